From an optimization exercise on the open Yosys and OpenROAD flow, aimed at small area, a short achievable clock period and few clock cycles per item; shortcuts taken in it are not production practice.
Only simulation tests tie the RTL to the original design; equivalence was not proved.
Runs are listed by start time; runs that overlapped did not see each other's results, and the first one shown may already differ from the original design.
Some runs may be left out. An edit can pass the tests and still lose a function that they never use.
Power figures rest on the tool's default switching activity, not on a simulated workload.

[flow/config.mk]
export PLATFORM = sky130hd
export DESIGN_NAME = phold_core
export DESIGN_NICKNAME = phold_core
export VERILOG_FILES = /design/flow/design.v
export SDC_FILE = /design/flow/constraint.sdc
export NUM_CORES = 4
export LEC_CHECK = 0
export CAP_MARGIN = 20
export CORE_MARGIN = 2
export CORE_UTILIZATION = 40
export SLEW_MARGIN = 20
[flow/constraint.sdc]
create_clock -name core_clock -period 6.0 [get_ports {clk}]
set_input_delay 1.2000 -clock core_clock [delete_from_list [all_inputs] [get_ports {clk}]]
set_output_delay 1.2000 -clock core_clock [all_outputs]
set_load 0.01 [all_outputs]
[flow/design.v]
package phold_pkg;
   localparam int time_w  = 16;        
   localparam int lp_id_w = 3;
   localparam int lp_num  = 1 << lp_id_w;
   localparam int msg_w   = 32;        
   localparam int rnd_w   = 8;
   localparam int min_gap = 10;        
   localparam int msg_time_lsb = 0;
   localparam int msg_lp_lsb   = 16;
   localparam int msg_type_bit = 19;
   typedef enum logic {
      ev_regular = 1'b0,
      ev_cancel  = 1'b1
   } event_type_e;
endpackage
package history_pkg;
   localparam int hist_depth = 16;     
   localparam int hist_idx_w = 4;
   localparam int hist_cnt_w = 5;      
   localparam int hist_offset_lsb = 20;
   localparam int hist_offset_w   = 8;
   localparam int hist_target_lsb = 28;
   typedef enum logic [1:0] {
      fv_keep,
      fv_expired,
      fv_annihilate,
      fv_rollback
   } filter_verdict_e;
endpackage
`timescale 1ns/1ps
import phold_pkg::*;
import history_pkg::*;
module history_store (
   input  logic                                 clk,
   input  logic                                 rst_n,
   input  logic [phold_pkg::lp_id_w-1:0]        rd_lp,
   input  logic [history_pkg::hist_idx_w-1:0]   rd_idx,
   output logic [phold_pkg::msg_w-1:0]          rd_entry,
   output logic [history_pkg::hist_cnt_w-1:0]   count,
   input  logic                                 wr_en,
   input  logic [history_pkg::hist_idx_w-1:0]   wr_idx,
   input  logic [phold_pkg::msg_w-1:0]          wr_entry,
   input  logic                                 set_count,
   input  logic [history_pkg::hist_cnt_w-1:0]   new_count
);
   logic [msg_w-1:0]      mem [0:lp_num*hist_depth-1];
   logic [hist_cnt_w-1:0] counts [0:lp_num-1];
   assign count = counts[rd_lp];      
   always_ff @(posedge clk) begin
      if (wr_en) begin
         mem[{rd_lp, wr_idx}] <= wr_entry;
      end
      rd_entry <= mem[{rd_lp, rd_idx}];
   end
   always_ff @(posedge clk or negedge rst_n) begin
      if (!rst_n) begin
         for (int i = 0; i < lp_num; i++) begin
            counts[i] <= '0;
         end
      end else if (set_count) begin
         counts[rd_lp] <= new_count;
      end
   end
endmodule
`timescale 1ns/1ps
import phold_pkg::*;
import history_pkg::*;
module history_filter (
   input  logic                                 clk,
   input  logic                                 rst_n,
   input  logic                                 clear,
   input  logic                                 entry_vld,
   input  logic [phold_pkg::msg_w-1:0]          entry,
   input  logic [phold_pkg::time_w-1:0]         cur_time,
   input  logic                                cur_type,
   input  logic [phold_pkg::time_w-1:0]         gvt,
   output logic [1:0]                           verdict,
   output logic                                 discard_cur,
   output logic                                 cancel_pending,
   output logic [phold_pkg::msg_w-1:0]          cancel_msg
);
   logic [time_w-1:0]        entry_time;
   logic                     entry_type;
   logic [hist_offset_w-1:0] entry_offset;
   logic [lp_id_w-1:0]       entry_target;
   logic                     annihilate;
   assign entry_time   = entry[msg_time_lsb +: time_w];
   assign entry_type   = (entry[msg_type_bit]);
   assign entry_offset = entry[hist_offset_lsb +: hist_offset_w];
   assign entry_target = entry[hist_target_lsb +: lp_id_w];
   always_comb begin
      if (entry_time < gvt) begin
         verdict = fv_expired;                  
      end else if (entry_type != cur_type && entry_time == cur_time && !discard_cur) begin
         verdict = fv_annihilate;               
      end else if (cur_type == ev_regular && entry_type == ev_regular &&
                   entry_time > cur_time) begin
         verdict = fv_rollback;                 
      end else begin
         verdict = fv_keep;
      end
   end
   assign annihilate = entry_vld && (verdict == fv_annihilate);
   always_ff @(posedge clk or negedge rst_n) begin
      if (!rst_n) begin
         discard_cur    <= 1'b0;
         cancel_pending <= 1'b0;
      end else if (clear) begin
         discard_cur    <= 1'b0;
         cancel_pending <= 1'b0;
      end else if (annihilate) begin
         discard_cur <= 1'b1;
         if (cur_type == ev_cancel) begin
            cancel_pending <= 1'b1;    
         end
      end
   end
   always_ff @(posedge clk) begin
      if (annihilate && cur_type == ev_cancel) begin
         cancel_msg <= {12'h000, 1'b1, entry_target, 16'(entry_time + {8'b0, entry_offset})};
      end
   end
endmodule
`timescale 1ns/1ps
import phold_pkg::*;
import history_pkg::*;
module event_fifo (
   input  logic                          clk,
   input  logic                          rst_n,
   input  logic                          flush,
   input  logic                          wr_en,
   input  logic [phold_pkg::msg_w-1:0]   din,
   input  logic                          rd_en,
   output logic [phold_pkg::msg_w-1:0]   dout,
   output logic                          empty
);
   logic [msg_w-1:0]      mem [0:hist_depth-1];
   logic [hist_idx_w-1:0] wr_ptr;
   logic [hist_idx_w-1:0] rd_ptr;
   logic [hist_cnt_w-1:0] fill;
   logic                  do_wr;
   logic                  do_rd;
   assign do_wr = wr_en && !flush && (fill != hist_cnt_w'(hist_depth));    
   assign do_rd = rd_en && !flush && !empty;
   assign empty = (fill == '0);
   assign dout  = mem[rd_ptr];          
   always_ff @(posedge clk or negedge rst_n) begin
      if (!rst_n) begin
         wr_ptr <= '0;
         rd_ptr <= '0;
         fill   <= '0;
      end else if (flush) begin
         wr_ptr <= '0;
         rd_ptr <= '0;
         fill   <= '0;
      end else begin
         if (do_wr) wr_ptr <= wr_ptr + 1'b1;
         if (do_rd) rd_ptr <= rd_ptr + 1'b1;
         if (do_wr && !do_rd) begin
            fill <= fill + 1'b1;
         end else if (!do_wr && do_rd) begin
            fill <= fill - 1'b1;
         end
      end
   end
   always_ff @(posedge clk) begin
      if (do_wr) mem[wr_ptr] <= din;
   end
endmodule
`timescale 1ns/1ps
import phold_pkg::*;
import history_pkg::*;
module phold_sequencer (
   input  logic                                 clk,
   input  logic                                 rst_n,
   input  logic                                 in_req,
   input  logic [phold_pkg::msg_w-1:0]          in_msg,
   input  logic [phold_pkg::time_w-1:0]         in_gvt,
   input  logic [phold_pkg::rnd_w-1:0]          in_rnd,
   output logic                                 in_ack,
   output logic                                 out_req,
   output logic [phold_pkg::msg_w-1:0]          out_msg,
   input  logic                                 out_ack,
   output logic                                 busy,
   output logic [phold_pkg::lp_id_w-1:0]        rd_lp,
   output logic [history_pkg::hist_idx_w-1:0]   rd_idx,
   input  logic [phold_pkg::msg_w-1:0]          rd_entry,
   input  logic [history_pkg::hist_cnt_w-1:0]   count,
   output logic                                 wr_en,
   output logic [history_pkg::hist_idx_w-1:0]   wr_idx,
   output logic [phold_pkg::msg_w-1:0]          wr_entry,
   output logic                                 set_count,
   output logic [history_pkg::hist_cnt_w-1:0]   new_count,
   output logic                                 clear,
   output logic                                 entry_vld,
   output logic [phold_pkg::time_w-1:0]         cur_time,
   output logic                                cur_type,
   output logic [phold_pkg::time_w-1:0]         gvt,
   input  logic [1:0]                           verdict,
   input  logic                                 discard_cur,
   input  logic                                 cancel_pending,
   input  logic [phold_pkg::msg_w-1:0]          cancel_msg,
   output logic                                 fifo_flush,
   output logic                                 keep_wr_en,
   output logic [phold_pkg::msg_w-1:0]          keep_din,
   output logic                                 keep_rd_en,
   input  logic [phold_pkg::msg_w-1:0]          keep_dout,
   input  logic                                 keep_empty,
   output logic                                 rb_wr_en,
   output logic                                 rb_rd_en,
   input  logic [phold_pkg::msg_w-1:0]          rb_dout,
   input  logic                                 rb_empty
);
   typedef enum logic [2:0] {
      st_idle,
      st_ack,
      st_read,
      st_process,
      st_write,
      st_out_primary,
      st_out_rollback
   } state_e;
   state_e                   state;
   logic [msg_w-1:0]         cur_msg;
   logic [rnd_w-1:0]         rnd;
   logic [lp_id_w-1:0]       cur_lp;
   logic [hist_cnt_w-1:0]    idx;          
   logic [hist_cnt_w-1:0]    keep_cnt;
   logic                     rd_vld;
   logic                     reissue;      
   logic                     gen_push;
   logic                     out_done;
   logic [hist_offset_w-1:0] gen_offset;
   logic [lp_id_w-1:0]       gen_target;
   logic [msg_w-1:0]         gen_msg;
   logic [msg_w-1:0]         gen_entry;
   logic [msg_w-1:0]         primary_msg;
   logic [time_w-1:0]        rb_time;
   logic [lp_id_w-1:0]       rb_lp;
   logic [lp_id_w-1:0]       rb_target;
   logic [hist_offset_w-1:0] rb_offset;
   assign cur_time = cur_msg[msg_time_lsb +: time_w];
   assign cur_lp   = cur_msg[msg_lp_lsb +: lp_id_w];
   assign cur_type = (cur_msg[msg_type_bit]);
   assign gen_offset = 8'(min_gap) + {3'b0, rnd[4:0]};
   assign gen_target = rnd[rnd_w-1:5];
   assign gen_msg    = {12'h000, 1'b0, gen_target, 16'(cur_time + {8'b0, gen_offset})};
   always_comb begin
      gen_entry = {12'h000, cur_type, cur_lp, cur_time};
      gen_entry[hist_offset_lsb +: hist_offset_w] = gen_offset;
      gen_entry[hist_target_lsb +: lp_id_w]       = gen_target;
   end
   always_comb begin
      if (discard_cur && cancel_pending) begin
         primary_msg = cancel_msg;
      end else if (discard_cur || cur_type == ev_cancel) begin
         primary_msg = {12'h000, 1'b1, 3'b000, 16'h0000};    
      end else begin
         primary_msg = gen_msg;
      end
   end
   assign rb_time   = rb_dout[msg_time_lsb +: time_w];
   assign rb_lp     = rb_dout[msg_lp_lsb +: lp_id_w];
   assign rb_target = rb_dout[hist_target_lsb +: lp_id_w];
   assign rb_offset = rb_dout[hist_offset_lsb +: hist_offset_w];
   assign busy       = (state != st_idle);
   assign fifo_flush = (state == st_ack);
   assign clear      = (state == st_ack);
   assign rd_lp      = cur_lp;
   assign rd_idx     = idx[hist_idx_w-1:0];
   assign entry_vld  = rd_vld;
   assign rb_wr_en   = entry_vld && (verdict == fv_rollback);
   assign gen_push   = (state == st_process) && (cur_type == ev_regular) && !discard_cur &&
                       (keep_cnt != hist_cnt_w'(hist_depth));
   assign keep_wr_en = (entry_vld && verdict == fv_keep) || gen_push;
   assign keep_din   = (state == st_process) ? gen_entry : rd_entry;
   assign wr_en      = (state == st_write) && !keep_empty;
   assign keep_rd_en = wr_en;
   assign wr_idx     = idx[hist_idx_w-1:0];
   assign wr_entry   = keep_dout;
   assign set_count  = (state == st_write) && keep_empty;
   assign new_count  = keep_cnt;
   assign out_done = !out_req && !out_ack;    
   assign rb_rd_en = (state == st_out_rollback) && !reissue && out_done;
   always_ff @(posedge clk) begin
      if (state == st_idle && in_req) begin
         cur_msg <= in_msg;
         gvt     <= in_gvt;
         rnd     <= in_rnd;
      end
   end
   always_ff @(posedge clk or negedge rst_n) begin
      if (!rst_n) begin
         state    <= st_idle;
         in_ack   <= 1'b0;
         out_req  <= 1'b0;
         out_msg  <= '0;
         idx      <= '0;
         keep_cnt <= '0;
         rd_vld   <= 1'b0;
         reissue  <= 1'b0;
      end else begin
         case (state)
            st_idle: begin
               if (in_req) begin
                  in_ack <= 1'b1;
                  state  <= st_ack;
               end
            end
            st_ack: begin
               if (!in_req) begin
                  in_ack   <= 1'b0;
                  idx      <= '0;
                  keep_cnt <= '0;
                  state    <= st_read;
               end
            end
            st_read: begin
               if (entry_vld && verdict == fv_keep) keep_cnt <= keep_cnt + 1'b1;
               if (idx != count) begin
                  rd_vld <= 1'b1;
                  idx    <= idx + 1'b1;
               end else begin
                  rd_vld <= 1'b0;
                  if (!rd_vld) state <= st_process;    
               end
            end
            st_process: begin
               idx <= '0;
               if (gen_push) keep_cnt <= keep_cnt + 1'b1;
               state <= st_write;
            end
            st_write: begin
               if (!keep_empty) begin
                  idx <= idx + 1'b1;
               end else begin
                  out_msg <= primary_msg;
                  out_req <= 1'b1;
                  state   <= st_out_primary;
               end
            end
            st_out_primary, st_out_rollback: begin
               if (out_req && out_ack) begin
                  out_req <= 1'b0;
               end else if (out_done) begin
                  if (state == st_out_rollback && !reissue) begin
                     out_msg <= {12'h000, 1'b0, rb_lp, rb_time};
                     reissue <= 1'b1;
                     out_req <= 1'b1;
                  end else if (!rb_empty) begin
                     out_msg <= {12'h000, 1'b1, rb_target, 16'(rb_time + {8'b0, rb_offset})};
                     reissue <= 1'b0;
                     out_req <= 1'b1;
                     state   <= st_out_rollback;
                  end else begin
                     state <= st_idle;
                  end
               end
            end
            default: state <= st_idle;
         endcase
      end
   end
endmodule
`timescale 1ns/1ps
import phold_pkg::*;
import history_pkg::*;
module phold_core (
   input  logic                            clk,
   input  logic                            rst_n,
   input  logic                            in_req,
   input  logic [phold_pkg::msg_w-1:0]     in_msg,
   input  logic [phold_pkg::time_w-1:0]    in_gvt,
   input  logic [phold_pkg::rnd_w-1:0]     in_rnd,
   output logic                            in_ack,
   output logic                            out_req,
   output logic [phold_pkg::msg_w-1:0]     out_msg,
   input  logic                            out_ack,
   output logic                            busy
);
   logic [lp_id_w-1:0]    rd_lp;
   logic [hist_idx_w-1:0] rd_idx;
   logic [hist_idx_w-1:0] wr_idx;
   logic [msg_w-1:0]      rd_entry;
   logic [msg_w-1:0]      wr_entry;
   logic [hist_cnt_w-1:0] count;
   logic [hist_cnt_w-1:0] new_count;
   logic                  wr_en;
   logic                  set_count;
   logic                  clear;
   logic                  entry_vld;
   logic [time_w-1:0]     cur_time;
   logic [time_w-1:0]     gvt;
   logic                  cur_type;
   logic [1:0]            verdict;
   logic                  discard_cur;
   logic                  cancel_pending;
   logic [msg_w-1:0]      cancel_msg;
   logic                  fifo_flush;
   logic                  keep_wr_en;
   logic                  keep_rd_en;
   logic                  keep_empty;
   logic [msg_w-1:0]      keep_din;
   logic [msg_w-1:0]      keep_dout;
   logic                  rb_wr_en;
   logic                  rb_rd_en;
   logic                  rb_empty;
   logic [msg_w-1:0]      rb_dout;
   phold_sequencer i_sequencer (.*);
   history_store i_store (.*);
   history_filter i_filter (
      .clk, .rst_n, .clear, .entry_vld,
      .entry (rd_entry),
      .cur_time, .cur_type, .gvt, .verdict,
      .discard_cur, .cancel_pending, .cancel_msg
   );
   event_fifo i_keep_fifo (
      .clk, .rst_n,
      .flush (fifo_flush),
      .wr_en (keep_wr_en),
      .din   (keep_din),
      .rd_en (keep_rd_en),
      .dout  (keep_dout),
      .empty (keep_empty)
   );
   event_fifo i_rollback_fifo (
      .clk, .rst_n,
      .flush (fifo_flush),
      .wr_en (rb_wr_en),
      .din   (rd_entry),
      .rd_en (rb_rd_en),
      .dout  (rb_dout),
      .empty (rb_empty)
   );
endmodule
[flow/run.sh]
#!/bin/bash
# synth_recipe.tcl (not shown) runs the flow's synth.tcl, then flattens the netlist and writes it again
# the make line also repeats each setting of config.mk as NAME=value (left out here)
make -C /OpenROAD-flow-scripts/flow DESIGN_CONFIG=/design/flow/config.mk WORK_HOME=/design/flow/orfs CLKGATE_MAP_FILE= SYNTH_SCRIPT=/design/flow/synth_recipe.tcl finish
==> summary.txt, run 1 <==
----------------------------------------------------
[Status]
  Outcome ... complete, no violations

[Synth]
  Dominant combinational cell family by area after synthesis ... compound AO/OA/AOI/OAI gates
  Fraction of the mapped netlist area in compound gates ... 10.1%
  Per-instance average area after synthesis ... 19.0 um^2
  Netlist cell types ... 82
  Synth warnings ... 5
  Xor/xnor cell area share of the yosys netlist ... 0.259%
  Fraction of the yosys area taken by sequential cells ... 79.7%
  Multiplexer area fraction after synthesis ... 5.26%
  Top flip-flop cell by instance count after synthesis ... edfxtp_1
  Area share of fa/ha/maj cells after synthesis ... 0.539%
  Post-synth design cell area ... 193000 um^2
  Number of synthesized flops with an enable pin ... 5007
  Instance count of the mapped netlist ... 10100
  Number of storage elements in the synthesis netlist ... 5143
  Post-synth ARST share ... 2.04%
  Post-synthesis simple-gate area fraction ... 2.46%

[Layout]
  Layout net count ... 10700
  Number of fill cells in the layout ... 40000
  Area Growth Syn to Fin ... 14.4%
  Cell Count, Final, Fillers Out ... 17400
  Fraction of final layout cells with drive strength greater than 1 ... 17.6%
  Sequential cell area ... 154000 um^2
  Multi-input logic area ... 37200 um^2

[Global route]
  Overall overflow remaining after global route ... 0
  Total GRT Usage ... 22.6%
  Pin count of the biggest net entering global routing ... 104
  Initial antenna violation count ... 37
  Global-route wire length before repair ... 794000 um
  Vias in the first global route ... 104000

[Timing]
  Slew @ Worst Pin ... 1290 ps
  RSZ-0062 raised after global routing ... false
  Pins over their slew limit ... 0
  Total count of hold-check failures in the final report ... 0
  Portion of the clock cycle consumed by the worst path in the final layout ... 82.8%
  Setup TNS ... 0 ps
  Total of endpoints with negative setup slack in the final report ... 0
  Clock skew after layout ... 70.8 ps
  Final critical-path required period ... 4970 ps
  Headroom to the max-slew limit ... 12.6%
  Max frequency ... 0.201 GHz

[Critical path]
  Cell depth of the worst flop-to-flop path ... 7
  Cell seen most often among critical-path stages ... a31oi_1
  Delay of the slowest critical-path stage ... 1070 ps
  Slowest stage cell on the critical path ... nor3b_4
  Data required time of the critical path ... 6790 ps
  Kind of launch point of the worst setup path ... flip-flop
  Endpoint type of the worst setup path ... flip-flop
  Register-to-register setup slack ... 1030 ps
  Reg2Reg Launch Point ... i_sequencer.idx[2]
  Ordered cell list for the critical path ... nor3b_4 -> buf_12 -> buf_4 -> a221oi_1 -> a31oi_1 -> a31oi_1 -> o2111ai_1
  Data arrival, critical path ... 5760 ps
  Critical path class ... flip-flop to flip-flop
  Endpoint of the most critical register-to-register path ... i_store.rd_entry[1]
  Critical path fanouts, max ... 33

[Power]
  Leakage power ... 67.0 nW
  Net switching share of the total power ... 31.3%
  Power per standard cell area ... 465 nW/um^2
  Worst-case vdd ir drop ... 0.000363 V
  Internal power ... 0.0703 W
  Clk network pwr share ... 29.3%
  Proportion of power drawn by combinational gates ... 22.9%
  Sequential share of power ... 47.8%
  NetSw ... 0.0321 W

[Floorplan]
  Horizontal die dimension ... 698 um
  Die ar. ... 487000 um^2
  Vertical die dimension ... 698 um
  Number of placement rows ... 254
  I/O pin count ... 95
  Initial core utilization ... 40.2%
  Total core area ... 479000 um^2

[CTS]
  TritonCTS buffer count ... 484
  Setup bufs post-CTS ... 0
  Maximum buffer depth of the clock tree ... 4
  Clk slew on worst S/H paths ... 70 ps
  Count of instances resized after the clock tree is built ... 0
  CTS tree ... done
  H-tree depth ... 5
  Total number of clock tree sinks ... 5143
  Worst-skew pair later-pin latency ... 1030 ps
  Cell at the root of the clock tree ... clkbuf_16
  Number of buffers inserted for hold repair after clock tree synthesis ... 0

[Detailed routing]
  Number of vias per cell after detailed routing ... 6.16
  Drt initial violations ... 15400
  Total number of vias ... 107000
  WL final ... 569000 um
  Wire per inst ... 32.7 um
  Pre-Repair DR Iteration Count ... 8
  Post-DRT Antenna Nets ... 0
  Post-detailed-route DRC marker count ... 0

[Job]
  Max-cap viol count ... 0

[Placed design]
  Final weighted congestion of routability-driven global placement ... 0.883
  Estimated wirelength of the detail-placed design ... 320000 um
  Port bufs ... 70
  Placed cells ... 16500

[Min path]
  Hold crit path type ... input pin to async pin

----------------------------------------------------
-- power groups by stage --
stage | sequential, W | clock, W | combinational, W
2_1_floorplan | 0.0493 | 0 | 0.0116
3_3_place_gp | 0.0496 | 0 | 0.0221
3_5_place_dp | 0.0497 | 0 | 0.0229
4_1_cts | 0.0490 | 0.0303 | 0.0229
5_1_grt | 0.0491 | 0.0317 | 0.0246
6_report | 0.0490 | 0.0300 | 0.0234
-- stage by stage --
step	cell area, um^2	hold slack (ps)	util, %	total power [W]	setup WS (ps)
2_1_floorplan	193000	445	-	0.0609	233
3_3_place_gp	205000	459	42.7	0.0718	1080
3_5_place_dp	205000	474	42.7	0.0726	1250
4_1_cts	220000	223	45.9	0.102	1260
5_1_grt	220000	288	46.0	0.105	883
6_report	220000	260	46.0	0.102	1030
-- layer usage --
metal  wire, um  track usage (%)  vias up
met5        170            0.167        -
met4      18900             7.00       20
met3      62200             4.86      953
met2     262000             35.4     6197
met1     225000             31.7    56300
li1           -                -    43600
-- critical path: cells and delay by family (launching register included) --
kind	cells	cell delay, ps
AO/OA/AOI/OAI	4	2110
AND/OR/NAND/NOR	1	1070
buffers and inverters	2	810
flip-flops	1	690
-- sequential cells by signal (all words and copies together), names as in the netlist, 3 cells and up --
signal and cells:
i_keep_fifo.rd_ptr 4, i_store.counts 40, i_sequencer.gvt 16, i_sequencer.out_msg 20
i_store.mem 3968, i_rollback_fifo.fill 5, i_sequencer.keep_cnt 5, i_keep_fifo.wr_ptr 4
i_sequencer.state 3, i_keep_fifo.fill 5, i_rollback_fifo.rd_ptr 4, i_sequencer.cur_msg 20
i_sequencer.rnd 8, i_store.rd_entry 31, i_filter.cancel_msg 19, i_rollback_fifo.wr_ptr 4
i_keep_fifo.mem 496, i_sequencer.idx 5, i_rollback_fifo.mem 480
-- cells in the mapped netlist (17+ instances only) --
master	count	area, um^2
mux2i_1	50	500
o211ai_1	67	503
nand3_1	63	315
o21ai_1	37	185
mux4_2	360	8110
nor2_1	263	987
inv_1	71	267
nand4_1	284	1780
buf_4	20	150
a21oi_1	155	776
buf_1	146	548
a22oi_1	1211	9090
nor3_1	44	220
and2_1	25	156
a221oi_1	361	3160
buf_2	257	1290
nand2_1	181	679
mux2_2	122	1370
ha_1	75	938
a21o_1	18	135
xnor2_1	35	307
xor2_1	22	193
clkbuf_1	235	882
dfrtp_1	105	2630
edfxtp_1	5007	150000
a221o_1	31	310
o21ai_0	206	1030
a22o_1	257	2250
dfxtp_1	31	621
a31oi_1	134	838
o221ai_1	17	149
-- kinds of logic after synthesis --
kind of cell | after synthesis
DFF | 5143
AOI/OAI and AO/OA | 2612
and+or+nand+nor | 945
buffers and inverters | 745
muxes | 545
adders and majority gates | 80
xor gates and xnor gates | 57
other | 1
-- placed cells by master (no fill, tap or decap), types with 67 or more instances in the layout --
cell type / netlist / layout
o21ai_0: 206 / 182
a22oi_1: 1211 / 1211
dfrtp_1: 105 / 94
nor2_4: 0 / 140
inv_1: 71 / 71
mux4_2: 360 / 329
ha_1: 75 / 75
mux2_2: 122 / 122
a31oi_1: 134 / 134
a21oi_1: 155 / 155
buf_4: 20 / 454
clkinv_2: 0 / 95
a221oi_1: 361 / 361
clkdlybuf4s50_1: 0 / 69
edfxtp_1: 5007 / 5007
nand4_1: 284 / 284
o211ai_1: 67 / 67
clkinv_1: 1 / 121
buf_12: 0 / 79
nor2_1: 263 / 117
a22o_1: 257 / 257
clkbuf_1: 235 / 101
nand2_1: 181 / 172
clkbuf_16: 0 / 489
-- worst max path at each step --
stage,startpoint,endpoint,slack [ps],cells after the start
6_report,i_sequencer.idx[2],i_store.rd_entry[1],1030,7
3_5_place_dp,i_sequencer.idx[3],i_store.rd_entry[1],1250,8
3_3_place_gp,i_sequencer.idx[2],i_store.rd_entry[0],1080,9
4_1_cts,i_store.rd_entry[9],i_keep_fifo.fill[4],1260,16
2_1_floorplan,i_store.rd_entry[9],i_keep_fifo.mem[3][0],230,10
5_1_grt,i_store.rd_entry[9],i_keep_fifo.fill[4],880,16
-- area by class of cell --
class	count	area share, %
clock inverters	293	1.18
well taps	6400	3.63
multi-input cells	4251	16.9
flip-flops and latches	5143	69.7
diodes	24	0.0273
repair buffers	607	2.63
inverters	77	0.131
clock buffers	601	5.79
Testbench counts, summed over its fixed seeds: cycles 59,806, events 2,560.
==> run 2, diff against run 1 <==
==> flow/design.v (replaced) <==
package phold_pkg;
   localparam int time_w  = 16;        
   localparam int lp_id_w = 3;
   localparam int lp_num  = 1 << lp_id_w;
   localparam int msg_w   = 32;        
   localparam int rnd_w   = 8;
   localparam int min_gap = 10;        
   localparam int msg_time_lsb = 0;
   localparam int msg_lp_lsb   = 16;
   localparam int msg_type_bit = 19;
   typedef enum logic {
      ev_regular = 1'b0,
      ev_cancel  = 1'b1
   } event_type_e;
endpackage
package history_pkg;
   localparam int hist_depth = 16;     
   localparam int hist_idx_w = 4;
   localparam int hist_cnt_w = 5;      
   localparam int hist_offset_lsb = 20;
   localparam int hist_offset_w   = 8;
   localparam int hist_target_lsb = 28;
   typedef enum logic [1:0] {
      fv_keep,
      fv_expired,
      fv_annihilate,
      fv_rollback
   } filter_verdict_e;
endpackage
`timescale 1ns/1ps
module phold_core (
   input  logic        clk,
   input  logic        rst_n,
   input  logic        in_req,
   input  logic [31:0] in_msg,
   input  logic [15:0] in_gvt,
   input  logic [7:0]  in_rnd,
   output logic        in_ack,
   output logic        out_req,
   output logic [31:0] out_msg,
   input  logic        out_ack,
   output logic        busy
);
   localparam int QD = 2;           
   localparam int QW = 2;           
   logic [23:0] mem   [0:127];
   logic [3:0]  hd    [0:7];
   logic [4:0]  cnt   [0:7];
   logic [15:0] headT [0:7];
   logic [15:0] tailT [0:7];
   logic        buf_v;
   logic [2:0]  buf_lp;
   logic [15:0] buf_t;
   logic        buf_y;
   logic [15:0] buf_g;
   logic [7:0]  buf_r;
   logic        take;                
   always_ff @(posedge clk or negedge rst_n) begin
      if (!rst_n) begin
         in_ack <= 1'b0;
         buf_v  <= 1'b0;
      end else begin
         if (in_ack) begin
            if (!in_req) in_ack <= 1'b0;
         end else if (in_req && (!buf_v || take)) begin
            in_ack <= 1'b1;
         end
         if (!in_ack && in_req && (!buf_v || take)) buf_v <= 1'b1;
         else if (take)                             buf_v <= 1'b0;
      end
   end
   always_ff @(posedge clk) begin
      if (!in_ack && in_req && (!buf_v || take)) begin
         buf_lp <= in_msg[18:16];
         buf_t  <= in_msg[15:0];
         buf_y  <= in_msg[19];
         buf_g  <= in_gvt;
         buf_r  <= in_rnd;
      end
   end
   logic [28:0] q      [0:QD-1];
   logic [QW-1:0] q_cnt;
   logic        push;
   logic [28:0] push_item;
   logic        pop;
   logic        phase;
   logic        push_ok;
   assign push_ok = (q_cnt != QD[QW-1:0]) || pop;
   always_ff @(posedge clk or negedge rst_n) begin
      if (!rst_n) begin
         q_cnt <= '0;
      end else begin
         q_cnt <= q_cnt + (push ? 1'b1 : 1'b0) - (pop ? 1'b1 : 1'b0);
      end
   end
   always_ff @(posedge clk) begin
      for (int i = 0; i < QD; i++) begin
         if (pop) begin
            if (push && (q_cnt - 1'b1) == i[QW-1:0]) q[i] <= push_item;
            else if (i < QD-1)                                 q[i] <= q[i+1];
         end else if (push && q_cnt == i[QW-1:0]) begin
            q[i] <= push_item;
         end
      end
   end
   logic        out_done;
   logic [15:0] child_time;
   logic [19:0] next_msg;
   logic [28:0] qh;
   logic [1:0]  qh_kind;
   logic [2:0]  qh_lp;
   logic [23:0] qh_ent;
   assign qh         = q[0];
   assign qh_kind    = qh[28:27];
   assign qh_lp      = qh[26:24];
   assign qh_ent     = qh[23:0];
   assign out_done   = !out_req && !out_ack;
   assign child_time = qh_ent[15:0] + {11'd0, qh_ent[20:16]} + 16'd10;
   always_comb begin
      case (qh_kind)
         2'd0:    next_msg = {1'b0, qh_ent[23:21], child_time};
         2'd1:    next_msg = {1'b1, 3'b000, 16'h0000};
         default: next_msg = phase ? {1'b0, qh_lp, qh_ent[15:0]}
                                   : {1'b1, qh_ent[23:21], child_time};
      endcase
   end
   assign pop = out_done && (q_cnt != '0) && !(qh_kind == 2'd3 && !phase);
   always_ff @(posedge clk or negedge rst_n) begin
      if (!rst_n) begin
         out_req <= 1'b0;
         out_msg <= '0;
         phase   <= 1'b0;
      end else begin
         if (out_req && out_ack) begin
            out_req <= 1'b0;
         end else if (out_done && q_cnt != '0) begin
            out_req <= 1'b1;
            out_msg <= {12'h000, next_msg};
            phase   <= (qh_kind == 2'd3) && !phase;
         end
      end
   end
   typedef enum logic [3:0] {
      S_IDLE, S_PROC, S_EXP, S_CSCAN, S_REFRESH, S_DEL,
      S_RBWAIT, S_RBSCAN, S_RBOW, S_RBOUT
   } state_e;
   state_e      state;
   logic [2:0]  p;
   logic [15:0] t, g;
   logic        y;
   logic [7:0]  r;
   logic [4:0]  n;
   logic [3:0]  h;
   logic [15:0] HT, TT, prevT;
   logic        f_empty, f_allexp, f_hexp, f_rb, f_out;
   logic [3:0]  rp;                  
   logic [23:0] rdata;
   logic        rd_en;
   logic [3:0]  bnd;                 
   logic [3:0]  j;                   
   state_e      state_nx;
   logic [4:0]  n_nx;
   logic [3:0]  h_nx;
   logic [15:0] HT_nx, TT_nx, prevT_nx;
   logic [3:0]  rp_nx, bnd_nx, j_nx;
   logic        f_hexp_nx, f_rb_nx;
   logic        commit;
   logic        we;
   logic [3:0]  wa;
   logic [23:0] wd;
   logic [23:0] newent;
   assign newent = {r[7:5], r[4:0], t};
   logic [15:0] rtime;
   assign rtime = rdata[15:0];
   logic r_exp, r_lt, r_eq, r_gt;
   assign r_exp = rtime < g;
   assign r_lt  = rtime < t;
   assign r_eq  = rtime == t;
   assign r_gt  = rtime > t;
   logic [3:0]  l_h;
   logic [4:0]  l_n;
   logic [15:0] l_HT, l_TT;
   logic        l_hexp, l_allexp, l_rb, l_out;
   assign l_h      = hd[buf_lp];
   assign l_n      = cnt[buf_lp];
   assign l_HT     = headT[buf_lp];
   assign l_TT     = tailT[buf_lp];
   assign l_hexp   = l_HT < buf_g;
   assign l_allexp = l_TT < buf_g;
   assign l_rb     = l_TT > buf_t;
   assign l_out    = (buf_t > l_TT) || (buf_t < l_HT) || (buf_t < buf_g);
   assign take = (state == S_IDLE) && buf_v;
   always_comb begin
      state_nx  = state;
      n_nx      = n;
      h_nx      = h;
      HT_nx     = HT;
      TT_nx     = TT;
      prevT_nx  = prevT;
      rp_nx     = rp;
      bnd_nx    = bnd;
      j_nx      = j;
      f_hexp_nx = f_hexp;
      f_rb_nx   = f_rb;
      commit    = 1'b0;
      we        = 1'b0;
      wa        = h + n[3:0];
      wd        = newent;
      push      = 1'b0;
      push_item = {2'd0, p, newent};
      rd_en     = 1'b1;
      case (state)
         S_IDLE: ;
         S_PROC: begin
            if (!y) begin
               if (f_empty || f_allexp) begin
                  if (push_ok) begin
                     push     = 1'b1;
                     we       = 1'b1;
                     wa       = h;
                     n_nx     = 5'd1;
                     HT_nx    = t;
                     TT_nx    = t;
                     commit   = 1'b1;
                     state_nx = S_IDLE;
                  end
               end else if (f_hexp) begin
                  h_nx     = h + 1'b1;
                  n_nx     = n - 1'b1;
                  rp_nx    = rp + 1'b1;
                  state_nx = S_EXP;
               end else if (f_rb) begin
                  if (push_ok) begin
                     push     = 1'b1;
                     bnd_nx   = n[3:0] - 1'b1;
                     rp_nx    = rp - 1'b1;
                     state_nx = S_RBSCAN;
                  end
               end else begin
                  if (push_ok) begin
                     push   = 1'b1;
                     if (n != 5'd16) begin
                        we    = 1'b1;
                        n_nx  = n + 1'b1;
                        TT_nx = t;
                     end
                     commit   = 1'b1;
                     state_nx = S_IDLE;
                  end
               end
            end else begin
               push_item[28:27] = 2'd1;
               if (f_empty || f_allexp) begin
                  if (push_ok) begin
                     push     = 1'b1;
                     n_nx     = '0;
                     commit   = 1'b1;
                     state_nx = S_IDLE;
                  end
               end else if (f_hexp) begin
                  j_nx     = '0;
                  rp_nx    = rp + 1'b1;
                  state_nx = S_CSCAN;
               end else if (f_out) begin
                  if (push_ok) begin
                     push     = 1'b1;
                     commit   = 1'b1;
                     state_nx = S_IDLE;
                  end
               end else begin
                  j_nx     = '0;
                  rp_nx    = rp + 1'b1;
                  state_nx = S_CSCAN;
               end
            end
         end
         S_EXP: begin
            if (r_exp) begin
               h_nx  = h + 1'b1;
               n_nx  = n - 1'b1;
               rp_nx = rp + 1'b1;
            end else begin
               HT_nx = rtime;
               if (f_rb) begin
                  if (push_ok) begin
                     push     = 1'b1;
                     bnd_nx   = n[3:0] - 1'b1;
                     rp_nx    = h + n[3:0] - 2'd2;
                     state_nx = S_RBWAIT;
                  end
               end else begin
                  if (push_ok) begin
                     push     = 1'b1;
                     we       = 1'b1;      
                     n_nx     = n + 1'b1;
                     TT_nx    = t;
                     commit   = 1'b1;
                     state_nx = S_IDLE;
                  end
               end
               if (!push_ok) rd_en = 1'b0;
            end
         end
         S_CSCAN: begin
            push_item[28:27] = 2'd1;
            if (r_exp) begin
               h_nx  = h + 1'b1;
               n_nx  = n - 1'b1;
               rp_nx = rp + 1'b1;
            end else begin
               if (j == 4'd0) HT_nx = rtime;
               if (!(r_lt && !f_out) && !push_ok) rd_en = 1'b0;
               if (r_lt && !f_out) begin
                  prevT_nx = rtime;
                  j_nx     = j + 1'b1;
                  rp_nx    = rp + 1'b1;
               end else if (r_eq && !f_out) begin
                  if (push_ok) begin
                     push           = 1'b1;
                     push_item[28:27] = 2'd2;
                     push_item[23:0] = rdata;
                     if (j == 4'd0) begin
                        h_nx  = h + 1'b1;
                        n_nx  = n - 1'b1;
                        if (n == 5'd1) begin
                           commit   = 1'b1;
                           state_nx = S_IDLE;
                        end else begin
                           state_nx = S_REFRESH;    
                        end
                     end else if ({1'b0, j} == n - 1'b1) begin
                        n_nx     = n - 1'b1;
                        TT_nx    = prevT;
                        commit   = 1'b1;
                        state_nx = S_IDLE;
                     end else begin
                        j_nx     = j + 1'b1;
                        rp_nx    = rp + 1'b1;
                        state_nx = S_DEL;
                     end
                  end
               end else begin
                  if (push_ok) begin
                     push     = 1'b1;
                     commit   = 1'b1;
                     state_nx = S_IDLE;
                  end
               end
            end
         end
         S_REFRESH: begin
            HT_nx    = rtime;
            commit   = 1'b1;
            state_nx = S_IDLE;
         end
         S_DEL: begin
            we    = 1'b1;
            wa    = h + j - 1'b1;
            wd    = rdata;
            j_nx  = j + 1'b1;
            rp_nx = rp + 1'b1;
            if ({1'b0, j} == n - 1'b1) begin
               n_nx     = n - 1'b1;
               commit   = 1'b1;
               state_nx = S_IDLE;
            end
         end
         S_RBWAIT: begin
            rp_nx    = rp - 1'b1;
            state_nx = S_RBSCAN;
         end
         S_RBSCAN: begin
            if (bnd != 4'd0 && r_gt && !r_exp) begin
               bnd_nx = bnd - 1'b1;
               rp_nx  = rp - 1'b1;
            end else begin
               if (bnd != 4'd0) TT_nx = rtime;
               rp_nx    = h + bnd;
               state_nx = S_RBOW;
            end
         end
         S_RBOW: begin
            rp_nx    = rp + 1'b1;
            j_nx     = bnd;
            state_nx = S_RBOUT;
         end
         S_RBOUT: begin
            rd_en          = push_ok;
            push_item[28:27] = 2'd3;
            push_item[23:0] = rdata;
            if (push_ok) begin
               push  = 1'b1;
               rp_nx = rp + 1'b1;
               j_nx  = j + 1'b1;
               if ({1'b0, j} == n - 1'b1) begin
                  we       = 1'b1;
                  wa       = h + bnd;
                  n_nx     = {1'b0, bnd} + 1'b1;
                  TT_nx    = t;
                  if (bnd == 4'd0) HT_nx = t;
                  commit   = 1'b1;
                  state_nx = S_IDLE;
               end
            end
         end
         default: state_nx = S_IDLE;
      endcase
   end
   always_ff @(posedge clk or negedge rst_n) begin
      if (!rst_n) begin
         state <= S_IDLE;
         for (int i = 0; i < 8; i++) begin
            cnt[i] <= '0;
            hd[i]  <= '0;
         end
      end else begin
         state <= take ? S_PROC : state_nx;
         if (commit) begin
            cnt[p] <= n_nx;
            hd[p]  <= h_nx;
         end
      end
   end
   always_ff @(posedge clk) begin
      if (commit) begin
         headT[p] <= HT_nx;
         tailT[p] <= TT_nx;
      end
      if (we) mem[{p, wa}] <= wd;
      if (rd_en) rdata <= mem[{p, rp}];
      if (take) begin
         p        <= buf_lp;
         t        <= buf_t;
         y        <= buf_y;
         g        <= buf_g;
         r        <= buf_r;
         n        <= l_n;
         h        <= l_h;
         HT       <= l_HT;
         TT       <= l_TT;
         f_empty  <= (l_n == 5'd0);
         f_allexp <= l_allexp;
         f_hexp   <= l_hexp;
         f_rb     <= l_rb;
         f_out    <= l_out;
         j        <= '0;
         if (buf_y)       rp <= l_h;
         else if (l_hexp) rp <= l_h + 1'b1;
         else             rp <= l_h + l_n[3:0] - 2'd2;
      end else begin
         n     <= n_nx;
         h     <= h_nx;
         HT    <= HT_nx;
         TT    <= TT_nx;
         prevT <= prevT_nx;
         rp    <= rp_nx;
         bnd   <= bnd_nx;
         j     <= j_nx;
      end
   end
   assign busy = in_ack || out_req || buf_v || (state != S_IDLE) || (q_cnt != '0);
endmodule
==> run 2 against run 1 <==
- via count shrank 31%
- die area decreased by 23%
- fmax shrank 1.4%
- power fell by 15%
- worst hold slack improved by 84 ps
- global-route usage is 2.0 points lower
- synthesized cell count shrank 28%
- cell area fell by 23%
- register-to-register slack worse by 70 ps
- critical path depth rose by 3
- utilization rose by 0.39 points
- cell count fell by 26%
- critical endpoint is now tailT[0][6]
- largest cell class unchanged
==> summary.txt, run 2 <==
----------------------------------------------------
[Status]
  Outcome ... complete, no violations

[Synth]
  Dominant combinational cell family by area after synthesis ... multiplexers
  Post-synthesis simple-gate area fraction ... 2.30% (-0.15 points)
  Fraction of the yosys area taken by sequential cells ... 74.3% (-5.5 points)
  Per-instance average area after synthesis ... 20.3 um^2 (+7.0%)
  Instance count of the mapped netlist ... 7242 (-28%)
  Biggest area consumer among synthesized cells ... edfxtp_1
  Xor/xnor cell area share of the yosys netlist ... 0.303% (+0.044 points)
  Fraction of the mapped netlist area in compound gates ... 3.30% (-6.8 points)
  Netlist cell types ... 91 (+11%)
  Synth warnings ... 4 (-1)
  Top post-synthesis cells by count ... edfxtp_1 (3527), mux4_2 (919), nor2_1 (257)
  Number of storage elements in the synthesis netlist ... 3677 (-29%)
  Top flip-flop cell by instance count after synthesis ... edfxtp_1
  Synth top area share ... 71.9% (-6.2 points)
  Top area cells in the synthesized netlist ... edfxtp_1 (72%), mux4_2 (14%), dfrtp_1 (1.7%), mux2i_1 (1.5%), ha_1 (1.3%)
  Leading cell type by number of instances after synthesis ... edfxtp_1
  Multiplexer area fraction after synthesis ... 16.9% (+12 points)
  Number of synthesized flops with an enable pin ... 3527 (-30%)
  Post-synth ARST share ... 2.77% (+0.73 points)
  Post-synth design cell area ... 147000 um^2 (-24%)
  Area share of fa/ha/maj cells after synthesis ... 1.32% (+0.79 points)

[Power]
  Internal power ... 0.0574 W (-18%)
  Proportion of power drawn by combinational gates ... 33.6% (+11 points)
  Power per standard cell area ... 510 nW/um^2 (+9.7%)
  Sequential share of power ... 39.0% (-8.8 points)
  Worst-case vdd ir drop ... 0.000542 V (+49%)
  Leakage power ... 54.7 nW (-18%)
  NetSw ... 0.0292 W (-9.1%)
  Overall Power ... 0.0865 W (-15%)
  Clk network pwr share ... 27.4% (-1.9 points)
  Net switching share of the total power ... 33.7% (+2.4 points)

[Layout]
  Number of fill cells in the layout ... 30200 (-24%)
  Most flop-heavy register ... mem
  Leading registers by flop count ... mem (3072), headT (128), tailT (128)
  Most frequent standard cell in the layout excluding fill and tap cells ... edfxtp_1
  Area Growth Syn to Fin ... 15.2%
  Post-route cell area ... 170000 um^2 (-23%)
  Multi-input logic area ... 36600 um^2 (-1.6%)
  Sequential cell area ... 109000 um^2 (-29%)
  Commonest non-fill, non-tap cells in the layout ... edfxtp_1 (3527), mux4_2 (919), clkbuf_16 (382), buf_4 (321), mux2i_1 (214)
  Fraction of final layout cells with drive strength greater than 1 ... 28.0% (+10 points)
  Layout net count ... 7904 (-26%)
  Max FFs per register ... 3072 (-23%)

[CTS]
  Worst-skew pair later-pin latency ... 960 ps (-70 ps)
  Cell at the root of the clock tree ... clkbuf_16
  Clk slew on worst S/H paths ... 60 ps (about the same)
  Number of buffers inserted for hold repair after clock tree synthesis ... 0 (unchanged)
  Setup bufs post-CTS ... 0 (unchanged)
  Total number of clock tree sinks ... 3677 (-29%)
  Count of instances resized after the clock tree is built ... 0 (unchanged)
  H-tree depth ... 5 (unchanged)
  CTS tree ... done
  Maximum buffer depth of the clock tree ... 4 (unchanged)
  TritonCTS buffer count ... 375 (-23%)

[Critical path]
  Start point of the critical path ... rdata[12]
  Endpoint type of the worst setup path ... flip-flop
  Critical path fanouts, max ... 15 (-55%)
  Kind of launch point of the worst setup path ... flip-flop
  Data arrival, critical path ... 5640 ps (-120 ps)
  Critical path class ... flip-flop to flip-flop
  Reg2Reg Launch Point ... rdata[12]
  Data required time of the critical path ... 6600 ps (-190 ps)

[Placed design]
  Final weighted congestion of routability-driven global placement ... 0.891 (+0.83%)
  Setup slack at placement ... 424 ps (-823 ps)
  Estimated wirelength of the detail-placed design ... 234000 um (-27%)
  Port bufs ... 70 (unchanged)
  Post-place instance area ... 157000 um^2 (-23%)

[Global route]
  Vias in the first global route ... 75900 (-27%)
  Overall overflow remaining after global route ... 0 (unchanged)
  Pin count of the biggest net entering global routing ... 129 (+24%)
  Initial antenna violation count ... 31 (-16%)
  Total GRT Usage ... 20.6% (-2.0 points)
  Global-route wire length before repair ... 554000 um (-30%)

[Timing]
  Headroom to the max-slew limit ... 17.3% (+4.7 points)
  Slew @ Worst Pin ... 1230 ps (-64.2 ps)
  Minimum hold slack ... 345 ps (+84.2 ps)
  Total count of hold-check failures in the final report ... 0 (unchanged)
  Pins over their slew limit ... 0 (unchanged)
  Total of endpoints with negative setup slack in the final report ... 0 (unchanged)
  Portion of the clock cycle consumed by the worst path in the final layout ... 84.0% (+1.2 points)
  Clock skew after layout ... 65.6 ps (-5.16 ps)
  RSZ-0062 raised after global routing ... false
  Max frequency ... 0.199 GHz (-1.4%)
  Least setup slack across all paths after layout ... 962 ps (-70.0 ps)
  Final critical-path required period ... 5040 ps (+70.0 ps)

[Floorplan]
  Number of placement rows ... 222 (-13%)
  Vertical die dimension ... 611 um (-12%)
  Initial core utilization ... 40.2% (+0.045 points)
  Total core area ... 366000 um^2 (-24%)
  Die ar. ... 373000 um^2 (-23%)
  Horizontal die dimension ... 611 um (-12%)
  I/O pin count ... 95 (unchanged)

[Detailed routing]
  Number of vias per cell after detailed routing ... 5.80 (-5.8%)
  Total number of vias ... 74400 (-31%)
  Drt initial violations ... 9210 (-40%)
  Wire per inst ... 30.3 um (-7.3%)
  WL final ... 389000 um (-32%)
  Post-detailed-route DRC marker count ... 0 (unchanged)
  Post-DRT Antenna Nets ... 0 (unchanged)
  Pre-Repair DR Iteration Count ... 8 (unchanged)

[Min path]
  Hold crit path type ... input pin to async pin

[Job]
  Max-cap viol count ... 0 (unchanged)

----------------------------------------------------
==> run 2: cell count changes after synthesis, sizes merged, moves of 43 or more <==
cell    previous run  this run
edfxtp          5007      3527
a22oi           1211        33
mux4             360       919
a221oi           361        14
nand4            284        21
a22o             257         1
buf              432       188
mux2i             50       214
a31oi            134        20
inv               76       164
ha                75       148
o211ai            67        14
o21ai            243       192
mux2             135       178
==> run 2: layout make-up <==
class                           count  share of cell area [%]
Antenna cell                        8                  0.0118
Clock inverter                    229                    1.52
Clock buffer                      462                    5.86
Sequential cell                  3677                    64.5
Tap cell                         4816                    3.55
Multi-Input combinational cell   3012                    21.6
Timing Repair Buffer              460                    2.67
Inverter                          165                   0.366
==> run 2: path summary, 6_finish.rpt <==
kind / endpoint / slack [ps] / depth (start not counted)
max: tailT[0][6] / 960 / 10
min: cnt[0][2] / 340 / 1
max reg2reg: tailT[0][6] / 960 / 10
min reg2reg: r[4] / 400 / 0
max in group asynchronous: out_msg[9] / 4450 / 2
min in group core_clock: r[4] / 400 / 0
==> run 2: worst max-delay path, stage by stage, from the launching register on <==
cell       delay [ps]
edfxtp_1          660
ha_1              450
nand3_1           140
or4_1             690
a21oi_1           300
nor3_2            170
a2111oi_0         610
a211o_1           430
nand2_1           430
clkinv_1          390
buf_4             360
==> run 2: per-layer routing <==
metal | up-vias | track usage, % | share of wire (%)
met1 | 40000 | 28.7 | 41
met5 | - | 0 | 0.0031
met3 | 545 | 3.43 | 7.7
met2 | 2927 | 33.4 | 48
li1 | 31000 | - | -
met4 | 2 | 6.18 | 3.2
==> run 2: metrics by stage <==
| stage | std cells | TNS, ps | utilization (%) |
|---|---|---|---|
| after floorplan | 7253 | -3036290 | - |
| after global placement | 12100 | 0 | 42.9 |
| after detailed placement | 12100 | 0 | 42.9 |
| after CTS | 12800 | 0 | 46.3 |
| after global routing | 12800 | 0 | 46.4 |
| final | 12800 | 0 | 46.4 |
==> run 2: power by group through the flow <==
stage          Clock (W)  Sequential [W]  Combinational, W
2_1_floorplan          0          0.0343            0.0175
3_3_place_gp           0          0.0342            0.0283
3_5_place_dp           0          0.0342            0.0290
4_1_cts           0.0241          0.0337            0.0291
5_1_grt           0.0251          0.0338            0.0308
6_report          0.0237          0.0337            0.0291
==> run 2: cell families (layout without fill, tap and decap cells) <==
logic type	Yosys count	count (layout)
buf+inv	564	1316
fa+ha+maj	153	153
compound gates	745	745
simple gates	740	740
xor+xnor	51	51
flops	3677	3677
other cells	1	20
mux	1311	1311
Testbench counts for the RTL of run 2, summed over its fixed seeds: cycles 10,598, events 2,560.
==> run 3, diff against run 2 <==
==> flow/design.v (replaced) <==
package phold_pkg;
   localparam int time_w  = 16;        
   localparam int lp_id_w = 3;
   localparam int lp_num  = 1 << lp_id_w;
   localparam int msg_w   = 32;        
   localparam int rnd_w   = 8;
   localparam int min_gap = 10;        
   localparam int msg_time_lsb = 0;
   localparam int msg_lp_lsb   = 16;
   localparam int msg_type_bit = 19;
   typedef enum logic {
      ev_regular = 1'b0,
      ev_cancel  = 1'b1
   } event_type_e;
endpackage
package history_pkg;
   localparam int hist_depth = 16;     
   localparam int hist_idx_w = 4;
   localparam int hist_cnt_w = 5;      
   localparam int hist_offset_lsb = 20;
   localparam int hist_offset_w   = 8;
   localparam int hist_target_lsb = 28;
   typedef enum logic [1:0] {
      fv_keep,
      fv_expired,
      fv_annihilate,
      fv_rollback
   } filter_verdict_e;
endpackage
`timescale 1ns/1ps
module phold_core (
   input  logic        clk,
   input  logic        rst_n,
   input  logic        in_req,
   input  logic [31:0] in_msg,
   input  logic [15:0] in_gvt,
   input  logic [7:0]  in_rnd,
   output logic        in_ack,
   output logic        out_req,
   output logic [31:0] out_msg,
   input  logic        out_ack,
   output logic        busy
);
   localparam int QD = 4;           
   localparam int QW = 3;           
   logic [23:0] mem   [0:127];
   logic [3:0]  hd    [0:7];
   logic [4:0]  cnt   [0:7];
   logic [7:0]  lv;                  
   logic [15:0] headT [0:7];
   logic [15:0] tailT [0:7];
   logic        buf_v, buf1_v;
   logic [2:0]  buf_lp;
   logic [15:0] buf_t;
   logic        buf_y;
   logic [15:0] buf_g;
   logic [7:0]  buf_r;
   logic [43:0] buf1;
   logic        take;                
   logic        acc;                 
   logic [43:0] in_ev;
   assign acc   = !in_ack && in_req && !buf1_v;
   assign in_ev = {in_msg[18:16], in_msg[15:0], in_msg[19], in_gvt, in_rnd};
   always_ff @(posedge clk or negedge rst_n) begin
      if (!rst_n) begin
         in_ack <= 1'b0;
         buf_v  <= 1'b0;
         buf1_v <= 1'b0;
      end else begin
         if (in_ack) begin
            if (!in_req) in_ack <= 1'b0;
         end else if (acc) begin
            in_ack <= 1'b1;
         end
         if (take) begin
            buf_v  <= buf1_v || acc;
            buf1_v <= buf1_v && acc;
         end else if (acc) begin
            buf_v  <= 1'b1;
            buf1_v <= buf_v;
         end
      end
   end
   always_ff @(posedge clk) begin
      if (take ? buf1_v : !buf_v) begin
         {buf_lp, buf_t, buf_y, buf_g, buf_r} <= buf1_v ? buf1 : in_ev;
      end else if (take ? acc : (acc && !buf_v)) begin
         {buf_lp, buf_t, buf_y, buf_g, buf_r} <= in_ev;
      end
      if (acc && (take ? buf1_v : buf_v)) buf1 <= in_ev;
   end
   logic [28:0] q      [0:QD-1];
   logic [QW-1:0] q_cnt;
   logic [1:0]  q_wp, q_rp;
   logic        push;
   logic [28:0] push_item;
   logic        pop;
   logic        phase;
   logic        push_ok;
   logic        q_ne;
   assign push_ok = (q_cnt != QD[QW-1:0]);
   assign q_ne    = (q_cnt != '0);
   always_ff @(posedge clk or negedge rst_n) begin
      if (!rst_n) begin
         q_cnt <= '0;
         q_wp  <= '0;
         q_rp  <= '0;
      end else begin
         q_cnt <= q_cnt + (push ? 1'b1 : 1'b0) - (pop ? 1'b1 : 1'b0);
         if (push) q_wp <= q_wp + 1'b1;
         if (pop)  q_rp <= q_rp + 1'b1;
      end
   end
   always_ff @(posedge clk) begin
      if (push) q[q_wp] <= push_item;
   end
   logic        out_done;
   logic [15:0] child_time;
   logic [19:0] next_msg;
   logic [19:0] omsg;
   logic [28:0] qh;
   logic [1:0]  qh_kind;
   logic [2:0]  qh_lp;
   logic [23:0] qh_ent;
   assign qh         = q[q_rp];
   assign qh_kind    = qh[28:27];
   assign qh_lp      = qh[26:24];
   assign qh_ent     = qh[23:0];
   assign out_done   = !out_req && !out_ack;
   assign child_time = qh_ent[15:0] + {11'd0, qh_ent[20:16]} + 16'd10;
   always_comb begin
      case (qh_kind)
         2'd0:    next_msg = {1'b0, qh_ent[23:21], child_time};
         2'd1:    next_msg = {1'b1, 3'b000, 16'h0000};
         default: next_msg = phase ? {1'b0, qh_lp, qh_ent[15:0]}
                                   : {1'b1, qh_ent[23:21], child_time};
      endcase
   end
   assign pop     = out_done && q_ne && !(qh_kind == 2'd3 && !phase);
   assign out_msg = {12'h000, omsg};
   always_ff @(posedge clk or negedge rst_n) begin
      if (!rst_n) begin
         out_req <= 1'b0;
         phase   <= 1'b0;
      end else begin
         if (out_req && out_ack) begin
            out_req <= 1'b0;
         end else if (out_done && q_ne) begin
            out_req <= 1'b1;
            phase   <= (qh_kind == 2'd3) && !phase;
         end
      end
   end
   always_ff @(posedge clk) begin
      if (out_done && q_ne) omsg <= next_msg;
   end
   typedef enum logic [3:0] {
      S_IDLE, S_PROC, S_WE0, S_WE, S_EXP, S_WC, S_CSCAN, S_DEL,
      S_RBW0, S_RBW, S_RBSCAN, S_RBOW, S_RBOUT
   } state_e;
   state_e      state;
   logic [2:0]  p;
   logic [15:0] t, g;
   logic        y;
   logic [7:0]  r;
   logic [4:0]  n;
   logic [4:0]  nm1, nm2;             
   logic [3:0]  h;
   logic [15:0] HT, TT, prevT;
   logic        f_empty, f_allexp, f_hexp, f_rb, f_out;
   logic [3:0]  rp;                  
   logic [23:0] rdata;
   logic [23:0] c_ent;
   logic        c_exp, c_lt, c_eq, c_gt;
   logic        rd_en;
   logic [3:0]  bnd;                 
   logic [3:0]  j;                   
   state_e      state_nx;
   logic [4:0]  n_nx;
   logic [3:0]  h_nx;
   logic [15:0] HT_nx, TT_nx, prevT_nx;
   logic [3:0]  rp_nx, bnd_nx, j_nx;
   logic        commit;
   logic        we;
   logic [3:0]  wa;
   logic [23:0] wd;
   logic        we_q;
   logic [6:0]  wa_q;
   logic [23:0] wd_q;
   logic [23:0] newent;
   assign newent = {r[7:5], r[4:0], t};
   logic [15:0] ctime;
   assign ctime = c_ent[15:0];
   logic [3:0]  l_h;
   logic [4:0]  l_n;
   logic [15:0] l_HT, l_TT;
   logic        l_hexp, l_allexp, l_rb, l_out;
   assign l_h      = hd[buf_lp];
   assign l_n      = lv[buf_lp] ? cnt[buf_lp] : 5'd0;
   assign l_HT     = headT[buf_lp];
   assign l_TT     = tailT[buf_lp];
   assign l_hexp   = l_HT < buf_g;
   assign l_allexp = l_TT < buf_g;
   assign l_rb     = l_TT > buf_t;
   assign l_out    = (buf_t > l_TT) || (buf_t < l_HT) || (buf_t < buf_g);
   assign take = buf_v && ((state == S_IDLE) || (commit && buf_lp != p));
   always_comb begin
      state_nx  = state;
      n_nx      = n;
      h_nx      = h;
      HT_nx     = HT;
      TT_nx     = TT;
      prevT_nx  = prevT;
      rp_nx     = rp;
      bnd_nx    = bnd;
      j_nx      = j;
      commit    = 1'b0;
      we        = 1'b0;
      wa        = h + n[3:0];
      wd        = newent;
      push      = 1'b0;
      push_item = {2'd0, p, newent};
      rd_en     = 1'b1;
      case (state)
         S_IDLE: ;
         S_PROC: begin
            if (!y) begin
               if (push_ok) begin
                  push = 1'b1;
                  if (f_empty || f_allexp) begin
                     we       = 1'b1;
                     wa       = h;
                     n_nx     = 5'd1;
                     HT_nx    = t;
                     TT_nx    = t;
                     commit   = 1'b1;
                     state_nx = S_IDLE;
                  end else if (f_hexp) begin
                     h_nx  = h + 1'b1;
                     rp_nx = h + 1'b1;
                     if (!f_rb) begin
                        we    = 1'b1;
                        TT_nx = t;
                     end else begin
                        n_nx  = n - 1'b1;
                     end
                     state_nx = S_WE0;
                  end else if (f_rb) begin
                     bnd_nx   = n[3:0] - 1'b1;
                     rp_nx    = rp - 1'b1;
                     state_nx = S_RBW;
                  end else begin
                     if (n != 5'd16) begin
                        we    = 1'b1;
                        n_nx  = n + 1'b1;
                        TT_nx = t;
                     end
                     commit   = 1'b1;
                     state_nx = S_IDLE;
                  end
               end
            end else begin
               push_item[28:27] = 2'd1;
               if (f_empty || f_allexp) begin
                  if (push_ok) begin
                     push     = 1'b1;
                     n_nx     = '0;
                     commit   = 1'b1;
                     state_nx = S_IDLE;
                  end
               end else if (f_out && !f_hexp) begin
                  if (push_ok) begin
                     push     = 1'b1;
                     commit   = 1'b1;
                     state_nx = S_IDLE;
                  end
               end else begin
                  rp_nx    = rp + 1'b1;
                  state_nx = S_WC;
               end
            end
         end
         S_WE0: begin
            rp_nx    = rp + 1'b1;
            state_nx = S_WE;
         end
         S_WE: begin
            rp_nx    = rp + 1'b1;
            state_nx = S_EXP;
         end
         S_EXP: begin
            if (c_exp) begin
               h_nx  = h + 1'b1;
               n_nx  = n - 1'b1;
               rp_nx = rp + 1'b1;
            end else begin
               HT_nx = ctime;
               if (f_rb) begin
                  bnd_nx   = n[3:0] - 1'b1;
                  rp_nx    = h + n[3:0] - 2'd2;
                  state_nx = S_RBW0;
               end else begin
                  commit   = 1'b1;
                  state_nx = S_IDLE;
               end
            end
         end
         S_WC: begin
            rp_nx    = rp + 1'b1;
            state_nx = S_CSCAN;
         end
         S_CSCAN: begin
            push_item[28:27] = 2'd1;
            if (c_exp) begin
               h_nx  = h + 1'b1;
               n_nx  = n - 1'b1;
               rp_nx = rp + 1'b1;
            end else if (c_lt && !f_out) begin
               if (j == 4'd0) HT_nx = ctime;
               prevT_nx = ctime;
               j_nx     = j + 1'b1;
               rp_nx    = rp + 1'b1;
            end else if (!push_ok) begin
               rd_en = 1'b0;
            end else begin
               push     = 1'b1;
               commit   = 1'b1;
               state_nx = S_IDLE;
               if (j == 4'd0) HT_nx = ctime;
               if (c_eq && !f_out) begin
                  push_item[28:27] = 2'd2;
                  push_item[23:0]  = c_ent;
                  n_nx             = n - 1'b1;
                  if (j == 4'd0) begin
                     h_nx  = h + 1'b1;
                     HT_nx = rdata[15:0];
                  end else if ({1'b0, j} == nm1) begin
                     TT_nx = prevT;
                  end else begin
                     we    = 1'b1;
                     wa    = h + j;
                     wd    = rdata;
                     if ({1'b0, j} != nm2) begin
                        commit   = 1'b0;
                        n_nx     = n;
                        j_nx     = j + 1'b1;
                        rp_nx    = rp + 1'b1;
                        state_nx = S_DEL;
                     end
                  end
               end
            end
         end
         S_DEL: begin
            we    = 1'b1;
            wa    = h + j;
            wd    = rdata;
            j_nx  = j + 1'b1;
            rp_nx = rp + 1'b1;
            if ({1'b0, j} == nm2) begin
               n_nx     = n - 1'b1;
               commit   = 1'b1;
               state_nx = S_IDLE;
            end
         end
         S_RBW0: begin
            rp_nx    = rp - 1'b1;
            state_nx = S_RBW;
         end
         S_RBW: begin
            rp_nx    = rp - 1'b1;
            state_nx = S_RBSCAN;
         end
         S_RBSCAN: begin
            if (bnd != 4'd0 && c_gt) begin
               bnd_nx = bnd - 1'b1;
               rp_nx  = rp - 1'b1;
            end else begin
               if (bnd != 4'd0) TT_nx = ctime;
               rp_nx    = h + bnd;
               state_nx = S_RBOW;
            end
         end
         S_RBOW: begin
            rp_nx    = rp + 1'b1;
            j_nx     = bnd;
            state_nx = S_RBOUT;
         end
         S_RBOUT: begin
            rd_en            = push_ok;
            push_item[28:27] = 2'd3;
            push_item[23:0]  = rdata;
            if (push_ok) begin
               push  = 1'b1;
               rp_nx = rp + 1'b1;
               j_nx  = j + 1'b1;
               if ({1'b0, j} == nm1) begin
                  we       = 1'b1;
                  wa       = h + bnd;
                  n_nx     = {1'b0, bnd} + 1'b1;
                  TT_nx    = t;
                  if (bnd == 4'd0) HT_nx = t;
                  commit   = 1'b1;
                  state_nx = S_IDLE;
               end
            end
         end
         default: state_nx = S_IDLE;
      endcase
   end
   always_ff @(posedge clk or negedge rst_n) begin
      if (!rst_n) begin
         state <= S_IDLE;
         lv    <= '0;
      end else begin
         state <= take ? S_PROC : state_nx;
         if (commit) lv[p] <= 1'b1;
      end
   end
   always_ff @(posedge clk) begin
      if (commit) begin
         cnt[p]   <= n_nx;
         hd[p]    <= h_nx;
         headT[p] <= HT_nx;
         tailT[p] <= TT_nx;
      end
      we_q <= we;
      wa_q <= {p, wa};
      wd_q <= wd;
      if (we_q) mem[wa_q] <= wd_q;
      if (rd_en) begin
         rdata <= mem[{p, rp}];
         c_ent <= rdata;
         c_exp <= rdata[15:0] < g;
         c_lt  <= rdata[15:0] < t;
         c_eq  <= rdata[15:0] == t;
         c_gt  <= rdata[15:0] > t;
      end
      if (take) begin
         p        <= buf_lp;
         t        <= buf_t;
         y        <= buf_y;
         g        <= buf_g;
         r        <= buf_r;
         n        <= l_n;
         nm1      <= l_n - 1'b1;
         nm2      <= l_n - 2'd2;
         h        <= l_h;
         HT       <= l_HT;
         TT       <= l_TT;
         f_empty  <= (l_n == 5'd0);
         f_allexp <= l_allexp;
         f_hexp   <= l_hexp;
         f_rb     <= l_rb;
         f_out    <= l_out;
         j        <= '0;
         if (buf_y) rp <= l_h;
         else       rp <= l_h + l_n[3:0] - 2'd2;
      end else begin
         n     <= n_nx;
         nm1   <= n_nx - 1'b1;
         nm2   <= n_nx - 2'd2;
         h     <= h_nx;
         HT    <= HT_nx;
         TT    <= TT_nx;
         prevT <= prevT_nx;
         rp    <= rp_nx;
         bnd   <= bnd_nx;
         j     <= j_nx;
      end
   end
   assign busy = in_ack || out_req || buf_v || buf1_v || (state != S_IDLE) || (q_cnt != '0);
endmodule
--- a/flow/config.mk
+++ b/flow/config.mk
@@ -5,7 +5,9 @@
 export SDC_FILE = /design/flow/constraint.sdc
 export NUM_CORES = 4
 export LEC_CHECK = 0
+export ABC_CLOCK_PERIOD_IN_PS = 3000
 export CAP_MARGIN = 20
 export CORE_MARGIN = 2
 export CORE_UTILIZATION = 40
+export SETUP_SLACK_MARGIN = 3.0
 export SLEW_MARGIN = 20
==> run 3 against run 2 <==
- flip-flop and latch count is 185 higher
- sequential share of layout area is 2.4 points lower
- critical endpoint is now rdata[10]
- cell count is 4.8% higher
==> summary.txt, run 3 <==
----------------------------------------------------
[Power]
  Leakage power ... 59.8 nW (+9.3%)
  Overall Power ... 0.103 W (+19%)
  Worst-case vdd ir drop ... 0.000445 V (-18%)
  Power per standard cell area ... 553 nW/um^2 (+8.4%)

[Timing]
  Least setup slack across all paths after layout ... 2460 ps (+1500 ps)
  Portion of the clock cycle consumed by the worst path in the final layout ... 59.0% (-25 points)
  Slew @ Worst Pin ... 1230 ps (-0.433 ps)
  Pins over their slew limit ... 0 (unchanged)
  Clock skew after layout ... 73.9 ps (+8.28 ps)
  Total count of hold-check failures in the final report ... 0 (unchanged)
  RSZ-0062 raised after global routing ... true
  Setup TNS ... 0 ps (unchanged)
  Final critical-path required period ... 3540 ps (-1500 ps)
  Headroom to the max-slew limit ... 18.0% (+0.66 points)
  Total of endpoints with negative setup slack in the final report ... 0 (unchanged)
  Max frequency ... 0.282 GHz (+42%)

[CTS]
  TritonCTS buffer count ... 386 (+2.9%)
  Cell at the root of the clock tree ... clkbuf_16
  CTS tree ... done
  H-tree depth ... 5 (unchanged)
  Maximum buffer depth of the clock tree ... 4 (unchanged)
  Clk slew on worst S/H paths ... 60 ps (about the same)
  Worst-skew pair later-pin latency ... 960 ps (about the same)
  Total number of clock tree sinks ... 3862 (+5.0%)

[Placed design]
  Estimated wirelength of the detail-placed design ... 231000 um (-1.3%)
  Setup slack at placement ... 1330 ps (+903 ps)
  Port bufs ... 70 (unchanged)
  Placed cells ... 12200 (+0.32%)
  Final weighted congestion of routability-driven global placement ... 0.895 (+0.45%)

[Critical path]
  Delay of the slowest critical-path stage ... 780 ps (+90 ps)
  Worst Path Buf+Inv ... 2 (unchanged)
  Kind of launch point of the worst setup path ... flip-flop
  Endpoint type of the worst setup path ... flip-flop
  Data required time of the critical path ... 6660 ps (+60 ps)
  Ordered cell list for the critical path ... inv_1 -> nand3_2 -> buf_4 -> o22ai_1 -> or4_4
  Slowest stage cell on the critical path ... edfxtp_1
  Cell depth of the worst setup path ... 5 (-5)
  Critical path fanouts, max ... 14 (-1)
  Critical path class ... flip-flop to flip-flop
  Cell family with the largest share of critical-path delay ... simple AND/OR/NAND/NOR gates
  Data arrival, critical path ... 4200 ps (-1440 ps)
  Cell depth of the worst flop-to-flop path ... 5 (-5)

[Layout]
  Most frequent standard cell in the layout excluding fill and tap cells ... edfxtp_1
  Sequential cell area ... 115000 um^2 (+5.2%)
  Cell Count, Final, Fillers Out ... 13400 (+4.8%)
  Number of fill cells in the layout ... 30300 (+0.38%)
  Fraction of final layout cells with drive strength greater than 1 ... 36.8% (+8.8 points)
  Max FFs per register ... 3072 (unchanged)
  Commonest non-fill, non-tap cells in the layout ... edfxtp_1 (3749), mux4_2 (1073), clkbuf_16 (411), buf_4 (323), inv_1 (223)
  Multi-input logic area ... 39500 um^2 (+8.0%)
  Leading registers by flop count ... mem (3072), headT (128), tailT (128)
  Most flop-heavy register ... mem
  Layout net count ... 8297 (+5.0%)
  Area Growth Syn to Fin ... 21.3%

[Synth]
  Per-instance average area after synthesis ... 21.2 um^2 (+4.2%)
  Leading cell type by number of instances after synthesis ... edfxtp_1
  Post-synth design cell area ... 153000 um^2 (+3.8%)
  Biggest area consumer among synthesized cells ... edfxtp_1
  Number of storage elements in the synthesis netlist ... 3862 (+5.0%)
  Post-synth ARST share ... 0.621% (-2.2 points)
  Top post-synthesis cells by count ... edfxtp_1 (3749), mux4_2 (1073), inv_1 (326)
  Instance count of the mapped netlist ... 7215 (-0.37%)
  Top area cells in the synthesized netlist ... edfxtp_1 (74%), mux4_2 (16%), ha_1 (1.3%), dfxtp_1 (1.2%), inv_1 (0.80%)
  Synth warnings ... 1 (-3)
  Fraction of the yosys area taken by sequential cells ... 75.2% (+0.90 points)
  Top flip-flop cell by instance count after synthesis ... edfxtp_1
  Netlist cell types ... 92 (+1.1%)
  Synth top area share ... 73.6% (+1.7 points)
  Number of synthesized flops with an enable pin ... 3749 (+6.3%)

[Min path]
  Hold crit path type ... flip-flop to flip-flop
  Number of stages on the worst hold path ... 1

[Global route]
  Initial antenna violation count ... 18 (-42%)
  Vias in the first global route ... 77600 (+2.2%)
  Pin count of the biggest net entering global routing ... 105 (-19%)
  Global-route wire length before repair ... 600000 um (+8.3%)
  Total GRT Usage ... 21.8% (+1.2 points)
  Overall overflow remaining after global route ... 0 (unchanged)

[Detailed routing]
  Wire per inst ... 32.7 um (+7.7%)
  Post-detailed-route DRC marker count ... 0 (unchanged)
  WL final ... 439000 um (+13%)
  Pre-Repair DR Iteration Count ... 6 (-2)
  Post-DRT Antenna Nets ... 0 (unchanged)
  Number of vias per cell after detailed routing ... 5.90 (+1.7%)
  Drt initial violations ... 10700 (+17%)
  Total number of vias ... 79300 (+6.6%)

[Floorplan]
  Number of placement rows ... 227 (+2.3%)
  Die ar. ... 387000 um^2 (+3.8%)
  I/O pin count ... 95 (unchanged)
  Horizontal die dimension ... 622 um (+1.9%)
  Initial core utilization ... 40.1% (-0.15 points)
  Vertical die dimension ... 622 um (+1.9%)
  Total core area ... 381000 um^2 (+4.2%)

[Status]
  Outcome ... complete, no violations

[Job]
  Max-cap viol count ... 0 (unchanged)

----------------------------------------------------
==> run 3: changes by cell type after synthesis, sizes merged, moves of 52 or more <==
cell	delta
mux4	+154
nand2	-52
mux2i	-154
edfxtp	+222
mux2	-82
inv	+164
dfrtp	-78
o21ai	-77
o22ai	+58
a21oi	-88
==> run 3: power by group <==
group          internal (W)  switching, W  leakage, nW  total [W]
registers            0.0355       0.00311         34.9     0.0386
logic                0.0181        0.0220         18.8     0.0401
clock network        0.0134        0.0104         6.05     0.0238
total                0.0671        0.0355         59.8      0.103
==> run 3: worst paths after layout <==
path,endpoint,slack (ps),from
max,rdata[10],2460,p[1]
min,lv[0],460,lv[0]
max reg2reg,rdata[10],2460,p[1]
min reg2reg,lv[0],460,lv[0]
max in group asynchronous,q_cnt[0],4990,rst_n
min in group asynchronous,buf_v,680,rst_n
==> run 3: per-layer routing <==
layer | up-vias | track usage [%] | part of all wire, %
met5 | - | 0 | 0.015
met4 | 8 | 7.61 | 4.0
met3 | 745 | 4.24 | 9.1
met2 | 3955 | 34.6 | 47
met1 | 42800 | 30.1 | 39
li1 | 31900 | - | -
==> run 3: repair_timing <==
action | CTS | global route
endpoints found under the setup margin | 1859 | 1687
pin swaps | 125 | 137
setup buffers | 237 | 143
resized for setup | 718 | 267
hold buffers | 0 | 0
gates cloned | 119 | 58
==> run 3: cell type report <==
cell class	instances	area share (%)
timing repair inverter	1	0.00472
clock buffer	489	5.54
timing repair buffer	755	5.80
sequential	3862	62.0
clock inverter	225	1.15
multi-input combinational	2743	21.3
inverter	329	0.750
antenna	6	0.00809
tap	5038	3.40
==> run 3: cells by family after synthesis <==
| logic type | count (synthesis) | share of synthesized area, % |
|---|---|---|
| AO/OA/AOI/OAI | 551 | 2.38 |
| XOR/XNOR | 59 | 0.338 |
| adder cells (fa/ha/maj) | 159 | 1.33 |
| buffers and inverters | 692 | 1.82 |
| flip-flops | 3862 | 75.2 |
| multiplexers | 1229 | 16.9 |
| other | 1 | 0.00245 |
| AND/OR/NAND/NOR | 662 | 2.04 |
==> run 3: metrics by stage <==
step / instance area, um^2 / utilization (%) / hold slack [ps]
after CTS: 182000 / 47.7 / 467
after detailed placement: 162000 / 42.4 / 449
final: 185000 / 48.6 / 463
after floorplan: 153000 / - / 400
after global placement: 161000 / 42.3 / 433
after global routing: 185000 / 48.6 / 485
Testbench counts for the RTL of run 3, summed over its fixed seeds: cycles 9,824, events 2,560.
==> run 4, diff against run 3 <==
--- a/flow/design.v
+++ b/flow/design.v
@@ -28,6 +28,30 @@
    } filter_verdict_e;
 endpackage
 `timescale 1ns/1ps
+module phold_lt16 (
+   input  logic [15:0] a,
+   input  logic [15:0] b,
+   output logic        lt
+);
+   logic [15:0] l, e;
+   logic [3:0]  gl, ge;
+   assign l = ~a & b;
+   assign e = ~(a ^ b);
+   always_comb begin
+      for (int k = 0; k < 4; k++) begin
+         gl[k] = l[4*k+3]
+               | (e[4*k+3] & l[4*k+2])
+               | (e[4*k+3] & e[4*k+2] & l[4*k+1])
+               | (e[4*k+3] & e[4*k+2] & e[4*k+1] & l[4*k]);
+         ge[k] = &e[4*k +: 4];
+      end
+   end
+   assign lt = gl[3]
+             | (ge[3] & gl[2])
+             | (ge[3] & ge[2] & gl[1])
+             | (ge[3] & ge[2] & ge[1] & gl[0]);
+endmodule
+`timescale 1ns/1ps
 module phold_core (
    input  logic        clk,
    input  logic        rst_n,
@@ -51,16 +75,17 @@
    logic [15:0] tailT [0:7];
    logic        buf_v, buf1_v;
    logic [2:0]  buf_lp;
+   logic [7:0]  buf_oh;              
    logic [15:0] buf_t;
    logic        buf_y;
    logic [15:0] buf_g;
    logic [7:0]  buf_r;
-   logic [43:0] buf1;
+   logic [51:0] buf1;
    logic        take;                
    logic        acc;                 
-   logic [43:0] in_ev;
+   logic [51:0] in_ev;
    assign acc   = !in_ack && in_req && !buf1_v;
-   assign in_ev = {in_msg[18:16], in_msg[15:0], in_msg[19], in_gvt, in_rnd};
+   assign in_ev = {8'd1 << in_msg[18:16], in_msg[18:16], in_msg[15:0], in_msg[19], in_gvt, in_rnd};
    always_ff @(posedge clk or negedge rst_n) begin
       if (!rst_n) begin
          in_ack <= 1'b0;
@@ -83,9 +108,9 @@
    end
    always_ff @(posedge clk) begin
       if (take ? buf1_v : !buf_v) begin
-         {buf_lp, buf_t, buf_y, buf_g, buf_r} <= buf1_v ? buf1 : in_ev;
+         {buf_oh, buf_lp, buf_t, buf_y, buf_g, buf_r} <= buf1_v ? buf1 : in_ev;
       end else if (take ? acc : (acc && !buf_v)) begin
-         {buf_lp, buf_t, buf_y, buf_g, buf_r} <= in_ev;
+         {buf_oh, buf_lp, buf_t, buf_y, buf_g, buf_r} <= in_ev;
       end
       if (acc && (take ? buf1_v : buf_v)) buf1 <= in_ev;
    end
@@ -169,6 +194,10 @@
    logic [15:0] HT, TT, prevT;
    logic        f_empty, f_allexp, f_hexp, f_rb, f_out;
    logic [3:0]  rp;                  
+   logic [15:0] rp_oh;               
+   logic [7:0]  p_oh;                
+   logic [23:0] rd_part [0:7];
+   logic [23:0] rd_mux;
    logic [23:0] rdata;
    logic [23:0] c_ent;
    logic        c_exp, c_lt, c_eq, c_gt;
@@ -195,14 +224,26 @@
    logic [4:0]  l_n;
    logic [15:0] l_HT, l_TT;
    logic        l_hexp, l_allexp, l_rb, l_out;
-   assign l_h      = hd[buf_lp];
-   assign l_n      = lv[buf_lp] ? cnt[buf_lp] : 5'd0;
-   assign l_HT     = headT[buf_lp];
-   assign l_TT     = tailT[buf_lp];
-   assign l_hexp   = l_HT < buf_g;
-   assign l_allexp = l_TT < buf_g;
-   assign l_rb     = l_TT > buf_t;
-   assign l_out    = (buf_t > l_TT) || (buf_t < l_HT) || (buf_t < buf_g);
+   always_comb begin
+      l_h  = '0;
+      l_n  = '0;
+      l_HT = '0;
+      l_TT = '0;
+      for (int k = 0; k < 8; k++) begin
+         l_h  = l_h  | ({4{buf_oh[k]}} & hd[k]);
+         l_n  = l_n  | ({5{buf_oh[k] & lv[k]}} & cnt[k]);
+         l_HT = l_HT | ({16{buf_oh[k]}} & headT[k]);
+         l_TT = l_TT | ({16{buf_oh[k]}} & tailT[k]);
+      end
+   end
+   logic        l_t_gt_TT, l_t_lt_HT, l_t_lt_g;
+   phold_lt16 i_cmp_hexp   (.a(l_HT),  .b(buf_g), .lt(l_hexp));
+   phold_lt16 i_cmp_allexp (.a(l_TT),  .b(buf_g), .lt(l_allexp));
+   phold_lt16 i_cmp_rb     (.a(buf_t), .b(l_TT),  .lt(l_rb));
+   phold_lt16 i_cmp_tgt    (.a(l_TT),  .b(buf_t), .lt(l_t_gt_TT));
+   phold_lt16 i_cmp_tlh    (.a(buf_t), .b(l_HT),  .lt(l_t_lt_HT));
+   phold_lt16 i_cmp_tlg    (.a(buf_t), .b(buf_g), .lt(l_t_lt_g));
+   assign l_out    = l_t_gt_TT || l_t_lt_HT || l_t_lt_g;
    assign take = buf_v && ((state == S_IDLE) || (commit && buf_lp != p));
    always_comb begin
       state_nx  = state;
@@ -408,6 +449,22 @@
          default: state_nx = S_IDLE;
       endcase
    end
+   logic r_exp, r_lt, r_gt;
+   phold_lt16 i_cmp_rexp (.a(rdata[15:0]), .b(g),           .lt(r_exp));
+   phold_lt16 i_cmp_rlt  (.a(rdata[15:0]), .b(t),           .lt(r_lt));
+   phold_lt16 i_cmp_rgt  (.a(t),           .b(rdata[15:0]), .lt(r_gt));
+   always_comb begin
+      for (int k = 0; k < 8; k++) begin
+         rd_part[k] = '0;
+         for (int i = 0; i < 16; i++) begin
+            rd_part[k] = rd_part[k] | ({24{rp_oh[i]}} & mem[k*16+i]);
+         end
+      end
+      rd_mux = '0;
+      for (int k = 0; k < 8; k++) begin
+         rd_mux = rd_mux | ({24{p_oh[k]}} & rd_part[k]);
+      end
+   end
    always_ff @(posedge clk or negedge rst_n) begin
       if (!rst_n) begin
          state <= S_IDLE;
@@ -429,12 +486,12 @@
       wd_q <= wd;
       if (we_q) mem[wa_q] <= wd_q;
       if (rd_en) begin
-         rdata <= mem[{p, rp}];
+         rdata <= rd_mux;
          c_ent <= rdata;
-         c_exp <= rdata[15:0] < g;
-         c_lt  <= rdata[15:0] < t;
+         c_exp <= r_exp;
+         c_lt  <= r_lt;
          c_eq  <= rdata[15:0] == t;
-         c_gt  <= rdata[15:0] > t;
+         c_gt  <= r_gt;
       end
       if (take) begin
          p        <= buf_lp;
@@ -454,8 +511,14 @@
          f_rb     <= l_rb;
          f_out    <= l_out;
          j        <= '0;
-         if (buf_y) rp <= l_h;
-         else       rp <= l_h + l_n[3:0] - 2'd2;
+         p_oh     <= buf_oh;
+         if (buf_y) begin
+            rp    <= l_h;
+            rp_oh <= 16'd1 << l_h;
+         end else begin
+            rp    <= l_h + l_n[3:0] - 2'd2;
+            rp_oh <= 16'd1 << (l_h + l_n[3:0] - 2'd2);
+         end
       end else begin
          n     <= n_nx;
          nm1   <= n_nx - 1'b1;
@@ -465,6 +528,7 @@
          TT    <= TT_nx;
          prevT <= prevT_nx;
          rp    <= rp_nx;
+         rp_oh <= 16'd1 << rp_nx;
          bnd   <= bnd_nx;
          j     <= j_nx;
       end
--- a/flow/config.mk
+++ b/flow/config.mk
@@ -6,8 +6,8 @@
 export NUM_CORES = 4
 export LEC_CHECK = 0
 export ABC_CLOCK_PERIOD_IN_PS = 3000
-export CAP_MARGIN = 20
+export CAP_MARGIN = 35
 export CORE_MARGIN = 2
 export CORE_UTILIZATION = 40
 export SETUP_SLACK_MARGIN = 3.0
-export SLEW_MARGIN = 20
+export SLEW_MARGIN = 30
==> run 4 against run 3 <==
- synthesized cell count grew 14%
- combinational power shrank 28%
- count of clock-buffer cells in the layout shrank 7
- wire length grew 21%
- utilization grew 2.1 points
- cell area is essentially flat
- worst hold slack lost 38 ps
- still clean on timing, DRC and antenna
- critical path depth grew 6
- non-clock buffer count grew 374
- largest cell class unchanged
- flip-flop and latch count grew 37
- sequential power is essentially flat
==> summary.txt, run 4 <==
----------------------------------------------------
[CTS]
  Clk slew on worst S/H paths ... 60 ps (about the same)
  TritonCTS buffer count ... 390 (+1.0%)
  Worst-skew pair later-pin latency ... 990 ps (+30 ps)
  Maximum buffer depth of the clock tree ... 4 (unchanged)
  Cell at the root of the clock tree ... clkbuf_16
  CTS tree ... done
  H-tree depth ... 5 (unchanged)
  Total number of clock tree sinks ... 3899 (+0.96%)

[Global route]
  Vias in the first global route ... 87300 (+12%)
  Pin count of the biggest net entering global routing ... 109 (+3.8%)
  Total GRT Usage ... 27.2% (+5.4 points)
  Initial antenna violation count ... 16 (-2)
  Overall overflow remaining after global route ... 0 (unchanged)
  Global-route wire length before repair ... 709000 um (+18%)

[Synth]
  Biggest area consumer among synthesized cells ... edfxtp_1
  Multiplexer area fraction after synthesis ... 1.15% (-16 points)
  Netlist cell types ... 93 (+1.1%)
  Number of storage elements in the synthesis netlist ... 3899 (+0.96%)
  Post-synth ARST share ... 0.616% (-0.0059 points)
  Synth top area share ... 77.1% (+3.5 points)
  Xor/xnor cell area share of the yosys netlist ... 0.355% (+0.017 points)
  Number of synthesized flops with an enable pin ... 3769 (+0.53%)
  Post-synthesis simple-gate area fraction ... 3.45% (+1.4 points)
  Post-synth design cell area ... 147000 um^2 (-4.0%)
  Fraction of the mapped netlist area in compound gates ... 12.8% (+10 points)
  Instance count of the mapped netlist ... 8194 (+14%)
  Fraction of the yosys area taken by sequential cells ... 78.9% (+3.8 points)
  Top post-synthesis cells by count ... edfxtp_1 (3769), a22o_1 (694), a221oi_1 (658)
  Per-instance average area after synthesis ... 17.9 um^2 (-15%)
  Synth warnings ... 3 (+2)
  Top flip-flop cell by instance count after synthesis ... edfxtp_1
  Area share of fa/ha/maj cells after synthesis ... 1.64% (+0.31 points)
  Leading cell type by number of instances after synthesis ... edfxtp_1
  Dominant combinational cell family by area after synthesis ... compound AO/OA/AOI/OAI gates
  Top area cells in the synthesized netlist ... edfxtp_1 (77%), a22o_1 (4.1%), a221oi_1 (3.9%), a22oi_1 (2.4%), ha_1 (1.6%)

[Power]
  Power per standard cell area ... 495 nW/um^2 (-10%)
  Sequential share of power ... 42.3% (+4.7 points)
  NetSw ... 0.0317 W (-11%)
  Worst-case vdd ir drop ... 0.000342 V (-23%)
  Net switching share of the total power ... 34.5% (-0.090 points)
  Leakage power ... 60.8 nW (+1.7%)
  Proportion of power drawn by combinational gates ... 31.3% (-7.8 points)
  Overall Power ... 0.0918 W (-11%)
  Internal power ... 0.0601 W (-10%)
  Clk network pwr share ... 26.4% (+3.2 points)

[Critical path]
  Reg2Reg Launch Point ... rp_oh[7]
  Register-to-register setup slack ... 2560 ps (+100 ps)
  Endpoint type of the worst setup path ... flip-flop
  Data arrival, critical path ... 3960 ps (-240 ps)
  Data required time of the critical path ... 6520 ps (-140 ps)
  Kind of launch point of the worst setup path ... flip-flop
  Endpoint of the most critical register-to-register path ... rdata[22]
  Critical path fanouts, max ... 5 (-9)
  Cell depth of the worst flop-to-flop path ... 11 (+6)
  Critical path class ... flip-flop to flip-flop

[Job]
  Max-cap viol count ... 0 (unchanged)

[Layout]
  Most frequent standard cell in the layout excluding fill and tap cells ... edfxtp_1
  Max FFs per register ... 3072 (unchanged)
  Fraction of final layout cells with drive strength greater than 1 ... 25.6% (-11 points)
  Commonest non-fill, non-tap cells in the layout ... edfxtp_1 (3769), a22o_1 (676), a221oi_1 (509), buf_4 (458), a22oi_1 (433)
  Multi-input logic area ... 33200 um^2 (-16%)
  Area Growth Syn to Fin ... 26.3%
  Leading registers by flop count ... mem (3072), headT (128), tailT (128)
  Sequential cell area ... 116000 um^2 (+0.88%)
  Most flop-heavy register ... mem
  Number of fill cells in the layout ... 28700 (-5.4%)
  Layout net count ... 9494 (+14%)

[Timing]
  Setup TNS ... 0 ps (unchanged)
  Total count of hold-check failures in the final report ... 0 (unchanged)
  Total of endpoints with negative setup slack in the final report ... 0 (unchanged)
  Portion of the clock cycle consumed by the worst path in the final layout ... 57.4% (-1.6 points)
  Pins over their slew limit ... 0 (unchanged)
  Headroom to the max-slew limit ... 33.1% (+15 points)
  Final critical-path required period ... 3440 ps (-98.1 ps)
  RSZ-0062 raised after global routing ... true
  Slew @ Worst Pin ... 1000 ps (-226 ps)
  Clock skew after layout ... 96.3 ps (+22.4 ps)
  Max frequency ... 0.290 GHz (+2.8%)

[Floorplan]
  Die ar. ... 372000 um^2 (-4.0%)
  I/O pin count ... 95 (unchanged)
  Number of placement rows ... 222 (-2.2%)
  Vertical die dimension ... 610 um (-2.0%)
  Horizontal die dimension ... 610 um (-2.0%)
  Total core area ... 366000 um^2 (-4.2%)
  Initial core utilization ... 40.2% (+0.074 points)

[Detailed routing]
  Number of vias per cell after detailed routing ... 6.47 (+9.7%)
  Drt initial violations ... 15200 (+41%)
  Pre-Repair DR Iteration Count ... 8 (+2)
  Post-detailed-route DRC marker count ... 0 (unchanged)
  Total number of vias ... 93100 (+17%)
  WL final ... 533000 um (+21%)
  Wire per inst ... 37.0 um (+13%)
  Post-DRT Antenna Nets ... 0 (unchanged)

[Min path]
  End point of the worst hold path ... r[0]
  Origin of the worst min-delay path ... buf_r[0]
  Number of stages on the worst hold path ... 0 (-1)
  Hold crit path type ... flip-flop to flip-flop

[Placed design]
  Estimated wirelength of the detail-placed design ... 279000 um (+21%)
  Port bufs ... 70 (unchanged)
  Final weighted congestion of routability-driven global placement ... 0.902 (+0.77%)

[Status]
  Outcome ... complete, no violations

----------------------------------------------------
run 4: worst max-delay path, stage by stage (launching register included):
cell,delay [ps]
dfxtp_4,420
buf_6,140
buf_12,130
buf_16,150
buf_12,140
a22o_1,190
a221oi_2,160
nand4_1,370
a22o_4,440
a221oi_2,180
buf_4,220
nand4_1,440
run 4: final cells by class:
| cell class | count | share of cell area [%] |
|---|---|---|
| clock inverter | 233 | 1.21 |
| inverter | 141 | 0.310 |
| timing repair buffer | 1129 | 9.11 |
| multi-input combinational | 3679 | 17.9 |
| tap | 4816 | 3.25 |
| clock buffer | 482 | 5.53 |
| sequential | 3899 | 62.6 |
| antenna | 8 | 0.0108 |
| timing repair inverter | 5 | 0.0223 |
run 4: worst max path at each step:
stage          startpoint   endpoint  slack, ps  cells after the start
6_report         rp_oh[7]  rdata[22]       2560                     11
5_1_grt         buf_oh[3]   rp_oh[5]       2610                     15
4_1_cts          state[1]       busy       2590                      5
3_5_place_dp     state[2]      TT[6]       1470                      9
3_3_place_gp     q_cnt[1]    q[0][0]       1440                      7
2_1_floorplan        j[2]    buf1[0]       2540                     10
run 4: logic make-up (layout without fill, tap and decap cells):
family	count (synthesis)	after routing
AO/OA/AOI/OAI	2341	2351
flip-flops	3899	3899
AND/OR/NAND/NOR	947	947
buffers and inverters	637	1990
XOR/XNOR	58	58
adder cells (fa/ha/maj)	189	189
other	1	20
multiplexers	122	122
run 4: what timing repair did:
action	4_1_cts	5_1_grt
resized for setup	797	380
setup endpoints to repair	3455	969
pin swaps	273	214
hold buffers	0	0
setup buffers	426	135
cloned	78	48
run 4: metal layers:
metal	global-route usage [%]	vias up	share of wire (%)
met1	36.0	48100	36
met3	7.11	1219	13
met5	0	-	0.0096
li1	-	36800	-
met2	42.1	7013	45
met4	12.2	8	5.4
run 4: through the flow:
stage               area [um^2]  hold WS (ps)  instances  utilization (%)  setup slack (ps)
floorplan                147000           400       8205                -              2540
global placement         155000           416      12800             42.5              1440
detailed placement       159000           409      13000             43.5              1470
CTS                      181000           421      14200             49.6              2590
global route             185000           433      14400             50.7              2610
finish                   185000           425      14400             50.7              2560
run 4: power groups by stage:
stage / clock, W / sequential (W) / combinational (W)
after floorplan: 0 / 0.0385 / 0.0103
after global placement: 0 / 0.0393 / 0.0190
after detailed placement: 0 / 0.0394 / 0.0197
after CTS: 0.0243 / 0.0386 / 0.0255
after global routing: 0.0253 / 0.0388 / 0.0296
final: 0.0242 / 0.0388 / 0.0287
Testbench counts for the RTL of run 4, summed over its fixed seeds: cycles 9,824, events 2,560.
==> run 5, diff against run 4 <==
--- a/flow/design.v
+++ b/flow/design.v
@@ -180,7 +180,7 @@
       if (out_done && q_ne) omsg <= next_msg;
    end
    typedef enum logic [3:0] {
-      S_IDLE, S_PROC, S_WE0, S_WE, S_EXP, S_WC, S_CSCAN, S_DEL,
+      S_IDLE, S_PROC, S_WE0, S_WE, S_EXP, S_WH, S_WC, S_CSCAN, S_DEL,
       S_RBW0, S_RBW, S_RBSCAN, S_RBOW, S_RBOUT
    } state_e;
    state_e      state;
@@ -192,7 +192,7 @@
    logic [4:0]  nm1, nm2;             
    logic [3:0]  h;
    logic [15:0] HT, TT, prevT;
-   logic        f_empty, f_allexp, f_hexp, f_rb, f_out;
+   logic        f_empty, f_allexp, f_hexp, f_rb, f_out, f_teh;
    logic [3:0]  rp;                  
    logic [15:0] rp_oh;               
    logic [7:0]  p_oh;                
@@ -315,12 +315,26 @@
                      commit   = 1'b1;
                      state_nx = S_IDLE;
                   end
+               end else if (f_hexp) begin
+                  h_nx     = h + 1'b1;
+                  n_nx     = n - 1'b1;
+                  rp_nx    = rp + 1'b1;
+                  state_nx = S_WC;
+               end else if (f_teh) begin
+                  rp_nx    = h;
+                  state_nx = S_WH;
                end else begin
+                  prevT_nx = HT;
+                  j_nx     = 4'd1;
                   rp_nx    = rp + 1'b1;
                   state_nx = S_WC;
                end
             end
          end
+         S_WH: begin
+            rp_nx    = rp + 1'b1;
+            state_nx = S_WC;
+         end
          S_WE0: begin
             rp_nx    = rp + 1'b1;
             state_nx = S_WE;
@@ -510,11 +524,12 @@
          f_hexp   <= l_hexp;
          f_rb     <= l_rb;
          f_out    <= l_out;
+         f_teh    <= (buf_t == l_HT);
          j        <= '0;
          p_oh     <= buf_oh;
          if (buf_y) begin
-            rp    <= l_h;
-            rp_oh <= 16'd1 << l_h;
+            rp    <= l_h + 1'b1;
+            rp_oh <= 16'd1 << (l_h + 1'b1);
          end else begin
             rp    <= l_h + l_n[3:0] - 2'd2;
             rp_oh <= 16'd1 << (l_h + l_n[3:0] - 2'd2);
@@ -533,5 +548,9 @@
          j     <= j_nx;
       end
    end
-   assign busy = in_ack || out_req || buf_v || buf1_v || (state != S_IDLE) || (q_cnt != '0);
+   always_ff @(posedge clk or negedge rst_n) begin
+      if (!rst_n) busy <= 1'b0;
+      else        busy <= acc || in_ack || out_req || buf_v || buf1_v ||
+                          (state != S_IDLE) || (q_cnt != '0);
+   end
 endmodule
--- a/flow/config.mk
+++ b/flow/config.mk
@@ -8,6 +8,8 @@
 export ABC_CLOCK_PERIOD_IN_PS = 3000
 export CAP_MARGIN = 35
 export CORE_MARGIN = 2
-export CORE_UTILIZATION = 40
+export CORE_UTILIZATION = 70
+export CTS_CLUSTER_DIAMETER = 60
+export CTS_CLUSTER_SIZE = 20
 export SETUP_SLACK_MARGIN = 3.0
 export SLEW_MARGIN = 30
==> run 5 against run 4 <==
- combinational power is 7.0% higher
- register-to-register slack worse by 460 ps
- cell count decreased by 15%
- sequential share of layout area increased by 3.3 points
- via count up 4.9%
- clock skew is 3.9 ps lower
- sequential power is 2% higher
- worst setup slack lost 460 ps
- synthesized area rose by 0.36%
- clock power down 32%
==> summary.txt, run 5 <==
----------------------------------------------------
[Critical path]
  Critical path fanouts, max ... 19 (+14)
  Reg2Reg Launch Point ... rp_oh[15]
  Data arrival, critical path ... 4480 ps (+520 ps)
  Cell depth of the worst flop-to-flop path ... 9 (-2)
  Start point of the critical path ... rp_oh[15]
  Endpoint type of the worst setup path ... flip-flop
  Register-to-register setup slack ... 2100 ps (-460 ps)
  Kind of launch point of the worst setup path ... flip-flop
  Critical path class ... flip-flop to flip-flop
  Endpoint of the most critical register-to-register path ... rdata[12]
  Data required time of the critical path ... 6580 ps (+60 ps)
  Critical path endpoint ... rdata[12]

[Timing]
  Clock skew after layout ... 92.4 ps (-3.91 ps)
  RSZ-0062 raised after global routing ... true
  Pins over their slew limit ... 0 (unchanged)
  Portion of the clock cycle consumed by the worst path in the final layout ... 65.0% (+7.6 points)
  Total count of hold-check failures in the final report ... 0 (unchanged)
  Headroom to the max-slew limit ... 28.7% (-4.3 points)
  Minimum hold slack ... 434 ps (+9.22 ps)
  Total of endpoints with negative setup slack in the final report ... 0 (unchanged)
  Max frequency ... 0.256 GHz (-12%)
  Slew @ Worst Pin ... 1070 ps (+65.0 ps)
  Final critical-path required period ... 3900 ps (+458 ps)
  Setup TNS ... 0 ps (unchanged)

[CTS]
  Total number of clock tree sinks ... 3901 (+0.051%)
  Maximum buffer depth of the clock tree ... 3 (-1)
  TritonCTS buffer count ... 227 (-42%)
  Clk slew on worst S/H paths ... 100 ps (+40 ps)
  CTS tree ... done
  Number of buffers inserted for hold repair after clock tree synthesis ... 0 (unchanged)
  H-tree depth ... 4 (-1)
  Cell at the root of the clock tree ... clkbuf_16
  Worst-skew pair later-pin latency ... 950 ps (-40 ps)

[Layout]
  Max FFs per register ... 3072 (unchanged)
  Sequential cell area ... 116000 um^2 (about the same)
  Most frequent standard cell in the layout excluding fill and tap cells ... edfxtp_1
  Area Growth Syn to Fin ... 19.5%
  Leading registers by flop count ... mem (3072), headT (128), tailT (128)
  Commonest non-fill, non-tap cells in the layout ... edfxtp_1 (3770), a22o_1 (666), buf_4 (533), a221oi_1 (515), a22oi_1 (459)
  Utilization after layout ... 84.2% (+33 points)
  Fraction of final layout cells with drive strength greater than 1 ... 23.2% (-2.4 points)
  Layout net count ... 9471 (-0.24%)
  Number of fill cells in the layout ... 9061 (-68%)
  Multi-input logic area ... 32800 um^2 (-1.3%)
  Most flop-heavy register ... mem

[Global route]
  Pin count of the biggest net entering global routing ... 113 (+3.7%)
  Vias in the first global route ... 89200 (+2.2%)
  Initial antenna violation count ... 44 (+28)
  Overall overflow remaining after global route ... 0 (unchanged)
  Total GRT Usage ... 46.3% (+19 points)
  Global-route wire length before repair ... 687000 um (-3.0%)

[Status]
  Outcome ... complete, no violations

[Synth]
  Number of storage elements in the synthesis netlist ... 3901 (+0.051%)
  Post-synth design cell area ... 147000 um^2 (+0.36%)
  Top area cells in the synthesized netlist ... edfxtp_1 (77%), a22o_1 (4.0%), a221oi_1 (4.0%), a22oi_1 (2.5%), ha_1 (1.6%)
  Synth top area share ... 76.8% (-0.26 points)
  Instance count of the mapped netlist ... 8323 (+1.6%)
  Synth warnings ... 3 (unchanged)
  Number of synthesized flops with an enable pin ... 3770 (+0.027%)
  Multiplexer area fraction after synthesis ... 1.11% (-0.036 points)
  Netlist cell types ... 94 (+1.1%)
  Top post-synthesis cells by count ... edfxtp_1 (3770), a22o_1 (681), a221oi_1 (669)
  Area share of fa/ha/maj cells after synthesis ... 1.66% (+0.020 points)
  Xor/xnor cell area share of the yosys netlist ... 0.384% (+0.028 points)
  Fraction of the mapped netlist area in compound gates ... 12.8% (+0.057 points)
  Leading cell type by number of instances after synthesis ... edfxtp_1
  Per-instance average area after synthesis ... 17.7 um^2 (-1.2%)
  Biggest area consumer among synthesized cells ... edfxtp_1
  Dominant combinational cell family by area after synthesis ... compound AO/OA/AOI/OAI gates
  Post-synthesis simple-gate area fraction ... 3.60% (+0.15 points)
  Post-synth ARST share ... 0.641% (+0.025 points)
  Top flip-flop cell by instance count after synthesis ... edfxtp_1
  Fraction of the yosys area taken by sequential cells ... 78.7% (-0.25 points)

[Min path]
  Origin of the worst min-delay path ... buf_r[7]
  Hold crit path type ... flip-flop to flip-flop

[Detailed routing]
  WL final ... 541000 um (+1.6%)
  Number of vias per cell after detailed routing ... 8.01 (+24%)
  Drt initial violations ... 18900 (+24%)
  Post-detailed-route DRC marker count ... 0 (unchanged)
  Wire per inst ... 44.4 um (+20%)
  Total number of vias ... 97600 (+4.9%)
  Pre-Repair DR Iteration Count ... 8 (unchanged)
  Post-DRT Antenna Nets ... 0 (unchanged)

[Power]
  Leakage power ... 57.9 nW (-4.9%)
  Overall Power ... 0.0865 W (-5.8%)
  Power per standard cell area ... 491 nW/um^2 (-0.84%)
  Worst-case vdd ir drop ... 0.000589 V (+72%)

[Job]
  Max-cap viol count ... 0 (unchanged)

[Floorplan]
  I/O pin count ... 95 (unchanged)
  Number of placement rows ... 168 (-24%)
  Horizontal die dimension ... 463 um (-24%)
  Die ar. ... 214000 um^2 (-42%)
  Total core area ... 209000 um^2 (-43%)
  Vertical die dimension ... 463 um (-24%)
  Initial core utilization ... 70.4% (+30 points)

[Placed design]
  Final weighted congestion of routability-driven global placement ... 0.984 (+9.1%)
  Port bufs ... 70 (unchanged)
  Estimated wirelength of the detail-placed design ... 273000 um (-2.2%)

----------------------------------------------------
==> run 5: routing by layer <==
layer  vias up  wire length [um]  track usage, %
met5         -               261               0
met1     47500            159000            58.8
met2     10800            231000            67.9
met4        34             56700            32.8
met3      2731             93900            15.4
li1      36600                 -               -
==> run 5: kinds of logic (layout without fill, tap and decap cells) <==
group | after synthesis | count (layout)
flops | 3901 | 3901
compound gates | 2360 | 2361
simple gates | 1033 | 1036
buf+inv | 656 | 1670
fa+ha+maj | 192 | 192
mux | 117 | 117
xor+xnor | 63 | 63
other cells | 1 | 35
==> run 5: timing repair <==
action	in CTS	in global routing
setup buffers	340	241
resized for setup	613	473
cloned	40	77
endpoints found under the setup margin	2229	2006
pin swaps	187	226
==> run 5: worst min path at each step <==
stage | cells after the start | to | slack (ps)
floorplan | 0 | r[0] | 400
global placement | 0 | r[5] | 420
global route | 0 | r[7] | 440
CTS | 0 | r[7] | 440
finish | 0 | r[7] | 430
detailed placement | 0 | r[7] | 410
==> run 5: power breakdown <==
part	internal [W]	total (W)	switching (W)	leakage, nW
sequential	0.0362	0.0394	0.00317	35.2
clock	0.00750	0.0164	0.00893	3.31
combinational	0.0109	0.0307	0.0198	19.4
total	0.0546	0.0865	0.0319	57.9
==> run 5: area by class of cell <==
type	instances	area share [%]
flip-flops and latches	3901	65.9
multi-input cells	3781	18.6
repair buffers	1157	9.18
clock buffers	308	3.46
well taps	2805	1.99
clock inverters	54	0.423
inverters	149	0.344
diodes	23	0.0327
repair inverters	2	0.00923
==> run 5: per-stage QoR <==
step	instance area [um^2]	cells	setup WS, ps
3_5_place_dp	156000	11100	1690
2_1_floorplan	148000	8334	2650
6_report	176000	12200	2100
3_3_place_gp	153000	11000	1730
5_1_grt	176000	12200	2220
4_1_cts	170000	11800	2600
==> run 5: worst max-delay path: stages (launching register included) <==
cell	delay [ps]
dfxtp_4	410
buf_12	160
buf_8	130
buf_4	170
bufbuf_16	340
a22o_1	250
a221oi_2	170
nand4_1	830
a221oi_4	760
nand4_1	320
Testbench counts for the RTL of run 5, summed over its fixed seeds: cycles 9,628, events 2,560.
==> run 6, diff against run 5 <==
--- a/flow/config.mk
+++ b/flow/config.mk
@@ -8,8 +8,8 @@
 export ABC_CLOCK_PERIOD_IN_PS = 3000
 export CAP_MARGIN = 35
 export CORE_MARGIN = 2
-export CORE_UTILIZATION = 70
+export CORE_UTILIZATION = 65
 export CTS_CLUSTER_DIAMETER = 60
 export CTS_CLUSTER_SIZE = 20
-export SETUP_SLACK_MARGIN = 3.0
+export SETUP_SLACK_MARGIN = 2.5
 export SLEW_MARGIN = 30
==> run 6 against run 5 <==
- worst hold slack improved by 39 ps
- cell count fell by 3.2%
- utilization fell by 10 points
- first-iteration DRC count fell by 21%
- register-to-register slack improved by 230 ps
- combinational power fell by 24%
- largest cell class unchanged
==> summary.txt, run 6 <==
----------------------------------------------------
[Synth]
  Dominant combinational cell family by area after synthesis ... compound AO/OA/AOI/OAI gates
  Fraction of the mapped netlist area in compound gates ... 12.8% (unchanged)
  Number of storage elements in the synthesis netlist ... 3901 (unchanged)
  Synth warnings ... 3 (unchanged)
  Synth top area share ... 76.8% (unchanged)
  Biggest area consumer among synthesized cells ... edfxtp_1
  Post-synth ARST share ... 0.641% (unchanged)
  Number of synthesized flops with an enable pin ... 3770 (unchanged)
  Per-instance average area after synthesis ... 17.7 um^2 (unchanged)
  Fraction of the yosys area taken by sequential cells ... 78.7% (unchanged)
  Netlist cell types ... 94 (unchanged)
  Top area cells in the synthesized netlist ... edfxtp_1 (77%), a22o_1 (4.0%), a221oi_1 (4.0%), a22oi_1 (2.5%), ha_1 (1.6%)
  Top flip-flop cell by instance count after synthesis ... edfxtp_1
  Post-synth design cell area ... 147000 um^2 (unchanged)
  Area share of fa/ha/maj cells after synthesis ... 1.66% (unchanged)
  Multiplexer area fraction after synthesis ... 1.11% (unchanged)
  Leading cell type by number of instances after synthesis ... edfxtp_1
  Post-synthesis simple-gate area fraction ... 3.60% (unchanged)
  Top post-synthesis cells by count ... edfxtp_1 (3770), a22o_1 (681), a221oi_1 (669)
  Instance count of the mapped netlist ... 8323 (unchanged)
  Xor/xnor cell area share of the yosys netlist ... 0.384% (unchanged)

[Timing]
  Setup TNS ... 0 ps (unchanged)
  RSZ-0062 raised after global routing ... true
  Total count of hold-check failures in the final report ... 0 (unchanged)
  Headroom to the max-slew limit ... 25.1% (-3.6 points)
  Total of endpoints with negative setup slack in the final report ... 0 (unchanged)
  Portion of the clock cycle consumed by the worst path in the final layout ... 61.2% (-3.8 points)
  Clock skew after layout ... 50.3 ps (-42.2 ps)
  Max frequency ... 0.272 GHz (+6.2%)
  Minimum hold slack ... 473 ps (+38.6 ps)
  Slew @ Worst Pin ... 1110 ps (+41.9 ps)
  Final critical-path required period ... 3670 ps (-228 ps)
  Pins over their slew limit ... 0 (unchanged)

[Layout]
  Commonest non-fill, non-tap cells in the layout ... edfxtp_1 (3770), a22o_1 (679), a221oi_1 (657), a22oi_1 (478), buf_4 (299)
  Most flop-heavy register ... mem
  Utilization after layout ... 73.9% (-10 points)
  Layout net count ... 8930 (-5.7%)
  Max FFs per register ... 3072 (unchanged)
  Fraction of final layout cells with drive strength greater than 1 ... 14.6% (-8.6 points)
  Area Growth Syn to Fin ... 12.8%
  Leading registers by flop count ... mem (3072), headT (128), tailT (128)
  Most frequent standard cell in the layout excluding fill and tap cells ... edfxtp_1
  Cell Count, Final, Fillers Out ... 11800 (-3.2%)

[Global route]
  Total GRT Usage ... 39.5% (-6.8 points)
  Global-route wire length before repair ... 635000 um (-7.6%)
  Overall overflow remaining after global route ... 0 (unchanged)
  Vias in the first global route ... 83200 (-6.7%)
  Pin count of the biggest net entering global routing ... 113 (unchanged)
  Initial antenna violation count ... 22 (-50%)

[CTS]
  Worst-skew pair later-pin latency ... 910 ps (-40 ps)
  H-tree depth ... 4 (unchanged)
  Maximum buffer depth of the clock tree ... 3 (unchanged)
  Clk slew on worst S/H paths ... 90 ps (about the same)
  TritonCTS buffer count ... 226 (-0.44%)
  Cell at the root of the clock tree ... clkbuf_16
  CTS tree ... done
  Total number of clock tree sinks ... 3901 (unchanged)

[Min path]
  Hold crit path type ... flip-flop to flip-flop
  Origin of the worst min-delay path ... buf_r[1]

[Critical path]
  Critical path endpoint ... rdata[4]
  Endpoint type of the worst setup path ... flip-flop
  Cell depth of the worst flop-to-flop path ... 9 (unchanged)
  Slowest stage cell on the critical path ... nand4_1
  Register-to-register setup slack ... 2330 ps (+230 ps)
  Data required time of the critical path ... 6480 ps (-100 ps)
  Start point of the critical path ... rp_oh[1]
  Critical path class ... flip-flop to flip-flop
  Kind of launch point of the worst setup path ... flip-flop
  Endpoint of the most critical register-to-register path ... rdata[4]
  Delay of the slowest critical-path stage ... 600 ps (-230 ps)
  Critical path fanouts, max ... 13 (-6)
  Ordered cell list for the critical path ... buf_12 -> buf_4 -> buf_4 -> a22o_1 -> a221oi_2 -> nand4_1 -> a22o_1 -> a221oi_4 -> nand4_1
  Reg2Reg Launch Point ... rp_oh[1]
  Data arrival, critical path ... 4150 ps (-330 ps)

[Detailed routing]
  Wire per inst ... 39.4 um (-11%)
  Number of vias per cell after detailed routing ... 7.49 (-6.5%)
  Total number of vias ... 88300 (-9.5%)
  Pre-Repair DR Iteration Count ... 8 (unchanged)
  Drt initial violations ... 14900 (-21%)
  WL final ... 464000 um (-14%)
  Post-DRT Antenna Nets ... 0 (unchanged)
  Post-detailed-route DRC marker count ... 0 (unchanged)

[Floorplan]
  Total core area ... 225000 um^2 (+7.5%)
  Horizontal die dimension ... 480 um (+3.7%)
  I/O pin count ... 95 (unchanged)
  Number of placement rows ... 174 (+3.6%)
  Die ar. ... 231000 um^2 (+7.6%)
  Initial core utilization ... 65.5% (-4.9 points)
  Vertical die dimension ... 480 um (+3.7%)

[Status]
  Outcome ... complete, no violations

[Power]
  Power per standard cell area ... 473 nW/um^2 (-3.6%)
  Worst-case vdd ir drop ... 0.000337 V (-43%)
  Leakage power ... 53.1 nW (-8.3%)

[Placed design]
  Estimated wirelength of the detail-placed design ... 280000 um (+2.7%)
  Final weighted congestion of routability-driven global placement ... 0.969 (-1.4%)
  Placed cells ... 11300 (+1.9%)
  Port bufs ... 70 (unchanged)

[Job]
  Max-cap viol count ... 0 (unchanged)

----------------------------------------------------
-- run 6: cell count changes in the layout (fill, tap and decap cells not counted), moves of 23 or more --
cell	change
a221oi_2	-131
clkbuf_16	-53
mux2_4	-56
buf_6	-65
buf_8	-38
buf_4	-234
nor2_2	-30
buf_12	-113
o21ai_0	+23
mux2_2	+56
a221oi_1	+142
-- run 6: per-stage QoR --
step	cell area, um^2	setup WS [ps]	total power [W]
6_report	166000	2330	0.0787
3_3_place_gp	154000	1800	0.0599
2_1_floorplan	147000	1860	0.0499
5_1_grt	166000	2390	0.0807
4_1_cts	165000	2350	0.0768
3_5_place_dp	157000	1750	0.0606
-- run 6: how the worst min path moves through the flow --
stage	endpoint	slack, ps	cells past startpoint
final	r[1]	470	0
after global routing	lv[3]	480	1
after CTS	lv[3]	470	1
after detailed placement	r[1]	430	0
after global placement	lv[3]	440	1
after floorplan	r[0]	400	0
-- run 6: kinds of logic after synthesis --
group / Yosys count
flops: 3901
fa+ha+maj: 192
xor+xnor: 63
compound gates: 2360
simple gates: 1033
buf+inv: 656
other cells: 1
mux: 117
-- run 6: power by group --
part	internal, W	switching, W	leakage (nW)
Sequential	0.0362	0.00308	35.2
Combinational	0.00724	0.0162	14.7
Clock	0.00744	0.00861	3.22
Total	0.0509	0.0278	53.1
-- run 6: repair_timing --
item | CTS | global route
resized for setup | 94 | 93
endpoints found under the setup margin | 847 | 180
hold buffers | 0 | 0
setup buffers | 51 | 64
gates cloned | 2 | 4
pin swaps | 31 | 35
-- run 6: final cells by class --
cell class | count | area [um^2]
antenna | 8 | 20.0
clock buffer | 284 | 5960
tap | 2992 | 3740
multi-input combinational | 3777 | 30600
timing repair buffer | 622 | 8530
clock inverter | 53 | 709
fill | 13300 | 58800
inverter | 149 | 568
timing repair inverter | 1 | 7.51
sequential | 3901 | 116000
-- run 6: worst max-delay path: cells and delay by family, from the launching register on --
family / cells / cell delay, ps
AND/OR/NAND/NOR: 2 / 980
flip-flops: 1 / 410
buffers and inverters: 3 / 580
AO/OA/AOI/OAI: 4 / 1250
-- run 6: layer usage --
metal,global-route usage [%],up-vias,wire [um]
met5,0,-,119
met1,55.0,45200,162000
li1,-,35400,-
met4,19.0,18,27500
met3,8.90,1098,62700
met2,60.1,6585,212000
==> run 7, diff against run 6 <==
--- a/flow/design.v
+++ b/flow/design.v
@@ -179,8 +179,9 @@
    always_ff @(posedge clk) begin
       if (out_done && q_ne) omsg <= next_msg;
    end
-   typedef enum logic [3:0] {
+   typedef enum logic [4:0] {
       S_IDLE, S_PROC, S_WE0, S_WE, S_EXP, S_WH, S_WC, S_CSCAN, S_DEL,
+      S_WT0, S_WT, S_CTAIL,
       S_RBW0, S_RBW, S_RBSCAN, S_RBOW, S_RBOUT
    } state_e;
    state_e      state;
@@ -192,7 +193,7 @@
    logic [4:0]  nm1, nm2;             
    logic [3:0]  h;
    logic [15:0] HT, TT, prevT;
-   logic        f_empty, f_allexp, f_hexp, f_rb, f_out, f_teh;
+   logic        f_empty, f_allexp, f_hexp, f_rb, f_out, f_teh, f_tet;
    logic [3:0]  rp;                  
    logic [15:0] rp_oh;               
    logic [7:0]  p_oh;                
@@ -323,6 +324,9 @@
                end else if (f_teh) begin
                   rp_nx    = h;
                   state_nx = S_WH;
+               end else if (f_tet) begin
+                  rp_nx    = h + nm2[3:0];
+                  state_nx = S_WT0;
                end else begin
                   prevT_nx = HT;
                   j_nx     = 4'd1;
@@ -331,6 +335,33 @@
                end
             end
          end
+         S_WT0: begin
+            rp_nx    = rp + 1'b1;
+            state_nx = S_WT;
+         end
+         S_WT: begin
+            state_nx = S_CTAIL;
+         end
+         S_CTAIL: begin
+            if (c_lt) begin
+               push_item[28:27] = 2'd2;
+               push_item[23:0]  = rdata;
+               if (push_ok) begin
+                  push     = 1'b1;
+                  n_nx     = n - 1'b1;
+                  TT_nx    = ctime;
+                  commit   = 1'b1;
+                  state_nx = S_IDLE;
+               end else begin
+                  rd_en = 1'b0;
+               end
+            end else begin
+               prevT_nx = HT;
+               j_nx     = 4'd1;
+               rp_nx    = h + 1'b1;
+               state_nx = S_WH;
+            end
+         end
          S_WH: begin
             rp_nx    = rp + 1'b1;
             state_nx = S_WC;
@@ -525,6 +556,7 @@
          f_rb     <= l_rb;
          f_out    <= l_out;
          f_teh    <= (buf_t == l_HT);
+         f_tet    <= (buf_t == l_TT);
          j        <= '0;
          p_oh     <= buf_oh;
          if (buf_y) begin
==> run 7 against run 6 <==
- still clean
- largest cell class unchanged
- count of clock-buffer cells in the layout is 5 lower
- sequential power is essentially flat
- largest power group unchanged
- global-route usage up 0.59 points
- first-iteration DRC count is 2.6% lower
==> summary.txt, run 7 <==
----------------------------------------------------
[Synth]
  Post-synth ARST share ... 0.666% (+0.025 points)
  Synth top area share ... 76.2% (-0.58 points)
  Synth warnings ... 3 (unchanged)
  Per-instance average area after synthesis ... 17.3 um^2 (-2.2%)
  Netlist cell types ... 102 (+8.5%)
  Number of storage elements in the synthesis netlist ... 3903 (+0.051%)
  Fraction of the yosys area taken by sequential cells ... 78.1% (-0.57 points)
  Instance count of the mapped netlist ... 8577 (+3.1%)
  Post-synth design cell area ... 149000 um^2 (+0.78%)
  Top post-synthesis cells by count ... edfxtp_1 (3771), a221oi_1 (697), a22o_1 (687)
  Biggest area consumer among synthesized cells ... edfxtp_1
  Top area cells in the synthesized netlist ... edfxtp_1 (76%), a221oi_1 (4.1%), a22o_1 (4.1%), a22oi_1 (2.1%), ha_1 (1.6%)
  Top flip-flop cell by instance count after synthesis ... edfxtp_1
  Leading cell type by number of instances after synthesis ... edfxtp_1
  Number of synthesized flops with an enable pin ... 3771 (+0.027%)

[Placed design]
  Final weighted congestion of routability-driven global placement ... 0.956 (-1.4%)
  Estimated wirelength of the detail-placed design ... 284000 um (+1.5%)
  Setup slack at placement ... 1510 ps (-238 ps)
  Post-place instance area ... 158000 um^2 (+0.75%)
  Port bufs ... 70 (unchanged)

[Timing]
  Portion of the clock cycle consumed by the worst path in the final layout ... 60.7% (-0.54 points)
  Least setup slack across all paths after layout ... 2360 ps (+32.6 ps)
  Pins over their slew limit ... 0 (unchanged)
  Max frequency ... 0.275 GHz (+0.90%)
  Total of endpoints with negative setup slack in the final report ... 0 (unchanged)
  Final critical-path required period ... 3640 ps (-32.6 ps)
  RSZ-0062 raised after global routing ... true
  Headroom to the max-slew limit ... 31.8% (+6.7 points)
  Total count of hold-check failures in the final report ... 0 (unchanged)
  Slew @ Worst Pin ... 1020 ps (-94.9 ps)
  Clock skew after layout ... 58.3 ps (+8.09 ps)
  Setup TNS ... 0 ps (unchanged)

[Detailed routing]
  Post-detailed-route DRC marker count ... 0 (unchanged)
  Total number of vias ... 89800 (+1.7%)
  Drt initial violations ... 14500 (-2.6%)
  Wire per inst ... 38.9 um (-1.2%)
  Pre-Repair DR Iteration Count ... 7 (-1)
  WL final ... 470000 um (+1.1%)
  Post-DRT Antenna Nets ... 0 (unchanged)
  Number of vias per cell after detailed routing ... 7.45 (-0.60%)

[Global route]
  Grt met3 use ... 9.45% (+0.55 points)
  Met2 capacity usage during global routing ... 61.3% (+1.2 points)
  Met1 track demand over resource ... 54.2% (-0.80 points)
  Pin count of the biggest net entering global routing ... 97 (-14%)
  Layer carrying the most global-route usage ... met2
  Vias in the first global route ... 85000 (+2.2%)
  Initial antenna violation count ... 25 (+14%)
  Overall overflow remaining after global route ... 0 (unchanged)
  Total GRT Usage ... 40.1% (+0.59 points)
  Global-route wire length before repair ... 649000 um (+2.1%)

[Floorplan]
  I/O pin count ... 95 (unchanged)
  Number of placement rows ... 175 (+0.57%)
  Initial core utilization ... 65.3% (-0.12 points)
  Die ar. ... 232000 um^2 (+0.77%)
  Horizontal die dimension ... 482 um (+0.39%)
  Total core area ... 227000 um^2 (+0.96%)
  Vertical die dimension ... 482 um (+0.39%)

[Layout]
  Fraction of final layout cells with drive strength greater than 1 ... 14.6% (about the same)
  Max FFs per register ... 3072 (unchanged)
  Leading registers by flop count ... mem (3072), headT (128), tailT (128)
  Most flop-heavy register ... mem
  Area Growth Syn to Fin ... 13.1%
  Most frequent standard cell in the layout excluding fill and tap cells ... edfxtp_1
  Utilization after layout ... 73.9% (about the same)
  Layout net count ... 9190 (+2.9%)
  Commonest non-fill, non-tap cells in the layout ... edfxtp_1 (3771), a221oi_1 (685), a22o_1 (683), a22oi_1 (413), nand2_1 (335)
  Post-route cell area ... 168000 um^2 (+1.0%)

[Critical path]
  Endpoint of the most critical register-to-register path ... rdata[1]
  Kind of launch point of the worst setup path ... flip-flop
  Reg2Reg Launch Point ... rp_oh[9]
  Critical path class ... flip-flop to flip-flop
  Start point of the critical path ... rp_oh[9]
  Critical path fanouts, max ... 39 (+26)
  Data required time of the critical path ... 6460 ps (-20 ps)
  Data arrival, critical path ... 4100 ps (-50 ps)
  Endpoint type of the worst setup path ... flip-flop
  Cell depth of the worst flop-to-flop path ... 6 (-3)
  Register-to-register setup slack ... 2360 ps (+30 ps)

[Job]
  Max-cap viol count ... 0 (unchanged)

[Min path]
  End point of the worst hold path ... r[0]
  Origin of the worst min-delay path ... buf_r[0]
  Hold crit path type ... flip-flop to flip-flop
  Number of stages on the worst hold path ... 0 (unchanged)

[Power]
  Power per standard cell area ... 475 nW/um^2 (+0.24%)
  Worst-case vdd ir drop ... 0.000583 V (+73%)
  Internal power ... 0.0512 W (+0.61%)
  Net switching share of the total power ... 35.8% (+0.42 points)
  Proportion of power drawn by combinational gates ... 30.3% (+0.6 points)
  Leakage power ... 54.2 nW (+2.1%)
  Clk network pwr share ... 20.2% (-0.2 points)
  Sequential share of power ... 49.5% (-0.4 points)
  NetSw ... 0.0285 W (+2.5%)

[CTS]
  Number of buffers inserted for hold repair after clock tree synthesis ... 0 (unchanged)
  Clk slew on worst S/H paths ... 80 ps (about the same)
  Total number of clock tree sinks ... 3903 (+0.051%)
  CTS tree ... done
  TritonCTS buffer count ... 228 (+0.88%)
  Maximum buffer depth of the clock tree ... 3 (unchanged)
  Worst-skew pair later-pin latency ... 920 ps (about the same)
  H-tree depth ... 4 (unchanged)
  Cell at the root of the clock tree ... clkbuf_16

[Status]
  Outcome ... complete, no violations

----------------------------------------------------
run 7: metrics by stage:
stage	power [W]	std cells	hold WS, ps
3_5_place_dp	0.0613	11600	411
2_1_floorplan	0.0504	8588	400
6_report	0.0797	12100	441
5_1_grt	0.0819	12100	456
3_3_place_gp	0.0605	11400	409
4_1_cts	0.0780	12000	444
run 7: cell families after synthesis:
logic type | Yosys count | share of synthesized area (%)
compound gates | 2392 | 13.0
xor+xnor | 63 | 0.381
fa+ha+maj | 197 | 1.69
buf+inv | 703 | 1.86
flops | 3903 | 78.1
mux | 93 | 0.914
other cells | 1 | 0.00252
simple gates | 1225 | 4.09
run 7: worst max path at each step:
stage                  endpoint
global route        tailT[5][0]
finish                 rdata[1]
global placement         nm1[3]
CTS                    rp_oh[2]
detailed placement       TT[15]
floorplan             cnt[3][0]
run 7: worst max-delay path, cell delays in order (launching register included):
cell      delay, ps
dfxtp_4         540
buf_12          300
buf_4           240
a221oi_1        360
nand4_1         670
a221oi_1        590
nand4_1         470
run 7: power groups by stage:
stage / registers, W / logic [W] / clock network [W]
2_1_floorplan: 0.0393 / 0.0111 / 0
3_3_place_gp: 0.0401 / 0.0204 / 0
3_5_place_dp: 0.0402 / 0.0211 / 0
4_1_cts: 0.0394 / 0.0225 / 0.0161
5_1_grt: 0.0396 / 0.0252 / 0.0171
6_report: 0.0395 / 0.0241 / 0.0161
run 7: final cells by class:
class / count / area [um^2]
well taps: 3009 / 3760
clock buffers: 279 / 5970
diodes: 11 / 27.5
clock inverters: 59 / 802
repair buffers: 637 / 8710
multi-input cells: 3982 / 31800
flip-flops and latches: 3903 / 116000
inverters: 181 / 718
fillers: 13200 / 59300
run 7: what timing repair did:
action	in CTS	in global routing
pin swaps	34	39
setup buffers	84	48
hold endpoints to repair	0	0
resized for setup	146	113
cloned	3	1
setup endpoints to repair	1108	593
run 7: metal layers:
layer | vias to the layer above | share of wire [%]
li1 | 36300 | -
met4 | 24 | 6.5
met3 | 1201 | 13
met1 | 45500 | 34
met2 | 6843 | 46
met5 | - | 0.039
Testbench counts for the RTL of run 7, summed over its fixed seeds: cycles 9,567, events 2,560.
==> run 8, diff against run 7 <==
--- a/flow/design.v
+++ b/flow/design.v
@@ -179,9 +179,8 @@
    always_ff @(posedge clk) begin
       if (out_done && q_ne) omsg <= next_msg;
    end
-   typedef enum logic [4:0] {
+   typedef enum logic [3:0] {
       S_IDLE, S_PROC, S_WE0, S_WE, S_EXP, S_WH, S_WC, S_CSCAN, S_DEL,
-      S_WT0, S_WT, S_CTAIL,
       S_RBW0, S_RBW, S_RBSCAN, S_RBOW, S_RBOUT
    } state_e;
    state_e      state;
@@ -193,7 +192,7 @@
    logic [4:0]  nm1, nm2;             
    logic [3:0]  h;
    logic [15:0] HT, TT, prevT;
-   logic        f_empty, f_allexp, f_hexp, f_rb, f_out, f_teh, f_tet;
+   logic        f_empty, f_allexp, f_hexp, f_rb, f_out, f_teh;
    logic [3:0]  rp;                  
    logic [15:0] rp_oh;               
    logic [7:0]  p_oh;                
@@ -324,9 +323,6 @@
                end else if (f_teh) begin
                   rp_nx    = h;
                   state_nx = S_WH;
-               end else if (f_tet) begin
-                  rp_nx    = h + nm2[3:0];
-                  state_nx = S_WT0;
                end else begin
                   prevT_nx = HT;
                   j_nx     = 4'd1;
@@ -335,33 +331,6 @@
                end
             end
          end
-         S_WT0: begin
-            rp_nx    = rp + 1'b1;
-            state_nx = S_WT;
-         end
-         S_WT: begin
-            state_nx = S_CTAIL;
-         end
-         S_CTAIL: begin
-            if (c_lt) begin
-               push_item[28:27] = 2'd2;
-               push_item[23:0]  = rdata;
-               if (push_ok) begin
-                  push     = 1'b1;
-                  n_nx     = n - 1'b1;
-                  TT_nx    = ctime;
-                  commit   = 1'b1;
-                  state_nx = S_IDLE;
-               end else begin
-                  rd_en = 1'b0;
-               end
-            end else begin
-               prevT_nx = HT;
-               j_nx     = 4'd1;
-               rp_nx    = h + 1'b1;
-               state_nx = S_WH;
-            end
-         end
          S_WH: begin
             rp_nx    = rp + 1'b1;
             state_nx = S_WC;
@@ -556,7 +525,6 @@
          f_rb     <= l_rb;
          f_out    <= l_out;
          f_teh    <= (buf_t == l_HT);
-         f_tet    <= (buf_t == l_TT);
          j        <= '0;
          p_oh     <= buf_oh;
          if (buf_y) begin
--- a/flow/config.mk
+++ b/flow/config.mk
@@ -8,7 +8,7 @@
 export ABC_CLOCK_PERIOD_IN_PS = 3000
 export CAP_MARGIN = 35
 export CORE_MARGIN = 2
-export CORE_UTILIZATION = 65
+export CORE_UTILIZATION = 60
 export CTS_CLUSTER_DIAMETER = 60
 export CTS_CLUSTER_SIZE = 20
 export SETUP_SLACK_MARGIN = 2.5
==> run 8 against run 7 <==
- utilization shrank 5.3 points
- sequential power is essentially flat
- still clean
- highest routed layer unchanged
- power down 0.66%
- count of clock-buffer cells in the layout decreased by 7
- sequential share of layout area rose by 0.34 points
- cell count decreased by 0.25%
- combinational power down 2%
==> summary.txt, run 8 <==
----------------------------------------------------
[Floorplan]
  Initial core utilization ... 60.5% (-4.9 points)
  Die ar. ... 250000 um^2 (+7.4%)
  Number of placement rows ... 181 (+3.4%)
  Total core area ... 244000 um^2 (+7.2%)
  I/O pin count ... 95 (unchanged)
  Vertical die dimension ... 500 um (+3.6%)
  Horizontal die dimension ... 500 um (+3.6%)

[Layout]
  Max FFs per register ... 3072 (unchanged)
  Most flop-heavy register ... mem
  Utilization after layout ... 68.6% (-5.3 points)
  Area Growth Syn to Fin ... 13.4%
  Most frequent standard cell in the layout excluding fill and tap cells ... edfxtp_1
  Cell Count, Final, Fillers Out ... 12000 (-0.25%)
  Layout net count ... 8962 (-2.5%)
  Number of fill cells in the layout ... 15800 (+20%)
  Leading registers by flop count ... mem (3072), headT (128), tailT (128)
  Commonest non-fill, non-tap cells in the layout ... edfxtp_1 (3770), a22o_1 (677), a221oi_1 (646), a22oi_1 (481), buf_4 (324)
  Fraction of final layout cells with drive strength greater than 1 ... 15.3% (+0.73 points)

[Synth]
  Per-instance average area after synthesis ... 17.7 um^2 (+2.3%)
  Top post-synthesis cells by count ... edfxtp_1 (3770), a22o_1 (681), a221oi_1 (669)
  Instance count of the mapped netlist ... 8323 (-3.0%)
  Post-synth ARST share ... 0.641% (-0.025 points)
  Netlist cell types ... 94 (-7.8%)
  Top area cells in the synthesized netlist ... edfxtp_1 (77%), a22o_1 (4.0%), a221oi_1 (4.0%), a22oi_1 (2.5%), ha_1 (1.6%)
  Leading cell type by number of instances after synthesis ... edfxtp_1
  Number of synthesized flops with an enable pin ... 3770 (-0.027%)
  Synth warnings ... 3 (unchanged)
  Biggest area consumer among synthesized cells ... edfxtp_1
  Fraction of the yosys area taken by sequential cells ... 78.7% (+0.57 points)
  Top flip-flop cell by instance count after synthesis ... edfxtp_1
  Synth top area share ... 76.8% (+0.58 points)
  Post-synth design cell area ... 147000 um^2 (-0.78%)
  Number of storage elements in the synthesis netlist ... 3901 (-0.051%)

[Global route]
  Initial antenna violation count ... 28 (+12%)
  Pin count of the biggest net entering global routing ... 121 (+25%)
  Vias in the first global route ... 83600 (-1.6%)
  Total GRT Usage ... 37.6% (-2.5 points)
  Global-route wire length before repair ... 656000 um (+1.1%)
  Overall overflow remaining after global route ... 0 (unchanged)

[Critical path]
  Data arrival, critical path ... 4010 ps (-90 ps)
  Data required time of the critical path ... 6350 ps (-110 ps)
  Critical path fanouts, max ... 48 (+23%)
  Kind of launch point of the worst setup path ... flip-flop
  Endpoint type of the worst setup path ... flip-flop
  Critical path class ... flip-flop to flip-flop

[Timing]
  Final critical-path required period ... 3670 ps (+25.4 ps)
  Total of endpoints with negative setup slack in the final report ... 0 (unchanged)
  Total count of hold-check failures in the final report ... 0 (unchanged)
  Slew @ Worst Pin ... 1020 ps (-0.220 ps)
  Max frequency ... 0.273 GHz (-0.69%)
  Headroom to the max-slew limit ... 32.3% (+0.47 points)
  Clock skew after layout ... 84.2 ps (+25.8 ps)
  Setup TNS ... 0 ps (unchanged)
  Pins over their slew limit ... 0 (unchanged)
  RSZ-0062 raised after global routing ... true
  Portion of the clock cycle consumed by the worst path in the final layout ... 61.1% (+0.42 points)

[Placed design]
  Placed cells ... 11500 (-0.29%)
  Estimated wirelength of the detail-placed design ... 288000 um (+1.3%)
  Port bufs ... 70 (unchanged)
  Final weighted congestion of routability-driven global placement ... 0.952 (-0.48%)

[Detailed routing]
  Post-DRT Antenna Nets ... 0 (unchanged)
  Drt initial violations ... 14400 (-0.63%)
  Post-detailed-route DRC marker count ... 0 (unchanged)
  WL final ... 476000 um (+1.3%)
  Number of vias per cell after detailed routing ... 7.31 (-1.8%)
  Wire per inst ... 39.5 um (+1.5%)
  Pre-Repair DR Iteration Count ... 5 (-2)
  Total number of vias ... 88000 (-2.1%)

[Power]
  Power per standard cell area ... 474 nW/um^2 (-0.12%)
  Net switching share of the total power ... 35.5% (-0.28 points)
  Sequential share of power ... 49.5% (about the same)
  Leakage power ... 53.4 nW (-1.5%)
  Clk network pwr share ... 20.6% (+0.4 points)
  Proportion of power drawn by combinational gates ... 29.9% (-0.4 points)
  Worst-case vdd ir drop ... 0.000428 V (-27%)
  NetSw ... 0.0281 W (-1.4%)
  Overall Power ... 0.0792 W (-0.66%)
  Internal power ... 0.0511 W (-0.23%)

[CTS]
  TritonCTS buffer count ... 227 (-0.44%)
  Total number of clock tree sinks ... 3901 (-0.051%)
  H-tree depth ... 4 (unchanged)
  CTS tree ... done
  Maximum buffer depth of the clock tree ... 3 (unchanged)
  Clk slew on worst S/H paths ... 80 ps (about the same)
  Worst-skew pair later-pin latency ... 910 ps (about the same)
  Cell at the root of the clock tree ... clkbuf_16

[Job]
  Max-cap viol count ... 0 (unchanged)

[Min path]
  Hold crit path type ... flip-flop to flip-flop

[Status]
  Outcome ... complete, no violations

----------------------------------------------------
-- run 8: repair_timing --
action,in CTS,in global routing
setup buffers,91,42
resized for setup,105,124
cloned,6,5
endpoints found under the setup margin,976,500
pin swaps,20,48
hold buffers,0,0
-- run 8: layout make-up --
cell class / instances / area, um^2 / area share, %
clock inverters: 68 / 883 / 0.529
diodes: 8 / 20.0 / 0.0120
well taps: 3202 / 4010 / 2.40
multi-input cells: 3778 / 30700 / 18.4
flip-flops and latches: 3901 / 116000 / 69.5
inverters: 149 / 587 / 0.351
repair buffers: 652 / 8810 / 5.28
clock buffers: 272 / 5930 / 3.55
repair inverters: 1 / 7.51 / 0.00449
-- run 8: routing by layer --
metal / track usage [%] / wire [um] / share of wire [%]
met1: 51.7 / 174000 / 37
met5: 0 / 63 / 0.013
met2: 58.3 / 220000 / 46
met3: 7.39 / 53500 / 11
met4: 18.5 / 27900 / 5.9
-- run 8: cell families (layout without fill, tap and decap cells) --
group	Yosys count	after routing	share of synthesized area, %
fa+ha+maj	192	192	1.66
flops	3901	3901	78.7
other cells	1	20	0.00254
simple gates	1033	1033	3.60
mux	117	117	1.11
buf+inv	656	1142	1.74
xor+xnor	63	63	0.384
compound gates	2360	2361	12.8
-- run 8: worst max-delay path, stage by stage (launching register included) --
cell and delay, ps:
dfxtp_4 600, buf_12 370, a22o_1 240, a221oi_1 250, nand4_1 480, a22oi_1 320, nand4_1 770
-- run 8: worst paths after layout --
kind                       startpoint  slack, ps  cells after the start        end
max                         rp_oh[11]       2330                      6  rdata[17]
min                          buf_r[3]        420                      0       r[3]
max reg2reg                 rp_oh[11]       2330                      6  rdata[17]
min reg2reg                  buf_r[3]        420                      0       r[3]
max in group asynchronous       rst_n       4970                      2      lv[5]
min in group asynchronous       rst_n        690                      2   q_cnt[1]
-- run 8: power groups by stage --
stage,logic [W],clock network [W],registers [W]
after CTS,0.0222,0.0164,0.0392
after global routing,0.0247,0.0173,0.0393
final,0.0237,0.0163,0.0392
after floorplan,0.0106,0,0.0393
after global placement,0.0201,0,0.0400
after detailed placement,0.0209,0,0.0400
-- run 8: stage by stage --
stage,area (um^2),worst slack [ps],hold WS [ps]
after CTS,166000,2480,400
after global routing,167000,2400,423
after global placement,154000,1710,410
after detailed placement,158000,1720,413
final,167000,2330,417
after floorplan,147000,1860,400
Testbench counts for the RTL of run 8, summed over its fixed seeds: cycles 9,628, events 2,560.

==> port drivers added, routing unchanged <==
No port has a modelled driver above. Below, the same layouts with a new extraction and two added sets of constraints.
Step 1 (the two cells are an assumption about what drives the block):
set clk [get_ports {clk}]
set_driving_cell -lib_cell sky130_fd_sc_hd__clkbuf_16 $clk
set_driving_cell -lib_cell sky130_fd_sc_hd__buf_2 [delete_from_list [all_inputs] $clk]
Step 2 adds t to the input delays and takes it off the output delays; t is the mean of the earliest and latest rising clock arrival at the registers after step 1. Input paths then give back, and output paths get back, about the clock's delay inside the block.
a / b / c = ideal ports / drivers / drivers and shift; a / b = the first two.
| run | t (ns) | setup WS [ns] | slew at the worst register clock pin (ns) | worst slew at a driven data input, ns |
|---|---|---|---|---|
| run 1 | 1.122 | 1.032 / 1.032 / 1.032 | 0.07 / 0.07 | 0.06 |
| run 2 | 1.034 | 0.962 / 0.962 / 0.336 | 0.07 / 0.07 | 0.07 |
| run 3 | 1.034 | 2.459 / 2.459 / 2.340 | 0.07 / 0.07 | 0.06 |
| run 4 | 1.046 | 2.557 / 2.557 / 2.275 | 0.07 / 0.07 | 0.05 |
| run 5 | 1.011 | 2.099 / 2.099 / 2.099 | 0.10 / 0.10 | 0.14 |
| run 6 | 0.983 | 2.327 / 2.327 / 2.106 | 0.09 / 0.09 | 0.14 |
| run 7 | 0.991 | 2.360 / 2.360 / 2.130 | 0.09 / 0.09 | 0.06 |
| run 8 | 0.978 | 2.334 / 2.334 / 2.137 | 0.09 / 0.09 | 0.14 |
After both steps every run listed still meets setup and hold. The setup slack of run 2, which loses most, moves by 0.000 ns with the drivers and by -0.626 ns with both steps.
